From an optimization exercise on the open Yosys and OpenROAD flow, aimed at small area, a short achievable clock period and few clock cycles per item; shortcuts taken in it are not production practice. Only simulation tests tie the RTL to the original design; equivalence was not proved. The runs stand in the order in which they began. Some may have run side by side, so a run need not build on the results above it, and the first need not be the original design. Some runs may be left out. An edit can pass the tests and still lose a function that they never use. Power figures rest on the tool's default switching activity, not on a simulated workload.

File: design/flow/config.mk
export PLATFORM = sky130hd
export DESIGN_NAME = sorted_list_engine_core
export DESIGN_NICKNAME = sorted_list_engine_core
export VERILOG_FILES = /design/flow/design.v
export SDC_FILE = /design/flow/constraint.sdc
export NUM_CORES = 4
export LEC_CHECK = 0
export CAP_MARGIN = 20
export CORE_MARGIN = 2
export CORE_UTILIZATION = 40
export SLEW_MARGIN = 20
File: design/flow/constraint.sdc
create_clock -name core_clock -period 6.0 [get_ports {clk}]
set_input_delay 1.2000 -clock core_clock [delete_from_list [all_inputs] [get_ports {clk}]]
set_output_delay 1.2000 -clock core_clock [all_outputs]
set_load 0.01 [all_outputs]
File: design/flow/design.v
package sle_pkg;
	localparam int CAPACITY = 16;
	localparam int CNT_W    = $clog2(CAPACITY + 1);
	localparam int IDX_W    = (CAPACITY > 1) ? $clog2(CAPACITY) : 1;
	localparam int VAL_W    = 32;
	localparam int COUNT_W  = 5;
	typedef logic signed [VAL_W-1:0] val_t;
	typedef logic [CNT_W-1:0]        cnt_t;
	typedef logic [IDX_W-1:0]        idx_t;
	localparam logic [1:0] REQ_INS  = 2'd0;
	localparam logic [1:0] REQ_DEL  = 2'd1;
	localparam logic [1:0] REQ_DUMP = 2'd2;
	localparam logic [1:0] ST_OK       = 2'd0;
	localparam logic [1:0] ST_FULL     = 2'd1;
	localparam logic [1:0] ST_NOTFOUND = 2'd2;
	localparam logic [1:0] ST_EMPTY    = 2'd3;
	localparam logic [1:0] OP_HOLD = 2'd0;
	localparam logic [1:0] OP_INS  = 2'd1;
	localparam logic [1:0] OP_DEL  = 2'd2;
	localparam logic [1:0] OP_ROT  = 2'd3;
	typedef struct packed {
		logic [1:0] op;
		val_t       key;
	} sle_cmd_t;
endpackage
module sle_cell (
	input  logic     clk,
	input  sle_pkg::sle_cmd_t cmd,
	input  logic     valid,
	input  sle_pkg::val_t     left_val,
	input  logic     left_gt,
	input  sle_pkg::val_t     right_val,
	input  logic     right_valid,
	input  sle_pkg::val_t     head,
	input  logic     found_in,
	output sle_pkg::val_t     val,
	output logic     gt,
	output logic     found_out
);
	sle_pkg::val_t val_q;
	logic match;
	always_comb begin
		gt        = valid && (val_q > cmd.key);
		match     = valid && (val_q == cmd.key);
		found_out = found_in | match;
	end
	always_ff @(posedge clk) begin
		unique case (cmd.op)
			sle_pkg::OP_HOLD: val_q <= val_q;
			sle_pkg::OP_INS: begin
				if (!valid || gt)
					val_q <= left_gt ? left_val : cmd.key;
			end
			sle_pkg::OP_DEL: begin
				if (found_out)
					val_q <= right_val;
			end
			sle_pkg::OP_ROT: begin
				if (valid)
					val_q <= right_valid ? right_val : head;
			end
		endcase
	end
	assign val = val_q;
endmodule
module sle_chain (
	input  logic     clk,
	input  sle_pkg::sle_cmd_t cmd,
	input  sle_pkg::cnt_t     cnt,
	output sle_pkg::val_t     head,
	output logic     found
);
	sle_pkg::val_t                vals [sle_pkg::CAPACITY];
	logic [sle_pkg::CAPACITY-1:0] gts;
	logic [sle_pkg::CAPACITY-1:0] founds;
	logic [sle_pkg::CAPACITY-1:0] valids;
	assign head  = vals[0];
	assign found = founds[sle_pkg::CAPACITY-1];
	for (genvar i = 0; i < sle_pkg::CAPACITY; i++) begin : g_cell
		sle_pkg::val_t lval;
		logic lgt;
		sle_pkg::val_t rval;
		logic rvalid;
		logic fin;
		assign valids[i] = sle_pkg::cnt_t'(i) < cnt;
		if (i == 0) begin : g_first
			assign lval = cmd.key;
			assign lgt  = 1'b0;
			assign fin  = 1'b0;
		end else begin : g_inner
			assign lval = vals[i-1];
			assign lgt  = gts[i-1];
			assign fin  = founds[i-1];
		end
		if (i == sle_pkg::CAPACITY - 1) begin : g_last
			assign rval   = vals[i];
			assign rvalid = 1'b0;
		end else begin : g_mid
			assign rval   = vals[i+1];
			assign rvalid = valids[i+1];
		end
		sle_cell u_cell (
			.clk        (clk),
			.cmd        (cmd),
			.valid      (valids[i]),
			.left_val   (lval),
			.left_gt    (lgt),
			.right_val  (rval),
			.right_valid(rvalid),
			.head       (head),
			.found_in   (fin),
			.val        (vals[i]),
			.gt         (gts[i]),
			.found_out  (founds[i])
		);
	end
endmodule
module sorted_list_engine_core (
	input  logic               clk,
	input  logic               arst_n,
	input  logic               start,
	output logic               busy,
	input  logic [1:0]         req_type,
	input  logic signed [31:0] value,
	output logic               valid,
	output logic signed [31:0] item,
	output logic [4:0]         count,
	output logic [1:0]         status,
	output logic               last
);
	localparam logic [1:0] S_IDLE = 2'd0;
	localparam logic [1:0] S_EXEC = 2'd1;
	localparam logic [1:0] S_DUMP = 2'd2;
	logic [1:0]         state_q, state_d;
	logic [1:0]         req_q;
	sle_pkg::val_t               key_q;
	sle_pkg::cnt_t               cnt_q, cnt_d;
	sle_pkg::idx_t               idx_q, idx_d;
	sle_pkg::sle_cmd_t           cmd;
	sle_pkg::val_t               head;
	logic               found;
	logic               full;
	logic               dump_last;
	logic               res_v;
	sle_pkg::val_t               res_item;
	logic [1:0]         res_status;
	logic               res_last;
	logic [sle_pkg::CNT_W+4:0]   cnt_wide;
	logic               valid_q;
	sle_pkg::val_t               item_q;
	logic [sle_pkg::COUNT_W-1:0] count_q;
	logic [1:0]         status_q;
	logic               last_q;
	assign full      = (cnt_q == sle_pkg::cnt_t'(sle_pkg::CAPACITY));
	assign dump_last = (sle_pkg::cnt_t'(idx_q) + sle_pkg::cnt_t'(1)) == cnt_q;
	assign busy      = (state_q != S_IDLE);
	sle_chain u_chain (
		.clk  (clk),
		.cmd  (cmd),
		.cnt  (cnt_q),
		.head (head),
		.found(found)
	);
	always_comb begin
		state_d    = state_q;
		cnt_d      = cnt_q;
		idx_d      = idx_q;
		cmd.op     = sle_pkg::OP_HOLD;
		cmd.key    = key_q;
		res_v      = 1'b0;
		res_item   = key_q;
		res_status = sle_pkg::ST_OK;
		res_last   = 1'b1;
		unique case (state_q)
			S_IDLE: begin
				if (start)
					state_d = S_EXEC;
			end
			S_EXEC: begin
				state_d = S_IDLE;
				unique case (req_q)
					sle_pkg::REQ_INS: begin
						res_v = 1'b1;
						if (full) begin
							res_status = sle_pkg::ST_FULL;
						end else begin
							cmd.op = sle_pkg::OP_INS;
							cnt_d  = cnt_q + sle_pkg::cnt_t'(1);
						end
					end
					sle_pkg::REQ_DEL: begin
						res_v  = 1'b1;
						cmd.op = sle_pkg::OP_DEL;
						if (found)
							cnt_d = cnt_q - sle_pkg::cnt_t'(1);
						else
							res_status = sle_pkg::ST_NOTFOUND;
					end
					sle_pkg::REQ_DUMP: begin
						if (cnt_q == '0) begin
							res_v      = 1'b1;
							res_item   = '0;
							res_status = sle_pkg::ST_EMPTY;
						end else begin
							state_d = S_DUMP;
							idx_d   = '0;
						end
					end
					default: ;
				endcase
			end
			S_DUMP: begin
				res_v    = 1'b1;
				res_item = head;
				res_last = dump_last;
				cmd.op   = sle_pkg::OP_ROT;
				idx_d    = idx_q + sle_pkg::idx_t'(1);
				if (dump_last)
					state_d = S_IDLE;
			end
			default: state_d = S_IDLE;
		endcase
	end
	assign cnt_wide = {5'b0, cnt_d};
	always_ff @(posedge clk or negedge arst_n) begin
		if (!arst_n) begin
			state_q <= S_IDLE;
			cnt_q   <= '0;
			idx_q   <= '0;
			valid_q <= 1'b0;
		end else begin
			state_q <= state_d;
			cnt_q   <= cnt_d;
			idx_q   <= idx_d;
			valid_q <= res_v;
		end
	end
	always_ff @(posedge clk) begin
		if (start && !busy) begin
			req_q <= req_type;
			key_q <= value;
		end
		if (res_v) begin
			item_q   <= res_item;
			count_q  <= cnt_wide[sle_pkg::COUNT_W-1:0];
			status_q <= res_status;
			last_q   <= res_last;
		end
	end
	assign valid  = valid_q;
	assign item   = item_q;
	assign count  = count_q;
	assign status = status_q;
	assign last   = last_q;
endmodule
File: design/flow/run.sh
#!/bin/bash
# synth_recipe.tcl (not shown) runs the flow's synth.tcl, then flattens the netlist and writes it again
# the make line also repeats each setting of config.mk as NAME=value (left out here)
make -C /OpenROAD-flow-scripts/flow DESIGN_CONFIG=/design/flow/config.mk WORK_HOME=/design/flow/orfs CLKGATE_MAP_FILE= SYNTH_SCRIPT=/design/flow/synth_recipe.tcl finish
==> run notes, run 1 <==
----------------------------------------------------
[Setup path]
  Slack of the worst reg-to-reg path ... 0.45 ns
  Worst reg2reg path endpoint ... u_chain.g_cell[11].u_cell.val_q[29]
  Type of the worst setup path ... reg2reg
  Depth of the most critical reg-to-reg path ... 11
  CP Capture Type ... register
  Largest stage delay, worst path ... 0.88 ns
  Library cell appearing most often on the critical path ... sky130_fd_sc_hd__nand4_1
  Arrival time worst endpoint ... 5.89 ns
  Worst flop-to-flop path startpoint ... key_q[7]
  Startpoint types ... register
  Critical path origin ... key_q[7]
  Max Fanout on Critical Path ... 16
  Required time worst endpoint ... 6.34 ns
  CP cell instances ... inv_1, ha_1, nand4_1, nor4_1, nand4_1, o22ai_1, nand3b_1, or3_1, nor2_1, nor3_2, buf_4
  Highest-delay cell along the critical path ... sky130_fd_sc_hd__nor4_1
  Termination of the worst setup path ... u_chain.g_cell[11].u_cell.val_q[29]

[STA]
  Setup WS post-layout ... 0.446 ns
  Final worst path period share ... 92.6%
  # setup viols final ... 0
  Post-route minimum period ... 5.55 ns
  Worst-Margin Slew ... 1.34 ns
  Tightest slew margin relative to the limit ... 9.60%
  Pins over their slew limit ... 0
  Count of endpoints failing hold in the final timing report ... 0
  Setup tns final ... 0 ns
  Setup repair after global routing missed its margin ... false
  Layout Skew ... 0.0449 ns
  Achievable frequency ... 180 MHz

[Power]
  Peak supply drop ... 0.410 mV
  Portion of total power attributed to sequential cells ... 32.9%
  Switching Share ... 49.5%
  Relative contribution of combinational cells to total power ... 49.6%
  Switching power total ... 14,200 uW
  Internal power ... 14,500 uW
  Power Density ... 551 nW/um^2
  Leakage power summed over all cells ... 0.0202 uW
  Clock share of power ... 17.5%

[Synth]
  Async set-or-reset flop fraction in the synthesized netlist ... 2.01%
  Post-synthesis average cell area ... 9.85 sq um
  Post-synthesis sequential element count ... 598
  Most frequent cells after synthesis ... 609 x sky130_fd_sc_hd__nand2_1, 586 x sky130_fd_sc_hd__edfxtp_1, 520 x sky130_fd_sc_hd__ha_1, 394 x sky130_fd_sc_hd__a21oi_1, 333 x sky130_fd_sc_hd__mux2i_1
  Largest area contributor in the synthesized netlist ... sky130_fd_sc_hd__edfxtp_1
  Largest cells by area after synthesis ... sky130_fd_sc_hd__edfxtp_1 38%, sky130_fd_sc_hd__ha_1 14%, sky130_fd_sc_hd__mux2i_1 7.2%
  Share of the synthesized area in the top cell type ... 37.8%
  Synthesized netlist net count ... 5,285
  Most common cell in the synthesized netlist ... sky130_fd_sc_hd__nand2_1
  Number of flops mapped to enable cells by yosys ... 586
  Mapped Area ... 46,600 sq um
  Cells after synthesis ... 4,728
  Sequential element share of the synthesized area ... 38.4%
  Total of warnings raised by yosys ... 4
  Distinct cell type count after synthesis ... 100
  Most used flip-flop cell after synthesis ... sky130_fd_sc_hd__edfxtp_1

[Clock tree]
  Number of resized instances in the post-cts repair step ... 0
  Post-CTS Setup Bufs ... 0
  Inserted Clock Buffers ... 74
  Clock tree root driver cell ... sky130_fd_sc_hd__clkbuf_16
  Bufs on Longest Clock Path ... 3
  Clock Pin Slew Worst Setup and Hold Paths ... 0.06 ns
  TritonCTS clock tree ... done
  H-tree Lvls ... 3
  Sink Count ... 598
  Hold-fix buffers at CTS ... 0
  Latest clock arrival within the worst-skew pair ... 0.71 ns

[Global routing]
  Largest net degree at the start of global routing ... 116
  Global Route Usage Sum ... 40.7%
  Remaining global-route overflow ... 0
  Global-route wire length before repair ... 343 mm
  Antenna violations before repair ... 19
  Number of global-route vias before repair ... 42,011

[Place]
  PortBufs ... 78
  Detailed placement HPWL ... 175 mm
  Final Wtd Congestion ... 1.10
  Worst setup slack after placement ... 0.767 ns

[Floorplan]
  Number of ports placed on the die boundary ... 79
  Die area ... 119,000 sq um
  Starting Density ... 40.2%
  Std cell rows ... 125
  Die W ... 345 um
  Area inside the core boundary ... 116,000 sq um
  Height of the die ... 345 um

[Drt]
  Final antenna-violating net count ... 0
  Number of DRC markers in iteration 0 ... 9,197
  Detailed Route WL ... 251 mm
  Remaining design rule violation count ... 0
  Post-DR vias/cell ... 7.40
  Number of search-and-repair iterations in the first detailed-routing pass ... 8
  DR vias ... 46,278
  Routed wire length per instance ... 40.1 um

[Min path]
  Type of the most critical hold path ... reg2reg

[Cells and area]
  Area of the multi-input gates ... 27,100 sq um
  Share of final-layout standard cells stronger than drive strength 1 ... 9.27%
  Signed area change from the synthesized netlist to the final layout ... 11.8%
  Sequential Area ... 17,900 sq um
  Count of filler cells inserted in the layout ... 10,906
  Net total in the final layout ... 5,221

[Job]
  Number of maximum-capacitance violations ... 0

[Run status]
  Outcome ... timing/DRC/antenna clean

----------------------------------------------------
## metal layers
layer	part of all wire, %	vias up	GRT usage (%)
met5	0.030	-	0
met4	6.8	12	22.8
met3	16	893	14.4
met2	40	4308	57.1
met1	37	22475	54.1
li1	-	18590	-
## critical path: cells and delay by family, from the launching register on
kind	cells	cell delay (ns)
compound gates	1	0.30
fa+ha+maj	1	0.50
buf+inv	2	0.99
flops	1	0.67
simple gates	7	2.69
## per-stage QoR
step	hold WS, ns	power [uW]	util (%)	cell area [sq um]	cells
6_report	0.509	28700	44.9	52100	6255
5_1_grt	0.558	29300	44.9	52000	6250
4_1_cts	0.514	27700	44.9	52000	6250
3_5_place_dp	0.501	22800	42.7	49400	6112
3_3_place_gp	0.489	22600	42.7	49400	6112
2_1_floorplan	0.466	16100	-	46600	4728
## worst min path at each step
stage,from,endpoint,slack (ns),depth (start not counted)
3_5_place_dp,idx_q[1],idx_q[1],0.50,2
4_1_cts,idx_q[1],idx_q[1],0.51,2
6_report,idx_q[1],idx_q[1],0.51,2
3_3_place_gp,idx_q[1],idx_q[1],0.49,2
5_1_grt,idx_q[1],idx_q[1],0.56,2
2_1_floorplan,idx_q[1],idx_q[1],0.47,2
## cell type report
cell class / instances / area share, %
clock inverter: 49 / 1.22
multi-input combinational: 3657 / 52.1
sequential: 598 / 34.4
timing repair buffer: 237 / 4.13
antenna: 5 / 0.0240
tap: 1524 / 3.66
clock buffer: 89 / 3.77
inverter: 96 / 0.707
## flip-flops by register name, indices dropped and copies added (netlist names)
register,flops
req_q,2
count_q,5
state_q,2
key_q,32
status_q,2
last_q,1
u_chain.g_cell.u_cell.val_q,512
idx_q,4
valid_q,1
cnt_q,5
item_q,32
## power groups by stage
stage / Clock, uW / Combinational [uW] / Sequential (uW)
2_1_floorplan: 0 / 8050 / 8040
3_3_place_gp: 0 / 13300 / 9280
3_5_place_dp: 0 / 13500 / 9270
4_1_cts: 5000 / 13500 / 9200
5_1_grt: 5140 / 14800 / 9380
6_report: 5010 / 14200 / 9440
## kinds of logic (layout without fill, tap and decap cells)
family | count (synthesis) | count (layout) | synth area share (%)
buffers and inverters | 473 | 471 | 4.43
other | 0 | 5 | 0
multiplexers | 342 | 342 | 7.41
flip-flops | 598 | 598 | 38.4
AO/OA/AOI/OAI | 1431 | 1431 | 21.6
XOR/XNOR | 7 | 7 | 0.132
AND/OR/NAND/NOR | 1357 | 1357 | 14.0
adder cells (fa/ha/maj) | 520 | 520 | 14.0
## cell usage in the layout (no fill, tap or decap), types with 11 or more instances in the layout
master	instances
sky130_fd_sc_hd__nand3_2	31
sky130_fd_sc_hd__bufinv_16	14
sky130_fd_sc_hd__ha_1	518
sky130_fd_sc_hd__a222oi_1	27
sky130_fd_sc_hd__dfrtp_1	11
sky130_fd_sc_hd__o211ai_2	32
sky130_fd_sc_hd__buf_4	145
sky130_fd_sc_hd__nand4_1	178
sky130_fd_sc_hd__nor2_1	139
sky130_fd_sc_hd__a22o_1	29
sky130_fd_sc_hd__and4_1	14
sky130_fd_sc_hd__a21oi_1	389
sky130_fd_sc_hd__nor3_1	42
sky130_fd_sc_hd__nand2_1	606
sky130_fd_sc_hd__clkinv_2	16
sky130_fd_sc_hd__o21ai_0	150
sky130_fd_sc_hd__buf_12	14
sky130_fd_sc_hd__clkbuf_16	76
sky130_fd_sc_hd__clkinv_1	11
sky130_fd_sc_hd__o21a_1	16
sky130_fd_sc_hd__edfxtp_1	586
sky130_fd_sc_hd__nor4_1	17
sky130_fd_sc_hd__mux2i_1	332
sky130_fd_sc_hd__nor2b_1	19
sky130_fd_sc_hd__o221ai_1	154
sky130_fd_sc_hd__a21o_1	52
sky130_fd_sc_hd__o211ai_1	251
sky130_fd_sc_hd__a32o_1	11
sky130_fd_sc_hd__a31oi_1	12
sky130_fd_sc_hd__clkbuf_1	12
sky130_fd_sc_hd__a211oi_1	16
sky130_fd_sc_hd__a221oi_1	39
sky130_fd_sc_hd__inv_1	94
sky130_fd_sc_hd__nand2b_1	17
sky130_fd_sc_hd__a22oi_1	118
sky130_fd_sc_hd__clkdlybuf4s50_1	78
sky130_fd_sc_hd__nand3_1	212
Testbench counts, summed over its fixed seeds: cycles 10,664, requests 3,200.
==> run 2: changes to the inputs <==
==> design/flow/design.v (replaced) <==
package sle_pkg;
	localparam int CAPACITY = 16;
	localparam int VAL_W    = 32;
	localparam logic [1:0] REQ_INS  = 2'd0;
	localparam logic [1:0] REQ_DEL  = 2'd1;
	localparam logic [1:0] REQ_DUMP = 2'd2;
	localparam logic [1:0] ST_OK       = 2'd0;
	localparam logic [1:0] ST_FULL     = 2'd1;
	localparam logic [1:0] ST_NOTFOUND = 2'd2;
	localparam logic [1:0] ST_EMPTY    = 2'd3;
endpackage
module sle_cmp (
	input  logic [31:0] a,
	input  logic [31:0] b,
	output logic        gt,
	output logic        eq
);
	logic [31:0] x, y, g0, e0;
	assign x = {~a[31], a[30:0]};
	assign y = {~b[31], b[30:0]};
	assign g0 = x & ~y;
	assign e0 = ~(x ^ y);
	logic [7:0] gg, ge;
	for (genvar k = 0; k < 8; k++) begin : g_grp
		assign ge[k] = &e0[4*k+3:4*k];
		assign gg[k] = g0[4*k+3] | e0[4*k+3] & (g0[4*k+2] | e0[4*k+2] & (g0[4*k+1] | e0[4*k+1] & g0[4*k]));
	end
	logic [1:0] hg, he;
	for (genvar k = 0; k < 2; k++) begin : g_h
		assign he[k] = &ge[4*k+3:4*k];
		assign hg[k] = gg[4*k+3] | ge[4*k+3] & (gg[4*k+2] | ge[4*k+2] & (gg[4*k+1] | ge[4*k+1] & gg[4*k]));
	end
	assign gt = hg[1] | he[1] & hg[0];
	assign eq = he[1] & he[0];
endmodule
module sle_chain (
	input  logic        clk,
	input  logic [4:0]  cnt,
	input  logic        do_ins,
	input  logic        do_del,
	input  logic [31:0] key,
	input  logic [3:0]  ridx,
	output logic        found,
	output logic [31:0] rdata
);
	localparam int N = sle_pkg::CAPACITY;
	logic [31:0]  vals [N];
	logic [N-1:0] gt, eq, valid, big, hit;
	for (genvar i = 0; i < N; i++) begin : g_cmp
		sle_cmp u_cmp (.a(vals[i]), .b(key), .gt(gt[i]), .eq(eq[i]));
		assign valid[i] = cnt > 5'(i);
		assign big[i] = ~valid[i] | gt[i];
		assign hit[i] = valid[i] & eq[i];
	end
	assign found = |hit;
	for (genvar i = 0; i < N; i++) begin : g_cell
		logic        en;
		logic [31:0] d;
		logic        from_left;
		if (i == 0) begin : g_first
			assign from_left = 1'b0;
		end else begin : g_inner
			assign from_left = big[i-1];
		end
		assign en = (do_ins & big[i]) | (do_del & found & (big[i] | eq[i]));
		if (i == N - 1) begin : g_last
			assign d = do_del ? vals[i] : (from_left ? vals[i-1] : key);
		end else if (i == 0) begin : g_head
			assign d = do_del ? vals[i+1] : key;
		end else begin : g_mid
			assign d = do_del ? vals[i+1] : (from_left ? vals[i-1] : key);
		end
		always_ff @(posedge clk)
			if (en)
				vals[i] <= d;
	end
	assign rdata = vals[ridx];
endmodule
module sorted_list_engine_core (
	input  logic               clk,
	input  logic               arst_n,
	input  logic               start,
	output logic               busy,
	input  logic [1:0]         req_type,
	input  logic signed [31:0] value,
	output logic               valid,
	output logic signed [31:0] item,
	output logic [4:0]         count,
	output logic [1:0]         status,
	output logic               last
);
	logic        rv_q;
	logic [1:0]  rt_q;
	logic [31:0] key_q;
	logic [4:0]  cnt_q, cnt_d;
	logic        dm_q, dm_d;
	logic [3:0]  idx_q, idx_d;
	logic        more_q, more_d;
	logic        take;
	logic        is_ins, is_del, is_dump;
	logic        full, found;
	logic        do_ins, do_del;
	logic [31:0] rdata;
	logic        res_v;
	logic [31:0] res_item;
	logic [1:0]  res_status;
	logic        res_last;
	logic        valid_q;
	logic [31:0] item_q;
	logic [4:0]  count_q;
	logic [1:0]  status_q;
	logic        last_q;
	assign is_ins  = rv_q & (rt_q == sle_pkg::REQ_INS);
	assign is_del  = rv_q & (rt_q == sle_pkg::REQ_DEL);
	assign is_dump = rv_q & (rt_q == sle_pkg::REQ_DUMP);
	assign full    = cnt_q[4];
	assign do_ins  = is_ins & ~full;
	assign do_del  = is_del;
	assign busy = (is_dump & (|cnt_q[4:1])) | more_q;
	assign take = start & ~busy;
	sle_chain u_chain (
		.clk   (clk),
		.cnt   (cnt_q),
		.do_ins(do_ins),
		.do_del(do_del),
		.key   (key_q),
		.ridx  (idx_q),
		.found (found),
		.rdata (rdata)
	);
	always_comb begin
		cnt_d      = cnt_q;
		dm_d       = dm_q;
		idx_d      = idx_q;
		more_d     = 1'b0;
		res_v      = 1'b0;
		res_item   = key_q;
		res_status = sle_pkg::ST_OK;
		res_last   = 1'b1;
		if (dm_q) begin
			res_v    = 1'b1;
			res_item = rdata;
			res_last = (5'(idx_q) + 5'd1) == cnt_q;
			if (res_last) begin
				dm_d  = 1'b0;
				idx_d = '0;
			end else begin
				idx_d  = idx_q + 4'd1;
				more_d = (5'(idx_q) + 5'd2) != cnt_q;
			end
		end else if (is_ins) begin
			res_v = 1'b1;
			if (full)
				res_status = sle_pkg::ST_FULL;
			else
				cnt_d = cnt_q + 5'd1;
		end else if (is_del) begin
			res_v = 1'b1;
			if (found)
				cnt_d = cnt_q - 5'd1;
			else
				res_status = sle_pkg::ST_NOTFOUND;
		end else if (is_dump) begin
			res_v = 1'b1;
			if (cnt_q == 5'd0) begin
				res_item   = '0;
				res_status = sle_pkg::ST_EMPTY;
			end else begin
				res_item = rdata;
				res_last = (cnt_q == 5'd1);
				if (cnt_q != 5'd1) begin
					dm_d   = 1'b1;
					idx_d  = 4'd1;
					more_d = (cnt_q != 5'd2);
				end
			end
		end
	end
	always_ff @(posedge clk or negedge arst_n) begin
		if (!arst_n) begin
			rv_q    <= 1'b0;
			cnt_q   <= '0;
			dm_q    <= 1'b0;
			idx_q   <= '0;
			more_q  <= 1'b0;
			valid_q <= 1'b0;
		end else begin
			rv_q    <= take;
			cnt_q   <= cnt_d;
			dm_q    <= dm_d;
			idx_q   <= idx_d;
			more_q  <= more_d;
			valid_q <= res_v;
		end
	end
	always_ff @(posedge clk) begin
		rt_q     <= req_type;
		key_q    <= value;
		item_q   <= res_item;
		count_q  <= cnt_d;
		status_q <= res_status;
		last_q   <= res_last;
	end
	assign valid  = valid_q;
	assign item   = item_q;
	assign count  = count_q;
	assign status = status_q;
	assign last   = last_q;
endmodule
==> run notes, run 2 <==
----------------------------------------------------
[Run status]
  Outcome ... timing/DRC/antenna clean (unchanged)

[Synth]
  Share of the synthesized area in the top cell type ... 36.1% (was 37.8%)
  Mapped Area ... 42,600 sq um (was 46,600 sq um)
  Most frequent cells after synthesis ... 599 x sky130_fd_sc_hd__nand2_1, 521 x sky130_fd_sc_hd__ha_1, 519 x sky130_fd_sc_hd__o21ai_0, 512 x sky130_fd_sc_hd__edfxtp_1, 448 x sky130_fd_sc_hd__mux2i_1 (was 609 x sky130_fd_sc_hd__nand2_1, 586 x sky130_fd_sc_hd__edfxtp_1, 520 x sky130_fd_sc_hd__ha_1, 394 x sky130_fd_sc_hd__a21oi_1, 333 x sky130_fd_sc_hd__mux2i_1)
  Cells after synthesis ... 4,233 (was 4,728)
  Most common cell in the synthesized netlist ... sky130_fd_sc_hd__nand2_1 (unchanged)
  Sequential element share of the synthesized area ... 40.3% (was 38.4%)
  Number of flops mapped to enable cells by yosys ... 512 (was 586)
  Largest area contributor in the synthesized netlist ... sky130_fd_sc_hd__edfxtp_1 (unchanged)
  Post-synthesis sequential element count ... 599 (was 598)
  Largest cells by area after synthesis ... sky130_fd_sc_hd__edfxtp_1 36%, sky130_fd_sc_hd__ha_1 15%, sky130_fd_sc_hd__mux2i_1 11% (was sky130_fd_sc_hd__edfxtp_1 38%, sky130_fd_sc_hd__ha_1 14%, sky130_fd_sc_hd__mux2i_1 7.2%)
  Distinct cell type count after synthesis ... 74 (was 100)
  Total of warnings raised by yosys ... 4 (unchanged)
  Async set-or-reset flop fraction in the synthesized netlist ... 2.17% (was 2.01%)
  Most used flip-flop cell after synthesis ... sky130_fd_sc_hd__edfxtp_1 (unchanged)
  Post-synthesis average cell area ... 10.1 sq um (was 9.85 sq um)
  Synthesized netlist net count ... 4,791 (was 5,285)

[Drt]
  DR vias ... 38,156 (was 46,278)
  Remaining design rule violation count ... 0 (unchanged)
  Number of search-and-repair iterations in the first detailed-routing pass ... 7 (was 8)
  Final antenna-violating net count ... 0 (unchanged)
  Post-DR vias/cell ... 6.71 (was 7.40)
  Detailed Route WL ... 202 mm (was 251 mm)
  Number of DRC markers in iteration 0 ... 5,796 (was 9,197)
  Routed wire length per instance ... 35.6 um (was 40.1 um)

[STA]
  Setup tns final ... 0 ns (unchanged)
  Setup repair after global routing missed its margin ... false (unchanged)
  Pins over their slew limit ... 0 (unchanged)
  Tightest slew margin relative to the limit ... 16.1% (was 9.60%)
  Final worst path period share ... 93.8% (was 92.6%)
  # setup viols final ... 0 (unchanged)
  Worst-Margin Slew ... 1.26 ns (was 1.34 ns)
  Setup WS post-layout ... 0.371 ns (was 0.446 ns)
  Post-route minimum period ... 5.63 ns (was 5.55 ns)
  Achievable frequency ... 178 MHz (was 180 MHz)
  Layout Skew ... 0.0336 ns (was 0.0449 ns)
  Count of endpoints failing hold in the final timing report ... 0 (unchanged)

[Cells and area]
  Commonest non-fill, non-tap cells in the layout ... 597 x sky130_fd_sc_hd__nand2_1, 521 x sky130_fd_sc_hd__ha_1, 519 x sky130_fd_sc_hd__o21ai_0, 512 x sky130_fd_sc_hd__edfxtp_1, 448 x sky130_fd_sc_hd__mux2i_1 (was 606 x sky130_fd_sc_hd__nand2_1, 586 x sky130_fd_sc_hd__edfxtp_1, 518 x sky130_fd_sc_hd__ha_1, 389 x sky130_fd_sc_hd__a21oi_1, 332 x sky130_fd_sc_hd__mux2i_1)
  Signed area change from the synthesized netlist to the final layout ... 13.1% (was 11.8%)
  Share of final-layout standard cells stronger than drive strength 1 ... 7.96% (was 9.27%)
  Most common library cell in the layout ignoring fill and taps ... sky130_fd_sc_hd__nand2_1 (unchanged)
  Net total in the final layout ... 4,778 (was 5,221)
  Top register by number of flip-flops ... u_chain.vals (was u_chain.g_cell.u_cell.val_q)
  Number of flip-flops under the largest register name ... 512 (unchanged)
  Count of filler cells inserted in the layout ... 10,005 (was 10,906)
  Final Instance Count excl. Fillers ... 5,688 (was 6,255)
  Registers with the most flip-flops ... u_chain.vals x512, item_q x32, key_q x32 (was u_chain.g_cell.u_cell.val_q x512, item_q x32, key_q x32)
  Fraction of the core area covered by cells at the end of the flow ... 45.7% (was 44.9%)

[Place]
  Inst Count DP ... 5,530 (was 6,112)
  Final Wtd Congestion ... 1.12 (was 1.10)
  PortBufs ... 78 (unchanged)
  Worst setup slack after placement ... 0.662 ns (was 0.767 ns)
  Detailed placement HPWL ... 144 mm (was 175 mm)

[Setup path]
  Buf/Inv on CP ... 3 (was 2)
  Type of the worst setup path ... reg2reg (unchanged)
  Total stage count of the critical path ... 11 (unchanged)
  CP Capture Type ... register (unchanged)
  Max Fanout on Critical Path ... 20 (was 16)
  Highest-delay cell along the critical path ... sky130_fd_sc_hd__nor4_1 (unchanged)
  Depth of the most critical reg-to-reg path ... 11 (unchanged)
  Required time worst endpoint ... 6.33 ns (was 6.34 ns)
  Arrival time worst endpoint ... 5.96 ns (was 5.89 ns)
  Startpoint types ... register (unchanged)
  CP cell instances ... inv_1, ha_1, nand4_1, nor4_1, nand2_1, o221ai_1, or4_1, o21ai_4, buf_4, o2bb2ai_4, buf_12 (was inv_1, ha_1, nand4_1, nor4_1, nand4_1, o22ai_1, nand3b_1, or3_1, nor2_1, nor3_2, buf_4)
  Top Family by Delay on Critical Path ... simple AND/OR/NAND/NOR gates (unchanged)
  Largest stage delay, worst path ... 0.79 ns (was 0.88 ns)

[Floorplan]
  Die W ... 330 um (was 345 um)
  Starting Density ... 40.4% (was 40.2%)
  Area inside the core boundary ... 105,000 sq um (was 116,000 sq um)
  Die area ... 109,000 sq um (was 119,000 sq um)
  Height of the die ... 330 um (was 345 um)
  Std cell rows ... 119 (was 125)
  Number of ports placed on the die boundary ... 79 (unchanged)

[Clock tree]
  Clock tree root driver cell ... sky130_fd_sc_hd__clkbuf_16 (unchanged)
  Sink Count ... 599 (was 598)
  TritonCTS clock tree ... done (unchanged)
  Inserted Clock Buffers ... 77 (was 74)
  Number of resized instances in the post-cts repair step ... 0 (unchanged)
  Bufs on Longest Clock Path ... 3 (unchanged)
  Latest clock arrival within the worst-skew pair ... 0.69 ns (was 0.71 ns)
  Clock Pin Slew Worst Setup and Hold Paths ... 0.06 ns (about the same)
  Post-CTS Setup Bufs ... 0 (unchanged)
  Hold-fix buffers at CTS ... 0 (unchanged)
  H-tree Lvls ... 3 (unchanged)

[Job]
  Number of maximum-capacitance violations ... 0 (unchanged)

[Power]
  Power Density ... 371 nW/um^2 (was 551 nW/um^2)
  Peak supply drop ... 0.431 mV (was 0.410 mV)
  Leakage power summed over all cells ... 0.0205 uW (was 0.0202 uW)

[Global routing]
  Remaining global-route overflow ... 0 (unchanged)
  Largest net degree at the start of global routing ... 261 (was 116)
  Antenna violations before repair ... 16 (was 19)
  Global Route Usage Sum ... 36.5% (was 40.7%)
  Number of global-route vias before repair ... 35,773 (was 42,011)
  Global-route wire length before repair ... 280 mm (was 343 mm)

[Min path]
  Type of the most critical hold path ... reg2reg (unchanged)
  Number of cells on the worst hold path ... 2 (unchanged)

----------------------------------------------------
-- run 2: cell types whose count changed in the layout (fill, tap and decap cells not counted), sizes merged, moves of 42 or more --
cell / delta
o21ai: +354
o211ai: -265
a21oi: -231
nand3: -200
a21o: +162
o221ai: -120
mux2i: +112
nor2: -84
dfxtp: +74
edfxtp: -74
a22oi: +42
inv: -42
-- run 2: cells by family (layout without fill, tap and decap cells) --
group / count (synthesis) / after routing / synth area share, %
AOI/OAI and AO/OA: 1280 / 1280 / 19.0
xor gates and xnor gates: 8 / 8 / 0.164
adders and majority gates: 521 / 521 / 15.3
buffers and inverters: 362 / 412 / 3.36
DFF: 599 / 599 / 40.3
muxes: 480 / 480 / 11.4
other: 0 / 14 / 0
and+or+nand+nor: 983 / 983 / 10.5
-- run 2: layout make-up --
| type | instances | area (sq um) | area share (%) |
|---|---|---|---|
| Timing Repair Buffer | 213 | 2080 | 4.31 |
| Multi-Input combinational cell | 3272 | 24500 | 50.9 |
| Tap cell | 1391 | 1740 | 3.61 |
| Clock inverter | 30 | 253 | 0.524 |
| Sequential cell | 599 | 17200 | 35.6 |
| Inverter | 57 | 214 | 0.444 |
| Clock buffer | 112 | 2190 | 4.55 |
| Antenna cell | 14 | 35.0 | 0.0727 |
-- run 2: per-layer routing --
layer  part of all wire [%]  global-route usage [%]  vias up  wire [um]
met5                  0.032                       0        -         64
met4                    7.3                    22.1       10      14700
met3                     11                    8.70      713      22500
met2                     43                    54.6     2876      86500
met1                     39                    47.7    18323      78700
li1                       -                       -    16234          -
-- run 2: worst paths after layout --
check | slack [ns] | from | end
min in group asynchronous | 0.92 | arst_n | more_q
max reg2reg | 0.37 | key_q[30] | u_chain.vals[2][21]
max in group asynchronous | 4.67 | arst_n | cnt_q[4]
max | 0.37 | key_q[30] | u_chain.vals[2][21]
min | 0.55 | more_q | rv_q
min reg2reg | 0.55 | more_q | rv_q
-- run 2: per-stage QoR --
stage / power [uW] / hold WS [ns] / instance area (sq um)
after global routing: 18300 / 0.570 / 48200
final: 17900 / 0.553 / 48200
after detailed placement: 12900 / 0.546 / 45700
after CTS: 17600 / 0.550 / 48100
after global placement: 12900 / 0.529 / 45700
after floorplan: 9690 / 0.499 / 42600
-- run 2: worst min-delay path: cells and delay by family (launching register included) --
| kind | cells | cell delay (ns) |
|---|---|---|
| DFF | 1 | 0.31 |
| and+or+nand+nor | 2 | 0.20 |
-- run 2: power by group --
group	internal [uW]	switching [uW]	leakage, uW
combinational	2500	4800	0.0139
clock	2640	2000	0.00120
sequential	5290	670	0.00545
Testbench counts for the RTL of run 2, summed over its fixed seeds: cycles 7,090, requests 3,200.
==> run 3: changes to the inputs <==
--- a/design/flow/design.v
+++ b/design/flow/design.v
@@ -35,44 +35,32 @@
 endmodule
+module sle_mux3 (
+	input  logic [31:0] lft,
+	input  logic [31:0] kin,
+	input  logic [31:0] rgt,
+	input  logic        sl,
+	input  logic        sk,
+	input  logic        sr,
+	output logic [31:0] d
+);
+	assign d = ~((lft & {32{sl}}) | (kin & {32{sk}}) | (rgt & {32{sr}}));
+endmodule
 module sle_chain (
-	input  logic        clk,
-	input  logic [4:0]  cnt,
-	input  logic        do_ins,
-	input  logic        do_del,
-	input  logic [31:0] key,
-	input  logic [3:0]  ridx,
-	output logic        found,
-	output logic [31:0] rdata
-);
-	localparam int N = sle_pkg::CAPACITY;
-	logic [31:0]  vals [N];
-	logic [N-1:0] gt, eq, valid, big, hit;
-	for (genvar i = 0; i < N; i++) begin : g_cmp
-		sle_cmp u_cmp (.a(vals[i]), .b(key), .gt(gt[i]), .eq(eq[i]));
-		assign valid[i] = cnt > 5'(i);
-		assign big[i] = ~valid[i] | gt[i];
-		assign hit[i] = valid[i] & eq[i];
-	end
-	assign found = |hit;
-	for (genvar i = 0; i < N; i++) begin : g_cell
-		logic        en;
-		logic [31:0] d;
-		logic        from_left;
-		if (i == 0) begin : g_first
-			assign from_left = 1'b0;
-		end else begin : g_inner
-			assign from_left = big[i-1];
-		end
-		assign en = (do_ins & big[i]) | (do_del & found & (big[i] | eq[i]));
-		if (i == N - 1) begin : g_last
-			assign d = do_del ? vals[i] : (from_left ? vals[i-1] : key);
-		end else if (i == 0) begin : g_head
-			assign d = do_del ? vals[i+1] : key;
-		end else begin : g_mid
-			assign d = do_del ? vals[i+1] : (from_left ? vals[i-1] : key);
-		end
-		always_ff @(posedge clk)
-			if (en)
-				vals[i] <= d;
-	end
-	assign rdata = vals[ridx];
+	input  logic do_ins,
+	input  logic do_del,
+	input  logic do_rot,
+	input  logic found,
+	input  logic big,
+	input  logic big_prev,
+	input  logic eq,
+	input  logic held,
+	input  logic held_next,
+	output logic en,
+	output logic sl,
+	output logic sk,
+	output logic sr
+);
+	assign en = (do_ins & big) | (do_del & found & (big | eq)) | (do_rot & held);
+	assign sl = do_ins & big_prev;
+	assign sk = (do_ins & ~big_prev) | (do_rot & ~held_next);
+	assign sr = do_del | (do_rot & held_next);
 endmodule
@@ -102,3 +90,3 @@
 	logic        do_ins, do_del;
-	logic [31:0] rdata;
+	logic        do_rot;
 	logic        res_v;
@@ -118,14 +106,70 @@
 	assign do_del  = is_del;
+	assign do_rot  = dm_q | (is_dump & (cnt_q != 5'd0));
 	assign busy = (is_dump & (|cnt_q[4:1])) | more_q;
 	assign take = start & ~busy;
-	sle_chain u_chain (
-		.clk   (clk),
-		.cnt   (cnt_q),
-		.do_ins(do_ins),
-		.do_del(do_del),
-		.key   (key_q),
-		.ridx  (idx_q),
-		.found (found),
-		.rdata (rdata)
-	);
+	localparam int N = sle_pkg::CAPACITY;
+	logic [31:0]  st [N];
+	logic [31:0]  kbus, nkbus;
+	logic [31:0]  nkey;
+	logic [N-1:0] gt, eq, held, big, hit;
+	assign nkey = ~key_q;
+	for (genvar i = 0; i < N; i++) begin : g_cmp
+		if (i % 2 == 0) begin : g_even
+			sle_cmp u_cmp (.a(st[i]), .b(key_q), .gt(gt[i]), .eq(eq[i]));
+		end else begin : g_odd
+			sle_cmp u_cmp (.a(nkey), .b(st[i]), .gt(gt[i]), .eq(eq[i]));
+		end
+		assign held[i] = cnt_q > 5'(i);
+		assign big[i] = ~held[i] | gt[i];
+		assign hit[i] = held[i] & eq[i];
+	end
+	assign found = |hit;
+	for (genvar i = 0; i < N; i++) begin : g_cell
+		logic        en, sl, sk, sr;
+		logic [31:0] lft, rgt, d;
+		logic        big_prev, held_next;
+		if (i == 0) begin : g_first
+			assign big_prev = 1'b0;
+			assign lft      = '0;
+		end else begin : g_inner
+			assign big_prev = big[i-1];
+			assign lft      = st[i-1];
+		end
+		if (i == N - 1) begin : g_last
+			assign held_next = 1'b0;
+			assign rgt       = '0;
+		end else begin : g_mid
+			assign held_next = held[i+1];
+			assign rgt       = st[i+1];
+		end
+		sle_chain u_sel (
+			.do_ins   (do_ins),
+			.do_del   (do_del),
+			.do_rot   (do_rot),
+			.found    (found),
+			.big      (big[i]),
+			.big_prev (big_prev),
+			.eq       (eq[i]),
+			.held     (held[i]),
+			.held_next(held_next),
+			.en       (en),
+			.sl       (sl),
+			.sk       (sk),
+			.sr       (sr)
+		);
+		sle_mux3 u_mux (
+			.lft(lft),
+			.kin((i % 2 == 0) ? nkbus : kbus),
+			.rgt(rgt),
+			.sl (sl),
+			.sk (sk),
+			.sr (sr),
+			.d  (d)
+		);
+		always_ff @(posedge clk)
+			if (en)
+				st[i] <= d;
+	end
+	assign kbus  = do_rot ? st[0] : key_q;
+	assign nkbus = ~kbus;
 	always_comb begin
@@ -141,3 +185,3 @@
 			res_v    = 1'b1;
-			res_item = rdata;
+			res_item = st[0];
 			res_last = (5'(idx_q) + 5'd1) == cnt_q;
@@ -168,3 +212,3 @@
 			end else begin
-				res_item = rdata;
+				res_item = st[0];
 				res_last = (cnt_q == 5'd1);
--- a/design/flow/config.mk
+++ b/design/flow/config.mk
@@ -10,2 +10,3 @@
 export CORE_UTILIZATION = 40
+export SETUP_SLACK_MARGIN = 3
 export SLEW_MARGIN = 20
==> run notes, run 3 <==
----------------------------------------------------
[Synth]
  Most frequent cells after synthesis ... 518 x sky130_fd_sc_hd__ha_1, 512 x sky130_fd_sc_hd__edfxtp_1, 448 x sky130_fd_sc_hd__a222oi_1, 305 x sky130_fd_sc_hd__inv_1, 220 x sky130_fd_sc_hd__nand2_1 (was 599 x sky130_fd_sc_hd__nand2_1, 521 x sky130_fd_sc_hd__ha_1, 519 x sky130_fd_sc_hd__o21ai_0, 512 x sky130_fd_sc_hd__edfxtp_1, 448 x sky130_fd_sc_hd__mux2i_1)
  Most common cell in the synthesized netlist ... sky130_fd_sc_hd__ha_1 (was sky130_fd_sc_hd__nand2_1)
  Post-synthesis sequential element count ... 599 (unchanged)
  Mapped Area ... 37,600 sq um (was 42,600 sq um)
  Cells after synthesis ... 3,293 (was 4,233)
  Largest cells by area after synthesis ... sky130_fd_sc_hd__edfxtp_1 41%, sky130_fd_sc_hd__ha_1 17%, sky130_fd_sc_hd__a222oi_1 12% (was sky130_fd_sc_hd__edfxtp_1 36%, sky130_fd_sc_hd__ha_1 15%, sky130_fd_sc_hd__mux2i_1 11%)
  Post-synthesis average cell area ... 11.4 sq um (was 10.1 sq um)
  Number of flops mapped to enable cells by yosys ... 512 (unchanged)
  Largest area contributor in the synthesized netlist ... sky130_fd_sc_hd__edfxtp_1 (unchanged)
  Sequential element share of the synthesized area ... 45.7% (was 40.3%)
  Distinct cell type count after synthesis ... 77 (was 74)
  Synthesized netlist net count ... 3,848 (was 4,791)
  Share of the synthesized area in the top cell type ... 40.9% (was 36.1%)
  Total of warnings raised by yosys ... 3 (was 4)
  Async set-or-reset flop fraction in the synthesized netlist ... 2.17% (unchanged)
  Most used flip-flop cell after synthesis ... sky130_fd_sc_hd__edfxtp_1 (unchanged)

[Drt]
  Number of search-and-repair iterations in the first detailed-routing pass ... 11 (was 7)
  Post-DR vias/cell ... 7.00 (was 6.71)
  Remaining design rule violation count ... 0 (unchanged)
  Routed wire length per instance ... 31.9 um (was 35.6 um)
  Number of DRC markers in iteration 0 ... 7,033 (was 5,796)
  Detailed Route WL ... 161 mm (was 202 mm)
  DR vias ... 35,217 (was 38,156)
  Final antenna-violating net count ... 0 (unchanged)

[STA]
  Tightest slew margin relative to the limit ... 27.1% (was 16.1%)
  Final worst path period share ... 64.9% (was 93.8%)
  Hold_ws ... 0.469 ns (was 0.553 ns)
  Worst-Margin Slew ... 1.09 ns (was 1.26 ns)
  Post-route minimum period ... 3.89 ns (was 5.63 ns)
  Pins over their slew limit ... 0 (unchanged)
  Setup tns final ... 0 ns (unchanged)
  Count of endpoints failing hold in the final timing report ... 0 (unchanged)
  Setup repair after global routing missed its margin ... true (was false)
  # setup viols final ... 0 (unchanged)
  Achievable frequency ... 257 MHz (was 178 MHz)
  Layout Skew ... 0.0366 ns (was 0.0336 ns)

[Cells and area]
  Most common library cell in the layout ignoring fill and taps ... sky130_fd_sc_hd__edfxtp_1 (was sky130_fd_sc_hd__nand2_1)
  Signed area change from the synthesized netlist to the final layout ... 35.6% (was 13.1%)
  Commonest non-fill, non-tap cells in the layout ... 512 x sky130_fd_sc_hd__edfxtp_1, 475 x sky130_fd_sc_hd__ha_1, 448 x sky130_fd_sc_hd__a222oi_1, 276 x sky130_fd_sc_hd__inv_1, 191 x sky130_fd_sc_hd__nand2_1 (was 597 x sky130_fd_sc_hd__nand2_1, 521 x sky130_fd_sc_hd__ha_1, 519 x sky130_fd_sc_hd__o21ai_0, 512 x sky130_fd_sc_hd__edfxtp_1, 448 x sky130_fd_sc_hd__mux2i_1)
  Number of flip-flops under the largest register name ... 512 (unchanged)
  Net total in the final layout ... 4,276 (was 4,778)
  Top register by number of flip-flops ... st (was u_chain.vals)
  Fraction of the core area covered by cells at the end of the flow ... 54.7% (was 45.7%)
  Registers with the most flip-flops ... st x512, item_q x32, key_q x32 (was u_chain.vals x512, item_q x32, key_q x32)
  N_diodes ... 0 (was 14)
  Share of final-layout standard cells stronger than drive strength 1 ... 25.4% (was 7.96%)

[Global routing]
  Number of global-route vias before repair ... 33,630 (was 35,773)
  Largest net degree at the start of global routing ... 38 (was 261)
  Remaining global-route overflow ... 0 (unchanged)
  Antenna violations before repair ... 0 (was 16)
  Global-route wire length before repair ... 224 mm (was 280 mm)
  Global Route Usage Sum ... 31.5% (was 36.5%)

[Setup path]
  CP Capture Type ... register (unchanged)
  Required time worst endpoint ... 6.39 ns (was 6.33 ns)
  Startpoint types ... register (unchanged)
  Slack of the worst reg-to-reg path ... 2.11 ns (was 0.37 ns)
  Worst reg2reg path endpoint ... st[15][24] (was u_chain.vals[2][21])
  Type of the worst setup path ... reg2reg (unchanged)
  Depth of the most critical reg-to-reg path ... 14 (was 11)
  Arrival time worst endpoint ... 4.29 ns (was 5.96 ns)
  Max Fanout on Critical Path ... 15 (was 20)
  Worst flop-to-flop path startpoint ... key_q[9] (was key_q[30])

[Job]
  Number of maximum-capacitance violations ... 0 (unchanged)

[Run status]
  Outcome ... timing/DRC/antenna clean (unchanged)

[Floorplan]
  Die area ... 96,400 sq um (was 109,000 sq um)
  Die W ... 310 um (was 330 um)
  Height of the die ... 310 um (was 330 um)
  Std cell rows ... 112 (was 119)
  Number of ports placed on the die boundary ... 79 (unchanged)
  Area inside the core boundary ... 93,200 sq um (was 105,000 sq um)
  Starting Density ... 40.3% (was 40.4%)

[Clock tree]
  Latest clock arrival within the worst-skew pair ... 0.66 ns (was 0.69 ns)
  Clock Pin Slew Worst Setup and Hold Paths ... 0.06 ns (about the same)
  Hold-fix buffers at CTS ... 0 (unchanged)
  Bufs on Longest Clock Path ... 3 (unchanged)
  Clock tree root driver cell ... sky130_fd_sc_hd__clkbuf_16 (unchanged)
  Sink Count ... 599 (unchanged)
  Inserted Clock Buffers ... 70 (was 77)
  H-tree Lvls ... 3 (unchanged)
  TritonCTS clock tree ... done (unchanged)

[Power]
  Total power of the final layout ... 24,000 uW (was 17,900 uW)
  Peak supply drop ... 0.255 mV (was 0.431 mV)
  Leakage power summed over all cells ... 0.0204 uW (was 0.0205 uW)
  Power Density ... 471 nW/um^2 (was 371 nW/um^2)

[Min path]
  Type of the most critical hold path ... reg2reg (unchanged)
  Number of cells on the worst hold path ... 2 (unchanged)
  Terminating pin of the worst hold path ... item_q[17] (was rv_q)
  Hold Crit Start ... key_q[17] (was more_q)

[Place]
  Detailed placement HPWL ... 97.0 mm (was 144 mm)
  PortBufs ... 78 (unchanged)
  Final Wtd Congestion ... 0.946 (was 1.12)

----------------------------------------------------
## run 3: per-stage QoR
step,std cells,area [sq um],worst slack [ns]
2_1_floorplan,3293,37700,2.68
3_3_place_gp,4508,39900,1.11
3_5_place_dp,4509,40000,1.10
4_1_cts,4962,49400,2.54
5_1_grt,5032,50900,2.06
6_report,5032,50900,2.11
## run 3: power breakdown
part,internal (uW),switching (uW)
sequential,6400,1000
clock,2480,1880
combinational,5030,7200
total,13900,10100
## run 3: critical path, stage by stage (launching register included)
cell and delay [ns]:
sky130_fd_sc_hd__dfxtp_2 0.35, sky130_fd_sc_hd__clkinvlp_4 0.10, sky130_fd_sc_hd__buf_12 0.16, sky130_fd_sc_hd__buf_4 0.17
sky130_fd_sc_hd__ha_1 0.29, sky130_fd_sc_hd__a21oi_1 0.16, sky130_fd_sc_hd__nor2_1 0.05, sky130_fd_sc_hd__a211oi_1 0.46
sky130_fd_sc_hd__o21ai_0 0.17, sky130_fd_sc_hd__o21ai_0 0.74, sky130_fd_sc_hd__nand4_1 0.28, sky130_fd_sc_hd__a211oi_4 0.26
sky130_fd_sc_hd__o21ai_4 0.10, sky130_fd_sc_hd__buf_12 0.18, sky130_fd_sc_hd__buf_16 0.15
## run 3: logic make-up (layout without fill, tap and decap cells)
| group | count (synthesis) | after routing | synth area share, % |
|---|---|---|---|
| compound gates | 1112 | 1122 | 23.9 |
| buf+inv | 483 | 936 | 5.00 |
| fa+ha+maj | 518 | 518 | 17.3 |
| mux | 32 | 32 | 0.856 |
| flops | 599 | 599 | 45.7 |
| xor+xnor | 11 | 11 | 0.257 |
| simple gates | 538 | 560 | 7.00 |
## run 3: per-layer routing
layer  GRT usage [%]  vias to the layer above  wire length (um)
met2            48.6                     2813             69700
met5               0                        -                 0
met4            22.8                        0             15000
li1                -                    14655                 -
met1            39.4                    17069             56400
met3            6.28                      680             19400
## run 3: worst max-delay path by stage
| stage | slack [ns] | to | start | depth (start not counted) |
|---|---|---|---|---|
| final | 2.11 | st[15][24] | key_q[9] | 14 |
| after global routing | 2.06 | st[15][24] | key_q[9] | 14 |
| after CTS | 2.54 | st[5][10] | key_q[19] | 17 |
| after detailed placement | 1.10 | st[15][7] | key_q[27] | 12 |
| after global placement | 1.11 | st[15][7] | key_q[31] | 12 |
| after floorplan | 2.68 | st[5][0] | key_q[27] | 11 |
## run 3: final cells by class
cell class	instances	area, sq um
Fill cell	7480	42300
Clock inverter	29	241
Timing Repair Buffer	500	6620
Inverter	307	1260
Tap cell	1254	1570
Clock buffer	100	2020
Sequential cell	599	17300
Multi-Input combinational cell	2243	22000
## run 3: timing repair
action / in CTS / in global routing
resized for setup: 649 / 108
gates cloned: 68 / 20
setup buffers: 256 / 50
endpoints found under the setup margin: 1036 / 1033
pin swaps: 217 / 109
Testbench counts for the RTL of run 3, summed over its fixed seeds: cycles 7,090, requests 3,200.
==> run 4: changes to the inputs <==
--- a/design/flow/design.v
+++ b/design/flow/design.v
@@ -79,9 +79,20 @@
 );
-	logic        rv_q;
-	logic [1:0]  rt_q;
-	logic [31:0] key_q;
+	localparam int N = sle_pkg::CAPACITY;
+	logic        rv1_q;
+	logic [1:0]  rt1_q;
+	logic [31:0] k1_q;
+	logic        rv2_q;
+	logic [1:0]  rt2_q;
+	logic [31:0] k2_q;
+	logic [N-1:0] cgt_q, ceq_q, chit_q;
+	logic         ckgt_q, ckeq_q;
+	logic [N-1:0] mv_en_q;
+	logic         mv_ins_q, mv_del_q, mv_rot_q;
+	logic [31:0] st [N];
 	logic [4:0]  cnt_q, cnt_d;
+	logic [N-1:0] hq_q, hq_d;
 	logic        dm_q, dm_d;
 	logic [3:0]  idx_q, idx_d;
-	logic        more_q, more_d;
+	logic        more_d;
+	logic        busy_q, busy_d;
 	logic        take;
@@ -89,4 +100,7 @@
 	logic        full, found;
-	logic        do_ins, do_del;
-	logic        do_rot;
+	logic        do_ins, do_del, do_rot;
+	logic [N-1:0] gt1, eq1;
+	logic         gtk1, eqk1;
+	logic [N-1:0] gt, eq, held, lastc, big, en, gone;
+	logic [31:0]  kbus, nkbus, nk1;
 	logic        res_v;
@@ -100,30 +114,64 @@
 	logic        last_q;
-	assign is_ins  = rv_q & (rt_q == sle_pkg::REQ_INS);
-	assign is_del  = rv_q & (rt_q == sle_pkg::REQ_DEL);
-	assign is_dump = rv_q & (rt_q == sle_pkg::REQ_DUMP);
-	assign full    = cnt_q[4];
+	assign is_ins  = rv2_q & (rt2_q == sle_pkg::REQ_INS);
+	assign is_del  = rv2_q & (rt2_q == sle_pkg::REQ_DEL);
+	assign is_dump = rv2_q & (rt2_q == sle_pkg::REQ_DUMP);
+	assign full    = hq_q[N-1];
 	assign do_ins  = is_ins & ~full;
 	assign do_del  = is_del;
-	assign do_rot  = dm_q | (is_dump & (cnt_q != 5'd0));
-	assign busy = (is_dump & (|cnt_q[4:1])) | more_q;
-	assign take = start & ~busy;
-	localparam int N = sle_pkg::CAPACITY;
-	logic [31:0]  st [N];
-	logic [31:0]  kbus, nkbus;
-	logic [31:0]  nkey;
-	logic [N-1:0] gt, eq, held, big, hit;
-	assign nkey = ~key_q;
+	assign do_rot  = dm_q | (is_dump & hq_q[0]);
+	assign busy_d = (take & (req_type == sle_pkg::REQ_DUMP))
+	              | (rv1_q & (rt1_q == sle_pkg::REQ_DUMP) & hq_d[2])
+	              | more_d;
+	assign busy = busy_q;
+	assign take = start & ~busy_q;
+	assign nk1 = ~k1_q;
 	for (genvar i = 0; i < N; i++) begin : g_cmp
 		if (i % 2 == 0) begin : g_even
-			sle_cmp u_cmp (.a(st[i]), .b(key_q), .gt(gt[i]), .eq(eq[i]));
+			sle_cmp u_cmp (.a(st[i]), .b(k1_q), .gt(gt1[i]), .eq(eq1[i]));
 		end else begin : g_odd
-			sle_cmp u_cmp (.a(nkey), .b(st[i]), .gt(gt[i]), .eq(eq[i]));
-		end
-		assign held[i] = cnt_q > 5'(i);
+			sle_cmp u_cmp (.a(nk1), .b(st[i]), .gt(gt1[i]), .eq(eq1[i]));
+		end
+	end
+	sle_cmp u_cmpk (.a(k2_q), .b(k1_q), .gt(gtk1), .eq(eqk1));
+	for (genvar i = 0; i < N; i++) begin : g_fix
+		logic from_left_en, gl, el, gr, er;
+		if (i == 0) begin : g_first
+			assign from_left_en = 1'b0;
+			assign gl = 1'b0;
+			assign el = 1'b0;
+		end else begin : g_inner
+			assign from_left_en = mv_en_q[i-1];
+			assign gl = cgt_q[i-1];
+			assign el = ceq_q[i-1];
+		end
+		if (i == N - 1) begin : g_last
+			assign gr = cgt_q[i];
+			assign er = ceq_q[i];
+		end else begin : g_mid
+			assign gr = cgt_q[i+1];
+			assign er = ceq_q[i+1];
+		end
+		assign held[i]  = hq_q[i];
+		assign lastc[i] = held[i] & ~((i == N - 1) ? 1'b0 : hq_q[i+1]);
+		always_comb begin
+			if (!mv_en_q[i]) begin
+				gt[i] = cgt_q[i];
+				eq[i] = ceq_q[i];
+			end else if (mv_ins_q) begin
+				gt[i] = from_left_en ? gl : ckgt_q;
+				eq[i] = from_left_en ? el : ckeq_q;
+			end else if (mv_rot_q && lastc[i]) begin
+				gt[i] = cgt_q[0];
+				eq[i] = ceq_q[0];
+			end else begin
+				gt[i] = gr;
+				eq[i] = er;
+			end
+		end
 		assign big[i] = ~held[i] | gt[i];
-		assign hit[i] = held[i] & eq[i];
-	end
-	assign found = |hit;
+		assign gone[i] = mv_del_q & mv_en_q[i] & ~from_left_en;
+	end
+	assign found = |(chit_q & ~gone) | (mv_ins_q & ckeq_q);
 	for (genvar i = 0; i < N; i++) begin : g_cell
-		logic        en, sl, sk, sr;
+		logic        sl, sk, sr;
 		logic [31:0] lft, rgt, d;
@@ -154,3 +202,3 @@
 			.held_next(held_next),
-			.en       (en),
+			.en       (en[i]),
 			.sl       (sl),
@@ -169,6 +217,6 @@
 		always_ff @(posedge clk)
-			if (en)
+			if (en[i])
 				st[i] <= d;
 	end
-	assign kbus  = do_rot ? st[0] : key_q;
+	assign kbus  = do_rot ? st[0] : k2_q;
 	assign nkbus = ~kbus;
@@ -176,2 +224,3 @@
 		cnt_d      = cnt_q;
+		hq_d       = hq_q;
 		dm_d       = dm_q;
@@ -180,3 +229,3 @@
 		res_v      = 1'b0;
-		res_item   = key_q;
+		res_item   = k2_q;
 		res_status = sle_pkg::ST_OK;
@@ -192,3 +241,3 @@
 				idx_d  = idx_q + 4'd1;
-				more_d = (5'(idx_q) + 5'd2) != cnt_q;
+				more_d = (5'(idx_q) + 5'd3) < cnt_q;
 			end
@@ -198,9 +247,12 @@
 				res_status = sle_pkg::ST_FULL;
-			else
+			else begin
 				cnt_d = cnt_q + 5'd1;
+				hq_d  = {hq_q[N-2:0], 1'b1};
+			end
 		end else if (is_del) begin
 			res_v = 1'b1;
-			if (found)
+			if (found) begin
 				cnt_d = cnt_q - 5'd1;
-			else
+				hq_d  = {1'b0, hq_q[N-1:1]};
+			end else
 				res_status = sle_pkg::ST_NOTFOUND;
@@ -217,3 +269,3 @@
 					idx_d  = 4'd1;
-					more_d = (cnt_q != 5'd2);
+					more_d = (cnt_q > 5'd3);
 				end
@@ -224,14 +276,18 @@
 		if (!arst_n) begin
-			rv_q    <= 1'b0;
+			rv1_q   <= 1'b0;
+			rv2_q   <= 1'b0;
 			cnt_q   <= '0;
+			hq_q    <= '0;
 			dm_q    <= 1'b0;
 			idx_q   <= '0;
-			more_q  <= 1'b0;
+			busy_q  <= 1'b0;
 			valid_q <= 1'b0;
 		end else begin
-			rv_q    <= take;
+			rv1_q   <= take;
+			rv2_q   <= rv1_q;
 			cnt_q   <= cnt_d;
+			hq_q    <= hq_d;
 			dm_q    <= dm_d;
 			idx_q   <= idx_d;
-			more_q  <= more_d;
+			busy_q  <= busy_d;
 			valid_q <= res_v;
@@ -240,4 +296,15 @@
 	always_ff @(posedge clk) begin
-		rt_q     <= req_type;
-		key_q    <= value;
+		rt1_q    <= req_type;
+		k1_q     <= value;
+		rt2_q    <= rt1_q;
+		k2_q     <= k1_q;
+		cgt_q    <= gt1;
+		ceq_q    <= eq1;
+		chit_q   <= eq1 & hq_q;
+		ckgt_q   <= gtk1;
+		ckeq_q   <= eqk1;
+		mv_en_q  <= en;
+		mv_ins_q <= do_ins;
+		mv_del_q <= do_del;
+		mv_rot_q <= do_rot;
 		item_q   <= res_item;
--- a/design/flow/config.mk
+++ b/design/flow/config.mk
@@ -10,3 +10,3 @@
 export CORE_UTILIZATION = 40
-export SETUP_SLACK_MARGIN = 3
+export SETUP_SLACK_MARGIN = 3.5
 export SLEW_MARGIN = 20
==> run notes, run 4 <==
----------------------------------------------------
[Run status]
  Outcome ... timing/DRC/antenna clean (unchanged)

[STA]
  Final worst path period share ... 46.1% (was 64.9%)
  Tightest slew margin relative to the limit ... 47.2% (was 27.1%)
  Post-route minimum period ... 2.76 ns (was 3.89 ns)
  # setup viols final ... 0 (unchanged)
  Achievable frequency ... 362 MHz (was 257 MHz)
  Pins over their slew limit ... 0 (unchanged)
  Count of endpoints failing hold in the final timing report ... 0 (unchanged)
  Setup tns final ... 0 ns (unchanged)
  Setup repair after global routing missed its margin ... true (unchanged)
  Layout Skew ... 0.0345 ns (was 0.0366 ns)
  Worst-Margin Slew ... 0.791 ns (was 1.09 ns)

[Place]
  Detailed placement HPWL ... 105 mm (was 97.0 mm)
  Final Wtd Congestion ... 0.889 (was 0.946)
  PortBufs ... 78 (unchanged)

[Setup path]
  Startpoint types ... register (unchanged)
  Required time worst endpoint ... 6.37 ns (was 6.39 ns)
  CP Capture Type ... register (unchanged)
  Worst reg2reg path endpoint ... st[0][24] (was st[15][24])
  Type of the worst setup path ... reg2reg (unchanged)
  Worst flop-to-flop path startpoint ... mv_del_q (was key_q[9])
  Arrival time worst endpoint ... 3.14 ns (was 4.29 ns)
  Depth of the most critical reg-to-reg path ... 9 (was 14)
  Max Fanout on Critical Path ... 9 (was 15)
  Slack of the worst reg-to-reg path ... 3.24 ns (was 2.11 ns)

[Clock tree]
  Latest clock arrival within the worst-skew pair ... 0.66 ns (about the same)
  Clock tree root driver cell ... sky130_fd_sc_hd__clkbuf_16 (unchanged)
  H-tree Lvls ... 3 (unchanged)
  Bufs on Longest Clock Path ... 3 (unchanged)
  Inserted Clock Buffers ... 79 (was 70)
  TritonCTS clock tree ... done (unchanged)
  Sink Count ... 719 (was 599)
  Clock Pin Slew Worst Setup and Hold Paths ... 0.06 ns (about the same)

[Synth]
  Largest cells by area after synthesis ... sky130_fd_sc_hd__edfxtp_1 36%, sky130_fd_sc_hd__ha_1 16%, sky130_fd_sc_hd__a222oi_1 11% (was sky130_fd_sc_hd__edfxtp_1 41%, sky130_fd_sc_hd__ha_1 17%, sky130_fd_sc_hd__a222oi_1 12%)
  Share of the synthesized area in the top cell type ... 36.0% (was 40.9%)
  Sequential element share of the synthesized area ... 46.1% (was 45.7%)
  Total of warnings raised by yosys ... 3 (unchanged)
  Most common cell in the synthesized netlist ... sky130_fd_sc_hd__ha_1 (unchanged)
  Number of flops mapped to enable cells by yosys ... 512 (unchanged)
  Post-synthesis average cell area ... 11.4 sq um (about the same)
  Cells after synthesis ... 3,732 (was 3,293)
  Most frequent cells after synthesis ... 555 x sky130_fd_sc_hd__ha_1, 512 x sky130_fd_sc_hd__edfxtp_1, 449 x sky130_fd_sc_hd__a222oi_1, 338 x sky130_fd_sc_hd__inv_1, 237 x sky130_fd_sc_hd__a21o_1 (was 518 x sky130_fd_sc_hd__ha_1, 512 x sky130_fd_sc_hd__edfxtp_1, 448 x sky130_fd_sc_hd__a222oi_1, 305 x sky130_fd_sc_hd__inv_1, 220 x sky130_fd_sc_hd__nand2_1)
  Post-synthesis sequential element count ... 719 (was 599)
  Most used flip-flop cell after synthesis ... sky130_fd_sc_hd__edfxtp_1 (unchanged)
  Distinct cell type count after synthesis ... 80 (was 77)
  Synthesized netlist net count ... 4,324 (was 3,848)
  Largest area contributor in the synthesized netlist ... sky130_fd_sc_hd__edfxtp_1 (unchanged)
  Async set-or-reset flop fraction in the synthesized netlist ... 4.17% (was 2.17%)
  Mapped Area ... 42,700 sq um (was 37,600 sq um)

[Global routing]
  Largest net degree at the start of global routing ... 40 (was 38)
  Antenna violations before repair ... 1 (was 0)
  Remaining global-route overflow ... 0 (unchanged)
  Global-route wire length before repair ... 214 mm (was 224 mm)
  Global Route Usage Sum ... 25.7% (was 31.5%)
  Number of global-route vias before repair ... 33,663 (was 33,630)

[Job]
  Number of maximum-capacitance violations ... 0 (unchanged)

[Min path]
  Number of cells on the worst hold path ... 0 (was 2)
  Terminating pin of the worst hold path ... k2_q[6] (was item_q[17])
  Hold Crit Start ... k1_q[6] (was key_q[17])
  Type of the most critical hold path ... reg2reg (unchanged)

[Power]
  Portion of total power attributed to sequential cells ... 37.4% (was 30.9%)
  Relative contribution of combinational cells to total power ... 39.0% (was 51.0%)
  Switching Share ... 37.6% (was 42.0%)
  Leakage power summed over all cells ... 0.0210 uW (was 0.0204 uW)
  Switching power total ... 7870 uW (was 10,100 uW)
  Peak supply drop ... 0.238 mV (was 0.255 mV)
  Internal power ... 13,100 uW (was 13,900 uW)
  Clock share of power ... 23.6% (was 18.2%)
  Power Density ... 409 nW/um^2 (was 471 nW/um^2)

[Cells and area]
  Count of filler cells inserted in the layout ... 9,291 (was 7,480)
  Share of final-layout standard cells stronger than drive strength 1 ... 16.0% (was 25.4%)
  Number of flip-flops under the largest register name ... 512 (unchanged)
  Net total in the final layout ... 4,478 (was 4,276)
  Most common library cell in the layout ignoring fill and taps ... sky130_fd_sc_hd__ha_1 (was sky130_fd_sc_hd__edfxtp_1)
  Commonest non-fill, non-tap cells in the layout ... 551 x sky130_fd_sc_hd__ha_1, 512 x sky130_fd_sc_hd__edfxtp_1, 449 x sky130_fd_sc_hd__a222oi_1, 331 x sky130_fd_sc_hd__inv_1, 236 x sky130_fd_sc_hd__a21o_1 (was 512 x sky130_fd_sc_hd__edfxtp_1, 475 x sky130_fd_sc_hd__ha_1, 448 x sky130_fd_sc_hd__a222oi_1, 276 x sky130_fd_sc_hd__inv_1, 191 x sky130_fd_sc_hd__nand2_1)
  N_diodes ... 0 (unchanged)
  Signed area change from the synthesized netlist to the final layout ... 20.0% (was 35.6%)
  Top register by number of flip-flops ... st (unchanged)
  Fraction of the core area covered by cells at the end of the flow ... 48.5% (was 54.7%)

[Floorplan]
  Area inside the core boundary ... 106,000 sq um (was 93,200 sq um)
  Number of ports placed on the die boundary ... 79 (unchanged)
  Height of the die ... 331 um (was 310 um)
  Starting Density ... 40.4% (was 40.3%)
  Die area ... 109,000 sq um (was 96,400 sq um)
  Die W ... 331 um (was 310 um)
  Std cell rows ... 119 (was 112)

[Drt]
  Detailed Route WL ... 148 mm (was 161 mm)
  Final antenna-violating net count ... 0 (unchanged)
  DR vias ... 35,292 (was 35,217)
  Met3 wire length ... 15.0 mm (was 19.4 mm)
  Detailed-route wire length on metal 1 ... 58.8 mm (was 56.4 mm)
  Post-DR vias/cell ... 6.60 (was 7.00)
  Remaining design rule violation count ... 0 (unchanged)
  Metal2 WL ... 67.4 mm (was 69.7 mm)
  Routed wire length per instance ... 27.6 um (was 31.9 um)
  Number of search-and-repair iterations in the first detailed-routing pass ... 14 (was 11)
  Highest metal used ... met5 (was met4)
  Number of DRC markers in iteration 0 ... 6,034 (was 7,033)

----------------------------------------------------
==> run 4: metrics by stage <==
stage / cells / setup slack, ns / area, sq um / hold WS (ns) / power, uW
floorplan: 3732 / 3.50 / 42900 / 0.322 / 12300
global placement: 5044 / 1.91 / 45100 / 0.337 / 14600
detailed placement: 5049 / 1.90 / 45100 / 0.339 / 14700
CTS: 5300 / 3.37 / 50200 / 0.346 / 20500
global route: 5344 / 3.24 / 51300 / 0.356 / 21900
finish: 5344 / 3.24 / 51300 / 0.346 / 20900
==> run 4: logic make-up (layout without fill, tap and decap cells) <==
logic type / Yosys count / in the layout / synth area share, %
muxes: 71 / 71 / 1.91
DFF: 719 / 719 / 46.1
adders and majority gates: 555 / 555 / 16.3
and+or+nand+nor: 598 / 598 / 7.51
AOI/OAI and AO/OA: 1206 / 1232 / 22.6
buffers and inverters: 573 / 768 / 5.43
xor gates and xnor gates: 10 / 10 / 0.205
==> run 4: final cells by class <==
cell class / count / area (sq um) / share of cell area [%]
clock inverters: 24 / 163 / 0.317
inverters: 340 / 1330 / 2.59
well taps: 1391 / 1740 / 3.40
flip-flops and latches: 719 / 19700 / 38.5
clock buffers: 124 / 2450 / 4.78
repair buffers: 277 / 3300 / 6.43
multi-input cells: 2466 / 22500 / 43.9
repair inverters: 3 / 28.8 / 0.0562
==> run 4: metal layers <==
metal | vias up | global-route usage [%]
li1 | 15664 | -
met1 | 17369 | 35.0
met2 | 1981 | 41.8
met3 | 276 | 2.98
met4 | 2 | 10.4
met5 | - | 0
==> run 4: critical path: stages (launching register included) <==
cell and delay [ns]:
sky130_fd_sc_hd__dfxtp_4 0.36, sky130_fd_sc_hd__buf_12 0.14, sky130_fd_sc_hd__and4bb_1 0.20, sky130_fd_sc_hd__nor3_1 0.07, sky130_fd_sc_hd__or4_4 0.60, sky130_fd_sc_hd__o21ai_4 0.27, sky130_fd_sc_hd__buf_12 0.20, sky130_fd_sc_hd__buf_12 0.13
sky130_fd_sc_hd__o21bai_4 0.15, sky130_fd_sc_hd__a22o_4 0.34
==> run 4: what timing repair did <==
item | CTS | global route
pin swaps | 42 | 24
setup buffers | 71 | 32
resized for setup | 283 | 113
cloned | 32 | 12
hold buffers | 0 | 0
endpoints found under the setup margin | 1158 | 1033
==> run 4: power groups by stage <==
stage | clock network, uW | registers [uW] | logic (uW)
floorplan | 0 | 7450 | 4840
global placement | 0 | 7880 | 6680
detailed placement | 0 | 7890 | 6860
CTS | 5010 | 7800 | 7650
global route | 5180 | 7920 | 8780
finish | 4950 | 7830 | 8160
==> run 4: how the worst max path moves through the flow <==
stage	start	endpoint	slack [ns]	cells after the start
2_1_floorplan	mv_ins_q	st[7][0]	3.50	7
3_3_place_gp	rt2_q[1]	st[13][24]	1.91	7
3_5_place_dp	rt2_q[1]	st[7][24]	1.90	7
4_1_cts	hq_q[15]	st[14][3]	3.37	6
5_1_grt	mv_del_q	st[4][26]	3.24	12
6_report	mv_del_q	st[0][24]	3.24	9
Testbench counts for the RTL of run 4, summed over its fixed seeds: cycles 7,103, requests 3,200.
==> run 5: changes to the inputs <==
--- a/design/flow/design.v
+++ b/design/flow/design.v
@@ -83,4 +83,5 @@
 	logic [31:0] k1_q;
-	logic        rv2_q;
-	logic [1:0]  rt2_q;
+	logic        ins2_q, del2_q, dump2_q;
+	logic        do_ins_q, do_rot_q;
+	logic        do_ins_d, do_rot_d;
 	logic [31:0] k2_q;
@@ -104,3 +105,3 @@
 	logic [N-1:0] gt, eq, held, lastc, big, en, gone;
-	logic [31:0]  kbus, nkbus, nk1;
+	logic [31:0]  kbus, nkbus;
 	logic        res_v;
@@ -111,12 +112,13 @@
 	logic [31:0] item_q;
-	logic [4:0]  count_q;
 	logic [1:0]  status_q;
 	logic        last_q;
-	assign is_ins  = rv2_q & (rt2_q == sle_pkg::REQ_INS);
-	assign is_del  = rv2_q & (rt2_q == sle_pkg::REQ_DEL);
-	assign is_dump = rv2_q & (rt2_q == sle_pkg::REQ_DUMP);
+	assign is_ins  = ins2_q;
+	assign is_del  = del2_q;
+	assign is_dump = dump2_q;
 	assign full    = hq_q[N-1];
-	assign do_ins  = is_ins & ~full;
+	assign do_ins  = do_ins_q;
 	assign do_del  = is_del;
-	assign do_rot  = dm_q | (is_dump & hq_q[0]);
+	assign do_rot  = do_rot_q;
+	assign do_ins_d = rv1_q & (rt1_q == sle_pkg::REQ_INS) & ~hq_d[N-1];
+	assign do_rot_d = dm_d | (rv1_q & (rt1_q == sle_pkg::REQ_DUMP) & hq_d[0]);
 	assign busy_d = (take & (req_type == sle_pkg::REQ_DUMP))
@@ -126,3 +128,2 @@
 	assign take = start & ~busy_q;
-	assign nk1 = ~k1_q;
 	for (genvar i = 0; i < N; i++) begin : g_cmp
@@ -131,3 +132,5 @@
 		end else begin : g_odd
-			sle_cmp u_cmp (.a(nk1), .b(st[i]), .gt(gt1[i]), .eq(eq1[i]));
+			logic kgt;
+			sle_cmp u_cmp (.a(k1_q), .b(~st[i]), .gt(kgt), .eq(eq1[i]));
+			assign gt1[i] = ~(kgt | eq1[i]);
 		end
@@ -277,3 +280,7 @@
 			rv1_q   <= 1'b0;
-			rv2_q   <= 1'b0;
+			ins2_q  <= 1'b0;
+			del2_q  <= 1'b0;
+			dump2_q <= 1'b0;
+			do_ins_q <= 1'b0;
+			do_rot_q <= 1'b0;
 			cnt_q   <= '0;
@@ -286,3 +293,7 @@
 			rv1_q   <= take;
-			rv2_q   <= rv1_q;
+			ins2_q  <= rv1_q & (rt1_q == sle_pkg::REQ_INS);
+			del2_q  <= rv1_q & (rt1_q == sle_pkg::REQ_DEL);
+			dump2_q <= rv1_q & (rt1_q == sle_pkg::REQ_DUMP);
+			do_ins_q <= do_ins_d;
+			do_rot_q <= do_rot_d;
 			cnt_q   <= cnt_d;
@@ -298,3 +309,2 @@
 		k1_q     <= value;
-		rt2_q    <= rt1_q;
 		k2_q     <= k1_q;
@@ -310,3 +320,2 @@
 		item_q   <= res_item;
-		count_q  <= cnt_d;
 		status_q <= res_status;
@@ -316,3 +325,3 @@
 	assign item   = item_q;
-	assign count  = count_q;
+	assign count  = cnt_q;
 	assign status = status_q;
==> run notes, run 5 <==
----------------------------------------------------
[Drt]
  Detailed Route WL ... 190 mm (was 148 mm)
  Highest metal used ... met5 (unchanged)
  DR vias ... 37,369 (was 35,292)
  Detailed-route wire length on metal 1 ... 68.4 mm (was 58.8 mm)
  Post-DR vias/cell ... 7.29 (was 6.60)
  Metal2 WL ... 79.4 mm (was 67.4 mm)
  Met3 wire length ... 28.3 mm (was 15.0 mm)
  Number of search-and-repair iterations in the first detailed-routing pass ... 12 (was 14)
  Final antenna-violating net count ... 0 (unchanged)
  Number of DRC markers in iteration 0 ... 8,176 (was 6,034)
  Routed wire length per instance ... 37.1 um (was 27.6 um)
  Remaining design rule violation count ... 0 (unchanged)

[Global routing]
  Number of global-route vias before repair ... 35,097 (was 33,663)
  Global Route Usage Sum ... 33.6% (was 25.7%)
  Remaining global-route overflow ... 0 (unchanged)
  Largest net degree at the start of global routing ... 41 (was 40)
  Global-route wire length before repair ... 259 mm (was 214 mm)
  Antenna violations before repair ... 8 (was 1)

[Synth]
  XOR/XNOR Fraction of Synth Area ... 0.231% (was 0.205%)
  Distinct cell type count after synthesis ... 71 (was 80)
  Share of the synthesized area in the top cell type ... 36.9% (was 36.0%)
  Synthesized netlist net count ... 3,985 (was 4,324)
  Largest cells by area after synthesis ... sky130_fd_sc_hd__edfxtp_1 37%, sky130_fd_sc_hd__ha_1 17%, sky130_fd_sc_hd__a222oi_1 11% (was sky130_fd_sc_hd__edfxtp_1 36%, sky130_fd_sc_hd__ha_1 16%, sky130_fd_sc_hd__a222oi_1 11%)
  Post-synthesis sequential element count ... 716 (was 719)
  Total of warnings raised by yosys ... 3 (unchanged)
  Post-synthesis compound-gate area fraction ... 23.3% (was 22.6%)
  Main combinational cell family by area after synthesis ... compound AO/OA/AOI/OAI gates (unchanged)
  Mapped Area ... 41,600 sq um (was 42,700 sq um)
  Proportion of synthesized area in mux cells ... 3.45% (was 1.91%)
  Post-synthesis average cell area ... 12.3 sq um (was 11.4 sq um)
  Most common cell in the synthesized netlist ... sky130_fd_sc_hd__ha_1 (unchanged)
  Simple-gate share of the synthesized area ... 6.14% (was 7.51%)
  Largest area contributor in the synthesized netlist ... sky130_fd_sc_hd__edfxtp_1 (unchanged)
  Most used flip-flop cell after synthesis ... sky130_fd_sc_hd__edfxtp_1 (unchanged)
  Number of flops mapped to enable cells by yosys ... 512 (unchanged)
  Async set-or-reset flop fraction in the synthesized netlist ... 4.75% (was 4.17%)
  Adder-Cell Fraction of Synth Area ... 16.7% (was 16.3%)
  Most frequent cells after synthesis ... 554 x sky130_fd_sc_hd__ha_1, 512 x sky130_fd_sc_hd__edfxtp_1, 449 x sky130_fd_sc_hd__a222oi_1, 260 x sky130_fd_sc_hd__a21o_1, 177 x sky130_fd_sc_hd__a21oi_1 (was 555 x sky130_fd_sc_hd__ha_1, 512 x sky130_fd_sc_hd__edfxtp_1, 449 x sky130_fd_sc_hd__a222oi_1, 338 x sky130_fd_sc_hd__inv_1, 237 x sky130_fd_sc_hd__a21o_1)
  Sequential element share of the synthesized area ... 47.2% (was 46.1%)
  Cells after synthesis ... 3,394 (was 3,732)

[Clock tree]
  TritonCTS clock tree ... done (unchanged)
  Bufs on Longest Clock Path ... 3 (unchanged)
  H-tree Lvls ... 3 (unchanged)
  Sink Count ... 716 (was 719)
  Inserted Clock Buffers ... 85 (was 79)
  Latest clock arrival within the worst-skew pair ... 0.68 ns (was 0.66 ns)
  Hold-fix buffers at CTS ... 0 (unchanged)
  Clock Pin Slew Worst Setup and Hold Paths ... 0.06 ns (about the same)
  Clock tree root driver cell ... sky130_fd_sc_hd__clkbuf_16 (unchanged)

[Setup path]
  Worst reg2reg path endpoint ... st[6][12] (was st[0][24])
  Slack of the worst reg-to-reg path ... 3.33 ns (was 3.24 ns)
  Required time worst endpoint ... 6.36 ns (was 6.37 ns)
  Type of the worst setup path ... reg2reg (unchanged)
  Max Fanout on Critical Path ... 29 (was 9)
  Worst flop-to-flop path startpoint ... do_rot_q (was mv_del_q)
  Depth of the most critical reg-to-reg path ... 4 (was 9)
  CP Capture Type ... register (unchanged)
  Arrival time worst endpoint ... 3.03 ns (was 3.14 ns)
  Startpoint types ... register (unchanged)
  Critical path origin ... do_rot_q (was mv_del_q)

[STA]
  Setup repair after global routing missed its margin ... true (unchanged)
  Post-route minimum period ... 2.67 ns (was 2.76 ns)
  Pins over their slew limit ... 0 (unchanged)
  Hold_ws ... 0.400 ns (was 0.346 ns)
  # setup viols final ... 0 (unchanged)
  Count of endpoints failing hold in the final timing report ... 0 (unchanged)
  Worst-Margin Slew ... 1.22 ns (was 0.791 ns)
  Achievable frequency ... 375 MHz (was 362 MHz)
  Setup tns final ... 0 ns (unchanged)
  Final worst path period share ... 44.5% (was 46.1%)
  Layout Skew ... 0.0318 ns (was 0.0345 ns)
  Tightest slew margin relative to the limit ... 16.3% (was 47.2%)

[Cells and area]
  Commonest non-fill, non-tap cells in the layout ... 548 x sky130_fd_sc_hd__ha_1, 512 x sky130_fd_sc_hd__edfxtp_1, 449 x sky130_fd_sc_hd__a222oi_1, 255 x sky130_fd_sc_hd__a21o_1, 221 x sky130_fd_sc_hd__buf_4 (was 551 x sky130_fd_sc_hd__ha_1, 512 x sky130_fd_sc_hd__edfxtp_1, 449 x sky130_fd_sc_hd__a222oi_1, 331 x sky130_fd_sc_hd__inv_1, 236 x sky130_fd_sc_hd__a21o_1)
  Share of final-layout standard cells stronger than drive strength 1 ... 22.7% (was 16.0%)
  Number of flip-flops under the largest register name ... 512 (unchanged)
  Most common library cell in the layout ignoring fill and taps ... sky130_fd_sc_hd__ha_1 (unchanged)
  Net total in the final layout ... 4,259 (was 4,478)
  Top register by number of flip-flops ... st (unchanged)
  Cell area after layout ... 51,300 sq um (about the same)
  Signed area change from the synthesized netlist to the final layout ... 23.3% (was 20.0%)
  Final Instance Count excl. Fillers ... 5,126 (was 5,344)

[Min path]
  Type of the most critical hold path ... reg2reg (unchanged)
  Hold Crit Start ... k1_q[29] (was k1_q[6])
  Number of cells on the worst hold path ... 0 (unchanged)
  Terminating pin of the worst hold path ... k2_q[29] (was k2_q[6])

[Job]
  Number of maximum-capacitance violations ... 0 (unchanged)

[Power]
  Switching Share ... 39.0% (was 37.6%)
  Power Density ... 412 nW/um^2 (was 409 nW/um^2)
  Clock share of power ... 25.8% (was 23.6%)
  Portion of total power attributed to sequential cells ... 35.2% (was 37.4%)
  Peak supply drop ... 0.269 mV (was 0.238 mV)
  Total power of the final layout ... 21,100 uW (was 20,900 uW)
  Switching power total ... 8240 uW (was 7870 uW)
  Relative contribution of combinational cells to total power ... 38.9% (was 39.0%)
  Internal power ... 12,900 uW (was 13,100 uW)
  Leakage power summed over all cells ... 0.0199 uW (was 0.0210 uW)

[Floorplan]
  Height of the die ... 327 um (was 331 um)
  Die area ... 107,000 sq um (was 109,000 sq um)
  Die W ... 327 um (was 331 um)
  Starting Density ... 40.3% (was 40.4%)
  Std cell rows ... 118 (was 119)
  Number of ports placed on the die boundary ... 79 (unchanged)
  Area inside the core boundary ... 103,000 sq um (was 106,000 sq um)

[Place]
  PortBufs ... 78 (unchanged)
  Final Wtd Congestion ... 1.02 (was 0.889)
  Dpl cell area ... 44,300 sq um (was 45,100 sq um)
  Inst Count DP ... 4,705 (was 5,049)
  Detailed placement HPWL ... 121 mm (was 105 mm)

[Run status]
  Outcome ... timing/DRC/antenna clean (unchanged)

----------------------------------------------------
## run 5: cell types whose count changed after synthesis, moves of 21 or more
cell                      previous run  this run
sky130_fd_sc_hd__mux2i_1            26        64
sky130_fd_sc_hd__o22ai_1            41        15
sky130_fd_sc_hd__nand2_1           181        65
sky130_fd_sc_hd__a21o_1            237       260
sky130_fd_sc_hd__mux2_2             26        60
sky130_fd_sc_hd__inv_1             338        91
sky130_fd_sc_hd__a21oi_1           156       177
## run 5: routing by layer
metal | track usage (%) | up-vias
met5 | 0.887 | -
met4 | 18.8 | 8
met3 | 10.8 | 712
met2 | 50.0 | 3255
met1 | 42.9 | 18245
li1 | - | 15149
## run 5: per-stage QoR
stage / setup slack (ns) / utilization [%]
2_1_floorplan: 3.37 / -
3_3_place_gp: 2.29 / 42.9
3_5_place_dp: 2.22 / 42.9
4_1_cts: 3.45 / 48.1
5_1_grt: 3.38 / 49.6
6_report: 3.33 / 49.6
## run 5: how the worst max path moves through the flow
stage / to / depth (start not counted)
CTS: chit_q[6] / 8
floorplan: st[15][0] / 8
finish: st[6][12] / 4
global route: st[15][18] / 10
detailed placement: st[14][16] / 7
global placement: st[14][16] / 6
## run 5: logic make-up (layout without fill, tap and decap cells)
group,after synthesis,after routing
and+or+nand+nor,454,456
DFF,716,716
buffers and inverters,310,647
adders and majority gates,554,554
xor gates and xnor gates,11,11
AOI/OAI and AO/OA,1217,1223
other,0,7
muxes,132,132
## run 5: final cells by class
type	count	area (sq um)
antenna	7	17.5
tap	1380	1730
fill	9054	52000
timing repair buffer	393	4060
multi-input combinational	2376	22300
clock buffer	123	2500
timing repair inverter	3	22.5
sequential	716	19800
clock inverter	35	378
inverter	93	472
## run 5: worst max-delay path, stage by stage, from the launching register on
cell and delay [ns]:
sky130_fd_sc_hd__dfrtp_4 0.72, sky130_fd_sc_hd__buf_6 0.41, sky130_fd_sc_hd__a21o_2 0.58, sky130_fd_sc_hd__buf_4 0.42
sky130_fd_sc_hd__a222oi_1 0.17
## run 5: what timing repair did
item,4_1_cts,5_1_grt
setup buffers,148,84
pin swaps,44,65
gates resized for setup,380,147
endpoints found under the setup margin,1184,1013
cloned,11,13
## run 5: power groups by stage
stage	registers, uW	logic [uW]	clock network [uW]
6_report	7450	8220	5460
5_1_grt	7490	8490	5640
4_1_cts	7410	7250	5460
3_5_place_dp	7560	6740	0
3_3_place_gp	7550	6640	0
2_1_floorplan	7110	4140	0
Testbench counts for the RTL of run 5, summed over its fixed seeds: cycles 7,103, requests 3,200.
==> run 6: changes to the inputs <==
--- a/design/flow/design.v
+++ b/design/flow/design.v
@@ -86,2 +86,3 @@
 	logic        do_ins_d, do_rot_d;
+	logic        ins_h_q, del_h_q, rot_h_q;
 	logic [31:0] k2_q;
@@ -107,3 +108,3 @@
 	logic        res_v;
-	logic [31:0] res_item;
+	logic        res_zero;
 	logic [1:0]  res_status;
@@ -196,5 +197,5 @@
 		sle_chain u_sel (
-			.do_ins   (do_ins),
-			.do_del   (do_del),
-			.do_rot   (do_rot),
+			.do_ins   ((i < 8) ? do_ins : ins_h_q),
+			.do_del   ((i < 8) ? do_del : del_h_q),
+			.do_rot   ((i < 8) ? do_rot : rot_h_q),
 			.found    (found),
@@ -232,3 +233,3 @@
 		res_v      = 1'b0;
-		res_item   = k2_q;
+		res_zero   = 1'b0;
 		res_status = sle_pkg::ST_OK;
@@ -237,3 +238,2 @@
 			res_v    = 1'b1;
-			res_item = st[0];
 			res_last = (5'(idx_q) + 5'd1) == cnt_q;
@@ -264,6 +264,5 @@
 			if (cnt_q == 5'd0) begin
-				res_item   = '0;
+				res_zero   = 1'b1;
 				res_status = sle_pkg::ST_EMPTY;
 			end else begin
-				res_item = st[0];
 				res_last = (cnt_q == 5'd1);
@@ -285,2 +284,5 @@
 			do_rot_q <= 1'b0;
+			ins_h_q  <= 1'b0;
+			del_h_q  <= 1'b0;
+			rot_h_q  <= 1'b0;
 			cnt_q   <= '0;
@@ -298,2 +300,5 @@
 			do_rot_q <= do_rot_d;
+			ins_h_q  <= do_ins_d & hq_d[7];
+			del_h_q  <= rv1_q & (rt1_q == sle_pkg::REQ_DEL) & hq_d[8];
+			rot_h_q  <= do_rot_d & hq_d[8];
 			cnt_q   <= cnt_d;
@@ -319,3 +324,3 @@
 		mv_rot_q <= do_rot;
-		item_q   <= res_item;
+		item_q   <= kbus & {32{~res_zero}};
 		status_q <= res_status;
==> run notes, run 6 <==
----------------------------------------------------
[Cells and area]
  Share of final-layout standard cells stronger than drive strength 1 ... 21.2% (was 22.7%)
  Commonest non-fill, non-tap cells in the layout ... 547 x sky130_fd_sc_hd__ha_1, 512 x sky130_fd_sc_hd__edfxtp_1, 449 x sky130_fd_sc_hd__a222oi_1, 239 x sky130_fd_sc_hd__a21o_1, 194 x sky130_fd_sc_hd__buf_4 (was 548 x sky130_fd_sc_hd__ha_1, 512 x sky130_fd_sc_hd__edfxtp_1, 449 x sky130_fd_sc_hd__a222oi_1, 255 x sky130_fd_sc_hd__a21o_1, 221 x sky130_fd_sc_hd__buf_4)
  Signed area change from the synthesized netlist to the final layout ... 23.9% (was 23.3%)
  Top register by number of flip-flops ... st (unchanged)
  Most common library cell in the layout ignoring fill and taps ... sky130_fd_sc_hd__ha_1 (unchanged)
  Count of filler cells inserted in the layout ... 8,853 (was 9,054)
  Net total in the final layout ... 4,281 (was 4,259)
  Number of flip-flops under the largest register name ... 512 (unchanged)

[Global routing]
  Remaining global-route overflow ... 0 (unchanged)
  Peak-usage layer in the global routing report ... met2 (unchanged)
  Largest net degree at the start of global routing ... 38 (was 41)
  Antenna violations before repair ... 13 (was 8)
  Number of global-route vias before repair ... 34,588 (was 35,097)
  Met2 GRT Util ... 49.2% (was 50.0%)
  Global Route Usage Sum ... 34.6% (was 33.6%)
  Met1 usage in global routing ... 44.5% (was 42.9%)
  Global-route wire length before repair ... 263 mm (was 259 mm)
  GRT met3 Usage ... 11.9% (was 10.8%)

[Setup path]
  Startpoint types ... register (unchanged)
  Depth of the most critical reg-to-reg path ... 7 (was 4)
  Buf/Inv on CP ... 1 (was 2)
  Slack of the worst reg-to-reg path ... 3.15 ns (was 3.33 ns)
  Worst reg2reg path endpoint ... st[4][0] (was st[6][12])
  Critical path origin ... mv_en_q[9] (was do_rot_q)
  Max Fanout on Critical Path ... 17 (was 29)
  Worst flop-to-flop path startpoint ... mv_en_q[9] (was do_rot_q)
  Largest stage delay, worst path ... 0.49 ns (was 0.72 ns)
  Total stage count of the critical path ... 7 (was 4)
  Highest-delay cell along the critical path ... sky130_fd_sc_hd__or4_4 (was sky130_fd_sc_hd__dfrtp_4)
  CP cell instances ... nor4bb_1, nor3_1, or4_4, o31ai_4, buf_4, a21oi_1, a211o_4 (was buf_6, a21o_2, buf_4, a222oi_1)
  CP Capture Type ... register (unchanged)
  Arrival time worst endpoint ... 3.20 ns (was 3.03 ns)
  Required time worst endpoint ... 6.35 ns (was 6.36 ns)
  Type of the worst setup path ... reg2reg (unchanged)
  Top Family by Delay on Critical Path ... compound AO/OA/AOI/OAI gates (was buffers and inverters)
  Termination of the worst setup path ... st[4][0] (was st[6][12])

[STA]
  Setup repair after global routing missed its margin ... true (unchanged)
  Tightest slew margin relative to the limit ... 15.1% (was 16.3%)
  Achievable frequency ... 351 MHz (was 375 MHz)
  Layout Skew ... 0.0281 ns (was 0.0318 ns)
  Pins over their slew limit ... 0 (unchanged)
  Post-route minimum period ... 2.85 ns (was 2.67 ns)
  Final worst path period share ... 47.5% (was 44.5%)
  Setup tns final ... 0 ns (unchanged)
  # setup viols final ... 0 (unchanged)
  Count of endpoints failing hold in the final timing report ... 0 (unchanged)
  Setup WS post-layout ... 3.15 ns (was 3.33 ns)
  Worst-Margin Slew ... 1.24 ns (was 1.22 ns)

[Drt]
  Detailed Route WL ... 200 mm (was 190 mm)
  Number of search-and-repair iterations in the first detailed-routing pass ... 13 (was 12)
  DR vias ... 37,850 (was 37,369)
  Routed wire length per instance ... 38.9 um (was 37.1 um)
  Final antenna-violating net count ... 0 (unchanged)
  Number of DRC markers in iteration 0 ... 9,159 (was 8,176)
  Post-DR vias/cell ... 7.38 (was 7.29)
  Remaining design rule violation count ... 0 (unchanged)

[Synth]
  Most used flip-flop cell after synthesis ... sky130_fd_sc_hd__edfxtp_1 (unchanged)
  Post-synthesis sequential element count ... 719 (was 716)
  Async set-or-reset flop fraction in the synthesized netlist ... 5.15% (was 4.75%)
  Largest cells by area after synthesis ... sky130_fd_sc_hd__edfxtp_1 37%, sky130_fd_sc_hd__ha_1 17%, sky130_fd_sc_hd__a222oi_1 11% (unchanged)
  Mapped Area ... 41,300 sq um (was 41,600 sq um)
  Total of warnings raised by yosys ... 3 (unchanged)
  Synthesized netlist net count ... 4,009 (was 3,985)
  Most frequent cells after synthesis ... 555 x sky130_fd_sc_hd__ha_1, 512 x sky130_fd_sc_hd__edfxtp_1, 449 x sky130_fd_sc_hd__a222oi_1, 243 x sky130_fd_sc_hd__a21o_1, 190 x sky130_fd_sc_hd__clkbuf_1 (was 554 x sky130_fd_sc_hd__ha_1, 512 x sky130_fd_sc_hd__edfxtp_1, 449 x sky130_fd_sc_hd__a222oi_1, 260 x sky130_fd_sc_hd__a21o_1, 177 x sky130_fd_sc_hd__a21oi_1)
  Sequential element share of the synthesized area ... 47.7% (was 47.2%)
  Post-synthesis average cell area ... 12.1 sq um (was 12.3 sq um)
  Cells after synthesis ... 3,417 (was 3,394)
  Number of flops mapped to enable cells by yosys ... 512 (unchanged)
  Share of the synthesized area in the top cell type ... 37.2% (was 36.9%)
  Largest area contributor in the synthesized netlist ... sky130_fd_sc_hd__edfxtp_1 (unchanged)
  Distinct cell type count after synthesis ... 68 (was 71)
  Most common cell in the synthesized netlist ... sky130_fd_sc_hd__ha_1 (unchanged)

[Floorplan]
  Area inside the core boundary ... 102,000 sq um (was 103,000 sq um)
  Number of ports placed on the die boundary ... 79 (unchanged)
  Die area ... 106,000 sq um (was 107,000 sq um)
  Std cell rows ... 117 (was 118)
  Height of the die ... 325 um (was 327 um)
  Starting Density ... 40.5% (was 40.3%)
  Die W ... 325 um (was 327 um)

[Power]
  Power Density ... 351 nW/um^2 (was 412 nW/um^2)
  Leakage power summed over all cells ... 0.0209 uW (was 0.0199 uW)
  Peak supply drop ... 0.293 mV (was 0.269 mV)

[Place]
  Final Wtd Congestion ... 1.02 (about the same)
  Detailed placement HPWL ... 120 mm (was 121 mm)
  PortBufs ... 78 (unchanged)
  Worst setup slack after placement ... 2.16 ns (was 2.22 ns)

[Min path]
  Type of the most critical hold path ... reg2reg (unchanged)

[Clock tree]
  Inserted Clock Buffers ... 84 (was 85)
  Hold-fix buffers at CTS ... 0 (unchanged)
  Bufs on Longest Clock Path ... 3 (unchanged)
  TritonCTS clock tree ... done (unchanged)
  Clock Pin Slew Worst Setup and Hold Paths ... 0.07 ns (was 0.06 ns)
  H-tree Lvls ... 3 (unchanged)
  Sink Count ... 719 (was 716)
  Latest clock arrival within the worst-skew pair ... 0.67 ns (was 0.68 ns)
  Clock tree root driver cell ... sky130_fd_sc_hd__clkbuf_16 (unchanged)

[Job]
  Number of maximum-capacitance violations ... 0 (unchanged)

[Run status]
  Outcome ... timing/DRC/antenna clean (unchanged)

----------------------------------------------------
-- run 6: metal layers --
| metal | routed length [um] | up-vias |
|---|---|---|
| met4 | 17400 | 13 |
| li1 | - | 15160 |
| met5 | 149 | - |
| met2 | 78300 | 3545 |
| met1 | 70400 | 18306 |
| met3 | 33400 | 826 |
-- run 6: final cells by class --
cell class	instances	area [sq um]	area share, %
Multi-Input combinational cell	2427	22600	44.2
Clock inverter	43	452	0.882
Sequential cell	719	19900	38.8
Antenna cell	6	15.0	0.0293
Clock buffer	110	2350	4.58
Timing Repair Buffer	365	3750	7.32
Tap cell	1368	1710	3.34
Inverter	92	462	0.901
-- run 6: what timing repair did --
| item | 4_1_cts | 5_1_grt |
|---|---|---|
| pin swaps | 47 | 72 |
| setup buffers | 104 | 99 |
| setup endpoints to repair | 1164 | 1048 |
| gates cloned | 24 | 20 |
| gates resized for setup | 390 | 169 |
-- run 6: where the power goes --
part	switching, uW	internal, uW	leakage [uW]
Clock	2250	3170	0.00138
Combinational	3610	2090	0.0123
Sequential	721	6150	0.00716
Total	6570	11400	0.0209
-- run 6: kinds of logic after synthesis --
logic type	count (synthesis)	synth area share, %
compound gates	1184	22.6
xor+xnor	11	0.233
fa+ha+maj	555	16.8
buf+inv	304	2.87
flops	719	47.7
mux	129	3.26
simple gates	515	6.61
-- run 6: worst min-delay path by stage --
stage	slack [ns]	endpoint	from	cells after the start
floorplan	0.35	mv_ins_q	do_ins_q	0
detailed placement	0.47	ins2_q	rt1_q[0]	1
finish	0.42	k2_q[9]	k1_q[9]	0
global route	0.43	k2_q[9]	k1_q[9]	0
global placement	0.47	rv1_q	busy_q	1
CTS	0.47	k2_q[30]	k1_q[30]	0
-- run 6: worst register-to-register path: cells and delay by family, from the launching register on --
family	cells	cell delay [ns]
AOI/OAI and AO/OA	3	0.99
buffers and inverters	1	0.19
DFF	1	0.39
and+or+nand+nor	3	0.92
-- run 6: metrics by stage --
stage	total power [uW]	hold WS (ns)	util, %	std cells	instance area (sq um)
4_1_cts	17300	0.467	48.3	5002	49300
3_5_place_dp	11600	0.467	43.2	4721	44100
3_3_place_gp	11500	0.466	43.1	4719	44000
6_report	18000	0.417	50.1	5130	51200
2_1_floorplan	9430	0.345	-	3417	41500
5_1_grt	18300	0.428	50.1	5124	51200
Testbench counts for the RTL of run 6, summed over its fixed seeds: cycles 7,103, requests 3,200.
==> run 7: changes to the inputs <==
--- a/design/flow/design.v
+++ b/design/flow/design.v
@@ -91,3 +91,3 @@
 	logic [N-1:0] mv_en_q;
-	logic         mv_ins_q, mv_del_q, mv_rot_q;
+	logic         mv_ins_q, mv_rm_q, mv_rot_q;
 	logic [31:0] st [N];
@@ -105,3 +105,4 @@
 	logic         gtk1, eqk1;
-	logic [N-1:0] gt, eq, held, lastc, big, en, gone;
+	logic [N-1:0] gt, eq, held, lastc, big, en;
+	logic         hit_any, hit_two;
 	logic [31:0]  kbus, nkbus;
@@ -175,5 +176,6 @@
 		assign big[i] = ~held[i] | gt[i];
-		assign gone[i] = mv_del_q & mv_en_q[i] & ~from_left_en;
 	end
-	assign found = |(chit_q & ~gone) | (mv_ins_q & ckeq_q);
+	assign hit_any = |chit_q;
+	assign hit_two = |(chit_q[N-2:0] & chit_q[N-1:1]);
+	assign found   = ((mv_rm_q & ckeq_q) ? hit_two : hit_any) | (mv_ins_q & ckeq_q);
 	for (genvar i = 0; i < N; i++) begin : g_cell
@@ -322,3 +324,3 @@
 		mv_ins_q <= do_ins;
-		mv_del_q <= do_del;
+		mv_rm_q  <= do_del & found;
 		mv_rot_q <= do_rot;
==> run notes, run 7 <==
----------------------------------------------------
[Synth]
  Most frequent cells after synthesis ... 555 x sky130_fd_sc_hd__ha_1, 512 x sky130_fd_sc_hd__edfxtp_1, 448 x sky130_fd_sc_hd__a222oi_1, 218 x sky130_fd_sc_hd__a21o_1, 170 x sky130_fd_sc_hd__dfxtp_1 (was 555 x sky130_fd_sc_hd__ha_1, 512 x sky130_fd_sc_hd__edfxtp_1, 449 x sky130_fd_sc_hd__a222oi_1, 243 x sky130_fd_sc_hd__a21o_1, 190 x sky130_fd_sc_hd__clkbuf_1)
  Share of the synthesized area in the top cell type ... 37.0% (was 37.2%)
  Post-synthesis average cell area ... 12.2 sq um (was 12.1 sq um)
  Sequential element share of the synthesized area ... 47.5% (was 47.7%)
  Async set-or-reset flop fraction in the synthesized netlist ... 5.15% (unchanged)
  Cells after synthesis ... 3,415 (was 3,417)
  Post-synthesis sequential element count ... 719 (unchanged)
  Distinct cell type count after synthesis ... 79 (was 68)
  Most common cell in the synthesized netlist ... sky130_fd_sc_hd__ha_1 (unchanged)
  Mapped Area ... 41,500 sq um (was 41,300 sq um)
  Most used flip-flop cell after synthesis ... sky130_fd_sc_hd__edfxtp_1 (unchanged)
  Synthesized netlist net count ... 4,007 (was 4,009)
  Largest cells by area after synthesis ... sky130_fd_sc_hd__edfxtp_1 37%, sky130_fd_sc_hd__ha_1 17%, sky130_fd_sc_hd__a222oi_1 11% (unchanged)
  Number of flops mapped to enable cells by yosys ... 512 (unchanged)
  Total of warnings raised by yosys ... 3 (unchanged)
  Largest area contributor in the synthesized netlist ... sky130_fd_sc_hd__edfxtp_1 (unchanged)

[Cells and area]
  Number of flip-flops under the largest register name ... 512 (unchanged)
  Commonest non-fill, non-tap cells in the layout ... 545 x sky130_fd_sc_hd__ha_1, 512 x sky130_fd_sc_hd__edfxtp_1, 448 x sky130_fd_sc_hd__a222oi_1, 241 x sky130_fd_sc_hd__buf_4, 215 x sky130_fd_sc_hd__a21o_1 (was 547 x sky130_fd_sc_hd__ha_1, 512 x sky130_fd_sc_hd__edfxtp_1, 449 x sky130_fd_sc_hd__a222oi_1, 239 x sky130_fd_sc_hd__a21o_1, 194 x sky130_fd_sc_hd__buf_4)
  Signed area change from the synthesized netlist to the final layout ... 25.9% (was 23.9%)
  Count of filler cells inserted in the layout ... 8,784 (was 8,853)
  Top register by number of flip-flops ... st (unchanged)
  Most common library cell in the layout ignoring fill and taps ... sky130_fd_sc_hd__ha_1 (unchanged)
  Share of final-layout standard cells stronger than drive strength 1 ... 23.1% (was 21.2%)
  Net total in the final layout ... 4,363 (was 4,281)

[Global routing]
  Largest net degree at the start of global routing ... 49 (was 38)
  Global Route Usage Sum ... 35.7% (was 34.6%)
  Antenna violations before repair ... 19 (was 13)
  Remaining global-route overflow ... 0 (unchanged)
  Global-route wire length before repair ... 270 mm (was 263 mm)
  Number of global-route vias before repair ... 35,707 (was 34,588)

[Power]
  Portion of total power attributed to sequential cells ... 37.6% (was 38.2%)
  Switching power total ... 5930 uW (was 6570 uW)
  Relative contribution of combinational cells to total power ... 29.3% (was 31.6%)
  Clock share of power ... 33.1% (was 30.1%)
  Peak supply drop ... 0.255 mV (was 0.293 mV)
  Leakage power summed over all cells ... 0.0213 uW (was 0.0209 uW)
  Internal power ... 11,100 uW (was 11,400 uW)
  Total power of the final layout ... 17,000 uW (was 18,000 uW)
  Power Density ... 326 nW/um^2 (was 351 nW/um^2)
  Switching Share ... 34.8% (was 36.6%)

[Job]
  Number of maximum-capacitance violations ... 0 (unchanged)

[Clock tree]
  Latest clock arrival within the worst-skew pair ... 0.71 ns (was 0.67 ns)
  Bufs on Longest Clock Path ... 3 (unchanged)
  Clock tree root driver cell ... sky130_fd_sc_hd__clkbuf_16 (unchanged)
  H-tree Lvls ... 3 (unchanged)
  Hold-fix buffers at CTS ... 0 (unchanged)
  Sink Count ... 719 (unchanged)
  TritonCTS clock tree ... done (unchanged)
  Clock Pin Slew Worst Setup and Hold Paths ... 0.06 ns (was 0.07 ns)
  Inserted Clock Buffers ... 83 (was 84)

[Setup path]
  Startpoint types ... register (unchanged)
  Slack of the worst reg-to-reg path ... 3.30 ns (was 3.15 ns)
  Required time worst endpoint ... 6.50 ns (was 6.35 ns)
  Depth of the most critical reg-to-reg path ... 8 (was 7)
  Type of the worst setup path ... reg2reg (unchanged)
  CP Capture Type ... register (unchanged)
  Arrival time worst endpoint ... 3.20 ns (about the same)
  Max Fanout on Critical Path ... 10 (was 17)

[STA]
  Achievable frequency ... 370 MHz (was 351 MHz)
  # setup viols final ... 0 (unchanged)
  Final worst path period share ... 45.0% (was 47.5%)
  Count of endpoints failing hold in the final timing report ... 0 (unchanged)
  Layout Skew ... 0.0389 ns (was 0.0281 ns)
  Pins over their slew limit ... 0 (unchanged)
  Tightest slew margin relative to the limit ... 16.7% (was 15.1%)
  Post-route minimum period ... 2.70 ns (was 2.85 ns)
  Setup tns final ... 0 ns (unchanged)
  Worst-Margin Slew ... 1.24 ns (about the same)
  Setup repair after global routing missed its margin ... true (unchanged)

[Drt]
  Met3 wire length ... 34.8 mm (was 33.4 mm)
  Remaining design rule violation count ... 0 (unchanged)
  Highest metal used ... met5 (unchanged)
  Detailed Route WL ... 205 mm (was 200 mm)
  DR vias ... 39,096 (was 37,850)
  Final antenna-violating net count ... 0 (unchanged)
  Routed wire length per instance ... 39.2 um (was 38.9 um)
  Number of DRC markers in iteration 0 ... 9,053 (was 9,159)
  Post-DR vias/cell ... 7.48 (was 7.38)
  Detailed-route wire length on metal 1 ... 68.9 mm (was 70.4 mm)
  Metal2 WL ... 81.6 mm (was 78.3 mm)
  Number of search-and-repair iterations in the first detailed-routing pass ... 15 (was 13)

[Floorplan]
  Die W ... 326 um (was 325 um)
  Area inside the core boundary ... 103,000 sq um (was 102,000 sq um)
  Std cell rows ... 118 (was 117)
  Die area ... 106,000 sq um (about the same)
  Starting Density ... 40.2% (was 40.5%)
  Number of ports placed on the die boundary ... 79 (unchanged)
  Height of the die ... 326 um (was 325 um)

[Min path]
  Type of the most critical hold path ... reg2reg (unchanged)
  Number of cells on the worst hold path ... 1 (was 0)

[Run status]
  Outcome ... timing/DRC/antenna clean (unchanged)

[Place]
  Final Wtd Congestion ... 0.987 (was 1.02)
  Detailed placement HPWL ... 120 mm (about the same)
  PortBufs ... 78 (unchanged)

----------------------------------------------------
run 7: cell types whose count changed after synthesis, sizes merged, moves of 25 or more:
| cell | change |
|---|---|
| nor3 | +27 |
| a21o | -25 |
| a211oi | +39 |
| buf | +66 |
| o21ai | -35 |
| clkbuf | -85 |
run 7: final timing paths:
check / start / endpoint
max: k1_q[20] / cgt_q[6]
min: busy_q / rv1_q
max reg2reg: k1_q[20] / cgt_q[6]
min reg2reg: busy_q / rv1_q
max in group asynchronous: arst_n / hq_q[4]
min in group asynchronous: arst_n / busy_q
run 7: area by class of cell:
type	instances	area, sq um	area share [%]
clock buffers	101	2230	4.27
well taps	1380	1730	3.30
flip-flops and latches	719	19800	37.9
repair buffers	426	4370	8.37
inverters	97	455	0.871
multi-input cells	2444	22900	43.9
diodes	12	30.0	0.0575
clock inverters	51	701	1.34
run 7: cells by family after synthesis:
logic type | after synthesis | synth area share [%]
DFF | 719 | 47.5
muxes | 119 | 3.03
and+or+nand+nor | 541 | 6.79
buffers and inverters | 290 | 2.98
AOI/OAI and AO/OA | 1180 | 22.8
adders and majority gates | 555 | 16.7
xor gates and xnor gates | 11 | 0.232
run 7: critical path, cell delays in order (launching register included):
cell and delay, ns:
sky130_fd_sc_hd__dfxtp_1 0.32, sky130_fd_sc_hd__buf_6 0.22, sky130_fd_sc_hd__clkinvlp_4 0.28, sky130_fd_sc_hd__ha_1 0.37, sky130_fd_sc_hd__or3_1 0.36, sky130_fd_sc_hd__o21ai_0 0.09, sky130_fd_sc_hd__a21oi_1 0.09, sky130_fd_sc_hd__a31oi_1 0.52
sky130_fd_sc_hd__o221ai_4 0.26
run 7: repair_timing:
item                                   in CTS  in global routing
endpoints found under the hold margin       0                  0
resized for setup                         371                169
setup buffers                             144                119
setup endpoints to repair                1160                889
cloned                                     30                 14
pin swaps                                  87                 83
run 7: per-layer routing:
layer | vias to the layer above | global-route usage (%)
met3 | 1045 | 15.9
met5 | - | 0.843
met2 | 3769 | 50.5
met4 | 27 | 23.7
li1 | 15400 | -
met1 | 18855 | 43.5
run 7: power by group through the flow:
stage / clock, uW / sequential, uW / combinational, uW
after floorplan: 0 / 6290 / 2350
after global placement: 0 / 6530 / 3770
after detailed placement: 0 / 6520 / 3840
after CTS: 5630 / 6370 / 4410
after global routing: 5810 / 6420 / 5110
final: 5650 / 6400 / 4990
run 7: stage by stage:
step / std cells / worst slack [ns] / utilization (%) / instance area, sq um / hold WS [ns]
floorplan: 3415 / 3.40 / - / 41600 / 0.345
global placement: 4757 / 1.98 / 42.7 / 44100 / 0.439
detailed placement: 4759 / 1.99 / 42.8 / 44100 / 0.440
CTS: 5085 / 3.44 / 48.7 / 50200 / 0.447
global route: 5219 / 3.31 / 50.6 / 52200 / 0.481
finish: 5230 / 3.30 / 50.6 / 52300 / 0.441
Testbench counts for the RTL of run 7, summed over its fixed seeds: cycles 7,103, requests 3,200.
==> run 8: changes to the inputs <==
--- a/design/flow/design.v
+++ b/design/flow/design.v
@@ -86,3 +86,2 @@
 	logic        do_ins_d, do_rot_d;
-	logic        ins_h_q, del_h_q, rot_h_q;
 	logic [31:0] k2_q;
@@ -91,3 +90,3 @@
 	logic [N-1:0] mv_en_q;
-	logic         mv_ins_q, mv_rm_q, mv_rot_q;
+	logic         mv_ins_q, mv_del_q, mv_rot_q;
 	logic [31:0] st [N];
@@ -105,7 +104,6 @@
 	logic         gtk1, eqk1;
-	logic [N-1:0] gt, eq, held, lastc, big, en;
-	logic         hit_any, hit_two;
+	logic [N-1:0] gt, eq, held, lastc, big, en, gone;
 	logic [31:0]  kbus, nkbus;
 	logic        res_v;
-	logic        res_zero;
+	logic [31:0] res_item;
 	logic [1:0]  res_status;
@@ -176,6 +174,5 @@
 		assign big[i] = ~held[i] | gt[i];
+		assign gone[i] = mv_del_q & mv_en_q[i] & ~from_left_en;
 	end
-	assign hit_any = |chit_q;
-	assign hit_two = |(chit_q[N-2:0] & chit_q[N-1:1]);
-	assign found   = ((mv_rm_q & ckeq_q) ? hit_two : hit_any) | (mv_ins_q & ckeq_q);
+	assign found = |(chit_q & ~gone) | (mv_ins_q & ckeq_q);
 	for (genvar i = 0; i < N; i++) begin : g_cell
@@ -199,5 +196,5 @@
 		sle_chain u_sel (
-			.do_ins   ((i < 8) ? do_ins : ins_h_q),
-			.do_del   ((i < 8) ? do_del : del_h_q),
-			.do_rot   ((i < 8) ? do_rot : rot_h_q),
+			.do_ins   (do_ins),
+			.do_del   (do_del),
+			.do_rot   (do_rot),
 			.found    (found),
@@ -235,3 +232,3 @@
 		res_v      = 1'b0;
-		res_zero   = 1'b0;
+		res_item   = k2_q;
 		res_status = sle_pkg::ST_OK;
@@ -240,2 +237,3 @@
 			res_v    = 1'b1;
+			res_item = st[0];
 			res_last = (5'(idx_q) + 5'd1) == cnt_q;
@@ -266,5 +264,6 @@
 			if (cnt_q == 5'd0) begin
-				res_zero   = 1'b1;
+				res_item   = '0;
 				res_status = sle_pkg::ST_EMPTY;
 			end else begin
+				res_item = st[0];
 				res_last = (cnt_q == 5'd1);
@@ -286,5 +285,2 @@
 			do_rot_q <= 1'b0;
-			ins_h_q  <= 1'b0;
-			del_h_q  <= 1'b0;
-			rot_h_q  <= 1'b0;
 			cnt_q   <= '0;
@@ -302,5 +298,2 @@
 			do_rot_q <= do_rot_d;
-			ins_h_q  <= do_ins_d & hq_d[7];
-			del_h_q  <= rv1_q & (rt1_q == sle_pkg::REQ_DEL) & hq_d[8];
-			rot_h_q  <= do_rot_d & hq_d[8];
 			cnt_q   <= cnt_d;
@@ -324,5 +317,5 @@
 		mv_ins_q <= do_ins;
-		mv_rm_q  <= do_del & found;
+		mv_del_q <= do_del;
 		mv_rot_q <= do_rot;
-		item_q   <= kbus & {32{~res_zero}};
+		item_q   <= res_item;
 		status_q <= res_status;
--- a/design/flow/config.mk
+++ b/design/flow/config.mk
@@ -10,3 +10,3 @@
 export CORE_UTILIZATION = 40
-export SETUP_SLACK_MARGIN = 3.5
+export SETUP_SLACK_MARGIN = 3.4
 export SLEW_MARGIN = 20
==> run notes, run 8 <==
----------------------------------------------------
[Run status]
  Outcome ... timing/DRC/antenna clean (unchanged)

[Cells and area]
  Top register by number of flip-flops ... st (unchanged)
  Fraction of the core area covered by cells at the end of the flow ... 49.0% (was 50.6%)
  Most common library cell in the layout ignoring fill and taps ... sky130_fd_sc_hd__ha_1 (unchanged)
  Share of final-layout standard cells stronger than drive strength 1 ... 20.3% (was 23.1%)
  Net total in the final layout ... 4,210 (was 4,363)
  Count of filler cells inserted in the layout ... 9,099 (was 8,784)
  Final Instance Count excl. Fillers ... 5,069 (was 5,230)
  Signed area change from the synthesized netlist to the final layout ... 21.6% (was 25.9%)
  Commonest non-fill, non-tap cells in the layout ... 546 x sky130_fd_sc_hd__ha_1, 512 x sky130_fd_sc_hd__edfxtp_1, 449 x sky130_fd_sc_hd__a222oi_1, 259 x sky130_fd_sc_hd__a21o_1, 186 x sky130_fd_sc_hd__buf_4 (was 545 x sky130_fd_sc_hd__ha_1, 512 x sky130_fd_sc_hd__edfxtp_1, 448 x sky130_fd_sc_hd__a222oi_1, 241 x sky130_fd_sc_hd__buf_4, 215 x sky130_fd_sc_hd__a21o_1)
  Number of flip-flops under the largest register name ... 512 (unchanged)

[Clock tree]
  Inserted Clock Buffers ... 83 (unchanged)
  Latest clock arrival within the worst-skew pair ... 0.69 ns (was 0.71 ns)
  Clock tree root driver cell ... sky130_fd_sc_hd__clkbuf_16 (unchanged)
  Bufs on Longest Clock Path ... 3 (unchanged)
  TritonCTS clock tree ... done (unchanged)
  Clock Pin Slew Worst Setup and Hold Paths ... 0.06 ns (about the same)
  Sink Count ... 716 (was 719)
  H-tree Lvls ... 3 (unchanged)

[STA]
  Tightest slew margin relative to the limit ... 23.7% (was 16.7%)
  Layout Skew ... 0.0429 ns (was 0.0389 ns)
  Count of endpoints failing hold in the final timing report ... 0 (unchanged)
  Final worst path period share ... 45.1% (was 45.0%)
  Post-route minimum period ... 2.71 ns (was 2.70 ns)
  Worst-Margin Slew ... 1.11 ns (was 1.24 ns)
  Pins over their slew limit ... 0 (unchanged)
  # setup viols final ... 0 (unchanged)
  Setup repair after global routing missed its margin ... true (unchanged)
  Setup tns final ... 0 ns (unchanged)
  Achievable frequency ... 370 MHz (about the same)

[Setup path]
  Highest-delay cell along the critical path ... sky130_fd_sc_hd__o211ai_1 (was sky130_fd_sc_hd__a31oi_1)
  CP cell instances ... ha_1, a21o_1, a21o_1, a21oi_1, nand2_1, o211ai_1, nor4bb_4 (was buf_6, clkinvlp_4, ha_1, or3_1, o21ai_0, a21oi_1, a31oi_1, o221ai_4)
  Library cell appearing most often on the critical path ... sky130_fd_sc_hd__a21o_1
  Worst flop-to-flop path startpoint ... k1_q[9] (was k1_q[20])
  Type of the worst setup path ... reg2reg (unchanged)
  CP Capture Type ... register (unchanged)
  Largest stage delay, worst path ... 0.62 ns (was 0.52 ns)
  Startpoint types ... register (unchanged)
  Slack of the worst reg-to-reg path ... 3.29 ns (was 3.30 ns)
  Depth of the most critical reg-to-reg path ... 7 (was 8)
  Max Fanout on Critical Path ... 10 (unchanged)
  Worst reg2reg path endpoint ... cgt_q[13] (was cgt_q[6])
  Arrival time worst endpoint ... 3.26 ns (was 3.20 ns)
  Required time worst endpoint ... 6.56 ns (was 6.50 ns)

[Synth]
  Most common cell in the synthesized netlist ... sky130_fd_sc_hd__ha_1 (unchanged)
  Post-synthesis average cell area ... 12.3 sq um (was 12.2 sq um)
  Mapped Area ... 41,600 sq um (was 41,500 sq um)
  Largest cells by area after synthesis ... sky130_fd_sc_hd__edfxtp_1 37%, sky130_fd_sc_hd__ha_1 17%, sky130_fd_sc_hd__a222oi_1 11% (unchanged)
  Post-synthesis sequential element count ... 716 (was 719)
  Total of warnings raised by yosys ... 3 (unchanged)
  Share of the synthesized area in the top cell type ... 36.9% (was 37.0%)
  Distinct cell type count after synthesis ... 71 (was 79)
  Number of flops mapped to enable cells by yosys ... 512 (unchanged)
  Cells after synthesis ... 3,394 (was 3,415)
  Most used flip-flop cell after synthesis ... sky130_fd_sc_hd__edfxtp_1 (unchanged)
  Most frequent cells after synthesis ... 554 x sky130_fd_sc_hd__ha_1, 512 x sky130_fd_sc_hd__edfxtp_1, 449 x sky130_fd_sc_hd__a222oi_1, 260 x sky130_fd_sc_hd__a21o_1, 177 x sky130_fd_sc_hd__a21oi_1 (was 555 x sky130_fd_sc_hd__ha_1, 512 x sky130_fd_sc_hd__edfxtp_1, 448 x sky130_fd_sc_hd__a222oi_1, 218 x sky130_fd_sc_hd__a21o_1, 170 x sky130_fd_sc_hd__dfxtp_1)
  Largest area contributor in the synthesized netlist ... sky130_fd_sc_hd__edfxtp_1 (unchanged)
  Sequential element share of the synthesized area ... 47.2% (was 47.5%)
  Synthesized netlist net count ... 3,985 (was 4,007)
  Async set-or-reset flop fraction in the synthesized netlist ... 4.75% (was 5.15%)

[Min path]
  Terminating pin of the worst hold path ... k2_q[31] (was rv1_q)
  Number of cells on the worst hold path ... 0 (was 1)
  Type of the most critical hold path ... reg2reg (unchanged)
  Hold Crit Start ... k1_q[31] (was busy_q)

[Drt]
  DR vias ... 36,706 (was 39,096)
  Remaining design rule violation count ... 0 (unchanged)
  Number of DRC markers in iteration 0 ... 8,421 (was 9,053)
  Routed wire length per instance ... 36.8 um (was 39.2 um)
  Detailed Route WL ... 187 mm (was 205 mm)
  Number of search-and-repair iterations in the first detailed-routing pass ... 14 (was 15)
  Final antenna-violating net count ... 0 (unchanged)
  Post-DR vias/cell ... 7.24 (was 7.48)

[Job]
  Number of maximum-capacitance violations ... 0 (unchanged)

[Global routing]
  Global Route Usage Sum ... 33.5% (was 35.7%)
  Number of global-route vias before repair ... 34,948 (was 35,707)
  Antenna violations before repair ... 4 (was 19)
  Remaining global-route overflow ... 0 (unchanged)
  Largest net degree at the start of global routing ... 44 (was 49)
  Global-route wire length before repair ... 258 mm (was 270 mm)

[Floorplan]
  Number of ports placed on the die boundary ... 79 (unchanged)
  Std cell rows ... 118 (unchanged)
  Area inside the core boundary ... 103,000 sq um (about the same)
  Height of the die ... 327 um (was 326 um)
  Die area ... 107,000 sq um (was 106,000 sq um)
  Die W ... 327 um (was 326 um)
  Starting Density ... 40.3% (was 40.2%)

[Power]
  Leakage power summed over all cells ... 0.0196 uW (was 0.0213 uW)
  Peak supply drop ... 0.263 mV (was 0.255 mV)
  Power Density ... 409 nW/um^2 (was 326 nW/um^2)
  Total power of the final layout ... 20,700 uW (was 17,000 uW)

[Place]
  Inst Count DP ... 4,717 (was 4,759)
  PortBufs ... 78 (unchanged)
  Final Wtd Congestion ... 1.04 (was 0.987)
  Detailed placement HPWL ... 122 mm (was 120 mm)

----------------------------------------------------
[run 8: worst max-delay path by stage]
stage,endpoint,depth (start not counted),startpoint,slack (ns)
after floorplan,st[15][0],8,mv_en_q[10],3.37
after global placement,st[12][15],8,mv_ins_q,2.39
after detailed placement,st[12][13],8,mv_ins_q,2.35
after CTS,st[12][13],10,mv_en_q[0],3.29
after global routing,chit_q[6],10,k1_q[21],3.29
final,cgt_q[13],7,k1_q[9],3.29
[run 8: routing by layer]
metal	track usage [%]	share of wire [%]	vias up
met5	0	0.026	-
met4	19.8	7.5	8
met3	12.7	16	634
met2	47.3	40	3086
met1	43.3	36	17985
li1	-	-	14993
[run 8: cell type report]
class                      instances  area [sq um]  area share [%]
antenna                            1          2.50         0.00495
clock buffer                     114          2400            4.75
clock inverter                    40           392           0.774
inverter                          93           468           0.925
multi-input combinational       2375         22200            43.9
sequential                       716         19800            39.1
tap                             1380          1730            3.41
timing repair buffer             350          3640            7.19
[run 8: critical path, delay by kind of cell, from the launching register on]
| family | cells | cell delay, ns |
|---|---|---|
| AND/OR/NAND/NOR | 2 | 0.45 |
| AO/OA/AOI/OAI | 4 | 1.25 |
| flip-flops | 1 | 0.57 |
| adder cells (fa/ha/maj) | 1 | 0.33 |
[run 8: cells by family after synthesis]
group	count (synthesis)	share of synthesized area, %
AO/OA/AOI/OAI	1217	23.3
flip-flops	716	47.2
adder cells (fa/ha/maj)	554	16.7
AND/OR/NAND/NOR	454	6.14
buffers and inverters	310	3.02
multiplexers	132	3.45
XOR/XNOR	11	0.232
[run 8: timing repair]
item,4_1_cts,5_1_grt
cloned,7,11
setup buffers,105,74
hold endpoints to repair,0,0
gates resized for setup,304,129
setup endpoints to repair,1171,777
pin swaps,33,55
hold buffers,0,0
[run 8: through the flow]
step / hold WS (ns) / cell area (sq um) / setup slack, ns
3_3_place_gp: 0.429 / 44400 / 2.39
4_1_cts: 0.461 / 49200 / 3.29
3_5_place_dp: 0.446 / 44500 / 2.35
2_1_floorplan: 0.345 / 41800 / 3.37
5_1_grt: 0.442 / 50600 / 3.29
6_report: 0.443 / 50600 / 3.29
[run 8: power by group]
part	switching, uW	internal (uW)
registers	868	6580
clock network	2250	3070
logic	5000	2950
total	8120	12600
Testbench counts for the RTL of run 8, summed over its fixed seeds: cycles 7,103, requests 3,200.

==> afterwards: timing with drivers on the ports <==
No port has a modelled driver above. Below, the same layouts with a new extraction and two added sets of constraints. Step 1: set_driving_cell puts a clkbuf_16 on clk and a buf_2 on each other input, an assumption about the parent block. Step 2, shift: input delay + t, output delay - t, t = (earliest + latest rising clock arrival at the registers) / 2. This alone moves slack from input paths to output paths. a / b / c = ideal / step 1 / step 2; a / b = the first two.
| run | shift t [ns] | setup slack, ns | latest minus earliest clock arrival (ns) | worst slew at a driven data input, ns |
|---|---|---|---|---|
| run 1 | 0.764 | 0.446 / 0.446 / 0.446 | 0.045 / 0.045 | 0.11 |
| run 2 | 0.744 | 0.371 / 0.371 / 0.371 | 0.033 / 0.033 | 0.05 |
| run 3 | 0.722 | 2.106 / 2.106 / 2.106 | 0.037 / 0.037 | 0.05 |
| run 4 | 0.713 | 3.235 / 3.235 / 3.235 | 0.035 / 0.034 | 0.07 |
| run 5 | 0.740 | 3.330 / 3.330 / 3.274 | 0.035 / 0.035 | 0.06 |
| run 6 | 0.729 | 3.150 / 3.150 / 3.150 | 0.029 / 0.028 | 0.06 |
| run 7 | 0.760 | 3.298 / 3.298 / 3.298 | 0.043 / 0.043 | 0.05 |
| run 8 | 0.739 | 3.294 / 3.294 / 3.265 | 0.046 / 0.046 | 0.05 |
After both steps setup and hold are still met in every run listed. For run 5, which loses most, drivers alone change the setup slack by 0.000 ns; drivers and shift together by -0.056 ns.
